From an optimization exercise on the open Yosys and OpenROAD flow, aimed at small area and a short achievable clock period; shortcuts taken in it are not production practice. Only simulation tests tie the RTL to the original design; equivalence was not proved. Order is by start time. A run may have started before the one above it ended, and the first run may already hold edits. The series may have gaps, and a smaller design here may also do less where the tests do not look. No driver is modelled on the clock port, so clocking that relies on it looks cheaper here than on a real chip. No activity file was given, so power comes from the tool's default toggle rates.

**design/flow/config.mk**
```make
export PLATFORM = sky130hd
export DESIGN_NAME = fir_tap_regfile
export DESIGN_NICKNAME = fir_tap_regfile
export VERILOG_FILES = /design/flow/design.v
export SDC_FILE = /design/flow/constraint.sdc
export NUM_CORES = 4
export LEC_CHECK = 0
export CAP_MARGIN = 20
export CORE_MARGIN = 2
export CORE_UTILIZATION = 30
export PLACE_DENSITY = 0.45
export SETUP_SLACK_MARGIN = 0.3
export SLEW_MARGIN = 20
export SYNTH_MEMORY_MAX_BITS = 8192
```
**design/flow/constraint.sdc**
```tcl
create_clock -name core_clock -period 5.0 [get_ports {clk2}]
set_input_delay 1.0000 -clock core_clock [delete_from_list [all_inputs] [get_ports {clk2}]]
set_output_delay 1.0000 -clock core_clock [all_outputs]
set_load 0.01 [all_outputs]
```
**design/flow/design.v**
```verilog
package fir_rf_pkg;
   localparam logic WMODE_ABS  = 1'b0;
   localparam logic WMODE_PUSH = 1'b1;
   localparam logic RMODE_ABS  = 1'b0;
   localparam logic RMODE_TAP  = 1'b1;
   localparam int DEF_WIDTH = 16;
   localparam int DEF_DEPTH = 64;
   localparam int DEF_NCH   = 4;
   function automatic int unsigned tap_to_phys(input int unsigned head,
                                               input int unsigned tap,
                                               input int unsigned depth);
      tap_to_phys = ((head - 32'd1 - tap) & (depth - 32'd1));
   endfunction
endpackage
module fir_rf_ptr
#(
   parameter int DEPTH  = fir_rf_pkg::DEF_DEPTH,
   parameter int ADDR_W = $clog2(DEPTH)
) (
   input  logic              clk2,
   input  logic              rst,
   input  logic              push_i,
   input  logic              clr_i,
   input  logic [ADDR_W-1:0] tap_i,
   output logic [ADDR_W-1:0] head_o,
   output logic [ADDR_W-1:0] phys_o,
   output logic              tap_hit_o,
   output logic              full_o
);
   localparam logic [ADDR_W:0] FULL_CNT = (ADDR_W+1)'(DEPTH);
   logic [ADDR_W-1:0] head_q, head_d;
   logic [ADDR_W:0]   count_q, count_d;
   logic              full_q, full_d;
   always_ff @(posedge clk2) begin
      if (rst) begin
         head_q  <= '0;
         count_q <= '0;
         full_q  <= 1'b0;
      end else begin
         head_q  <= head_d;
         count_q <= count_d;
         full_q  <= full_d;
      end
   end
   always_comb begin
      head_d  = head_q;
      count_d = count_q;
      if (clr_i) begin
         head_d  = '0;
         count_d = '0;
      end else if (push_i) begin
         head_d = head_q + ADDR_W'(1);
         if (count_q != FULL_CNT) begin
            count_d = count_q + (ADDR_W+1)'(1);
         end
      end
      full_d = (count_d == FULL_CNT);
   end
   assign head_o    = head_q;
   assign phys_o    = head_q - ADDR_W'(1) - tap_i;   
   assign tap_hit_o = ({1'b0, tap_i} < count_q);
   assign full_o    = full_q;
endmodule
module fir_tap_regfile
#(
   parameter int WIDTH  = fir_rf_pkg::DEF_WIDTH,
   parameter int DEPTH  = fir_rf_pkg::DEF_DEPTH,
   parameter int NCH    = fir_rf_pkg::DEF_NCH,
   parameter int ADDR_W = $clog2(DEPTH),
   parameter int CH_W   = (NCH > 1) ? $clog2(NCH) : 1
) (
   input  logic                    clk2,
   input  logic                    rst,
   input  logic                    wen,
   input  logic                    wmode,
   input  logic [CH_W-1:0]         wch,
   input  logic [ADDR_W-1:0]       waddr,
   input  logic signed [WIDTH-1:0] din,
   input  logic                    ren,
   input  logic                    rmode,
   input  logic [CH_W-1:0]         rch,
   input  logic [ADDR_W-1:0]       raddr,
   output logic signed [WIDTH-1:0] dout,
   output logic                    dout_vld,
   input  logic                    clr,
   input  logic [CH_W-1:0]         clr_ch,
   output logic [NCH-1:0]          full
);
   logic signed [WIDTH-1:0] mem_q [NCH][DEPTH];
   logic [ADDR_W-1:0]       head_w [NCH];
   logic [ADDR_W-1:0]       phys_w [NCH];
   logic [NCH-1:0]          tap_hit_w;
   logic signed [WIDTH-1:0] dout_q, dout_d;
   logic                    vld_q;
   logic                    push_clr_collide;
   logic                    mem_we;
   logic [ADDR_W-1:0]       mem_waddr;
   logic [ADDR_W-1:0]       rd_addr;
   logic                    abs_bypass;
   for (genvar c = 0; c < NCH; c++) begin : g_ch
      logic push_c;
      logic clr_c;
      assign push_c = wen && (wmode == fir_rf_pkg::WMODE_PUSH) && (wch == CH_W'(c));
      assign clr_c  = clr && (clr_ch == CH_W'(c));
      fir_rf_ptr #(.DEPTH(DEPTH), .ADDR_W(ADDR_W)) u_ptr (
         .clk2      (clk2),
         .rst       (rst),
         .push_i    (push_c),
         .clr_i     (clr_c),
         .tap_i     (raddr),
         .head_o    (head_w[c]),
         .phys_o    (phys_w[c]),
         .tap_hit_o (tap_hit_w[c]),
         .full_o    (full[c])
      );
   end
   assign push_clr_collide = clr && (clr_ch == wch);
   assign mem_we    = wen && !rst && ((wmode == fir_rf_pkg::WMODE_ABS) || !push_clr_collide);
   assign mem_waddr = (wmode == fir_rf_pkg::WMODE_PUSH) ? head_w[wch] : waddr;
   always_ff @(posedge clk2) begin
      if (mem_we) begin
         mem_q[wch][mem_waddr] <= din;
      end
   end
   assign rd_addr    = (rmode == fir_rf_pkg::RMODE_TAP) ? phys_w[rch] : raddr;
   assign abs_bypass = (rmode == fir_rf_pkg::RMODE_ABS) && wen && (wmode == fir_rf_pkg::WMODE_ABS) &&
                       (wch == rch) && (waddr == raddr);
   always_comb begin
      dout_d = mem_q[rch][rd_addr];
      if (abs_bypass) begin
         dout_d = din;
      end else if ((rmode == fir_rf_pkg::RMODE_TAP) && !tap_hit_w[rch]) begin
         dout_d = '0;
      end
   end
   always_ff @(posedge clk2) begin
      if (rst) begin
         dout_q <= '0;
         vld_q  <= 1'b0;
      end else begin
         vld_q <= ren;
         if (ren) begin
            dout_q <= dout_d;
         end
      end
   end
   assign dout     = dout_q;
   assign dout_vld = vld_q;
endmodule
```
**design/flow/run.sh**
```bash
#!/bin/bash
# synth_recipe.tcl (not shown) runs the flow's synth.tcl, then flattens the netlist and writes it again
# the make line also repeats each setting of config.mk as NAME=value (left out here)
make -C /OpenROAD-flow-scripts/flow DESIGN_CONFIG=/design/flow/config.mk WORK_HOME=/design/flow/orfs CLKGATE_MAP_FILE= SYNTH_SCRIPT=/design/flow/synth_recipe.tcl finish
```
==> flow_summary.json, run 1 <==
{
  "status": "finished clean",
  "dp_hpwl_um": 396000,
  "rsz0062_at_grt": "yes",
  "design_area_mm2": 0.205,
  "max_slew_margin_pct": 15.0,
  "fp.dieH_um": 752,
  "gr-usage-all-layers_pct": 20.8,
  "gp_congestion": 0.866,
  "core_area_mm2": 0.557,
  "cts_buffers": 449,
  "fin_crit_ns": 4.67,
  "hold_viol": 0,
  "initial_utilization_pct": 30.1,
  "clock_skew_ns": 0.103,
  "critPathKind": "in2reg",
  "dpl_cell_area_mm2": 0.190,
  "antenna_found_initial": 35,
  "total_power_uw": 80600,
  "cp-end-kind": "flip-flop",
  "final_util_pct": 36.8,
  "drc_errors": 0,
  "final_cell_mix": "edfxtp_1 (4,096), nand2_1 (2,921), nand3_1 (1,303)",
  "syn_avg_cell_area_um2": 13.6,
  "synth_area_mm2": 0.168,
  "ys_ff_latch": 4169,
  "ir_drop_uv": 324,
  "dieArea_mm2": 0.566,
  "worstPathMaxFanout": 13,
  "fin_cells": 21500,
  "async_flop_share_pct": 0,
  "synth-edff-count": 4096,
  "dp_cells": 20600,
  "synth-main-ff-cell": "edfxtp_1",
  "syn_to_final_growth_pct": 22.0,
  "grt_pass1_vias": 107000,
  "cts_tree": "done",
  "drt-pass1-iter-count": 6,
  "holdBufCountCts": 0,
  "vias_per_cell": 5.17,
  "grt_pass1_wl_um": 852000,
  "grt_start_max_net_pins": 138,
  "cp-start-kind": "input port",
  "max-cap-violations": 0,
  "cts_max_level": 5,
  "yosysSeqAreaShare_pct": 74.1,
  "critPathRequiredTime_ns": 5.94,
  "dr.first_iter.drc_count": 12300,
  "grt_overflow": 0,
  "worstPathArrival_ns": 5.61,
  "yosys_warnings": 4,
  "fmax_mhz": 214,
  "die_x_um": 752,
  "holdCritPathClass": "in2reg",
  "fin_tns_setup_ns": 0,
  "cts_sinks": 4169,
  "insertion_delay_ns": 1.05,
  "finalSetupViolCount": 0,
  "postRouteWirelength_um": 608000,
  "layout_commonest_cell": "edfxtp_1",
  "avgRoutedWirePerCell_um": 28.3,
  "final_nets": 13700,
  "p_leak_uw": 0.0699,
  "synth_cell_types": 92,
  "p_per_area_mw_per_mm2": 393,
  "num_rows": 274,
  "tightest_slew_ns": 1.27,
  "drtAntennaViolNets": 0,
  "clk_path_buf_depth": 4,
  "portBuffers": 61,
  "layout-drive-gt1-share_pct": 18.4,
  "ctsRootBufferMaster": "clkbuf_16",
  "dr_total_vias": 111000,
  "io_pins": 62,
  "period_share_pct": 93.4,
  "slew_violations": 0,
  "syn_inst": 12400,
  "clkTransAtPathRegs_ns": 0.06
}
[layout make-up]
class,count,area [um2]
antenna,10,25.0
clock buffer,568,11800
clock inverter,247,2120
fill,53500,353000
inverter,39,146
multi-input combinational,7337,40100
sequential,4169,124000
tap,7452,9320
timing repair buffer,1652,16900
[sequential cells by signal (all words and copies together), names as in the netlist]
| register | count |
|---|---|
| mem_q | 4096 |
| g_ch.u_ptr.count_q | 28 |
| g_ch.u_ptr.head_q | 24 |
| dout_q | 16 |
| g_ch.u_ptr.full_q | 4 |
| vld_q | 1 |
[path summary, 6_finish.rpt]
kind | from | to | slack, ns | depth (start not counted)
max | raddr[2] | dout_q[9] | 0.33 | 22
min | din[13] | mem_q[103][13] | 0.35 | 1
max reg2reg | g_ch[0].u_ptr.head_q[0] | dout_q[12] | 0.35 | 16
min reg2reg | g_ch[1].u_ptr.count_q[1] | g_ch[1].u_ptr.count_q[1] | 0.49 | 2
[logic make-up after synthesis]
| family | synth area share [%] |
|---|---|
| and+or+nand+nor | 13.8 |
| muxes | 2.78 |
| xor gates and xnor gates | 0.302 |
| AOI/OAI and AO/OA | 6.08 |
| adders and majority gates | 0.435 |
| DFF | 74.1 |
| buffers and inverters | 2.52 |
[synth_stat cells, drive strengths merged (77+ instances only)]
library cell	instances	share of area, %
nand3	1310	3.9
buf	539	1.7
a221oi	153	0.80
o21ai	201	0.60
nand2	2937	6.6
and3	209	0.78
nor2	600	1.3
mux4	125	1.7
clkbuf	311	0.69
a311oi	167	0.87
mux2i	177	1.1
a22oi	77	0.34
edfxtp	4096	73
a21oi	507	1.5
a31oi	136	0.51
a211oi	90	0.40
nor3	112	0.34
[worst max-delay path, stage by stage]
cell and delay [ns]:
clkdlybuf4s50_1 0.53, inv_2 0.11, ha_1 0.32, buf_4 0.12, nand3_1 0.09, a21boi_0 0.25
o32ai_2 0.13, buf_4 0.15, nor4_4 0.30, buf_4 0.17, clkbuf_16 0.20, buf_4 0.33
nand3_1 0.12, a21oi_1 0.58, o211ai_1 0.18, buf_4 0.20, o2111ai_4 0.17, nor4_4 0.06
buf_4 0.19, nand4_1 0.15, buf_4 0.16, o21ai_1 0.05
[report_power, final]
group	switching, uW	leakage [uW]	internal (uW)
clock	14200	0.00684	18100
combinational	6410	0.0257	3320
sequential	84.6	0.0374	38400
total	20700	0.0699	59900
[routing by layer]
layer,global-route usage (%),share of wire (%)
met4,5.81,3.1
met1,30.3,45
met2,32.0,45
met5,0,0.0066
met3,3.40,7.2
[metrics by stage]
step                      setup WS (ns)  hold WS (ns)
after detailed placement          -1.51         0.492
after global routing              0.291         0.299
after CTS                         0.309         0.253
final                             0.329         0.350
after floorplan                   0.370         0.466
after global placement            -2.63         0.490
[timing repair]
item                       4_1_cts  5_1_grt
setup endpoints to repair       15       16
pin swaps                        9        2
gates resized for setup         40       33
cloned                           2        1
setup buffers                    4        2
==> run 2, diff against run 1 <==
--- a/design/flow/design.v
+++ b/design/flow/design.v
@@ -6,11 +6,6 @@
    localparam int DEF_WIDTH = 16;
    localparam int DEF_DEPTH = 64;
    localparam int DEF_NCH   = 4;
-   function automatic int unsigned tap_to_phys(input int unsigned head,
-                                               input int unsigned tap,
-                                               input int unsigned depth);
-      tap_to_phys = ((head - 32'd1 - tap) & (depth - 32'd1));
-   endfunction
 endpackage
 module fir_rf_ptr
 #(
@@ -57,9 +52,21 @@
       full_d = (count_d == FULL_CNT);
    end
    assign head_o    = head_q;
-   assign phys_o    = head_q - ADDR_W'(1) - tap_i;   
+   assign phys_o    = head_q + ~tap_i;   
    assign tap_hit_o = ({1'b0, tap_i} < count_q);
    assign full_o    = full_q;
+endmodule
+module fir_rf_aoi222 (
+   input  logic a0, b0, a1, b1, a2, b2,
+   output logic y
+);
+   assign y = ~((a0 & b0) | (a1 & b1) | (a2 & b2));
+endmodule
+module fir_rf_nand4 (
+   input  logic a, b, c, d,
+   output logic y
+);
+   assign y = ~(a & b & c & d);
 endmodule
 module fir_tap_regfile
 #(
@@ -86,22 +93,31 @@
    input  logic [CH_W-1:0]         clr_ch,
    output logic [NCH-1:0]          full
 );
-   logic signed [WIDTH-1:0] mem_q [NCH][DEPTH];
+   localparam int NENT = NCH * DEPTH;           
+   localparam int NTRM = NENT + 1;              
+   localparam int NG3  = NTRM / 3;              
+   localparam int NGRP = (NTRM + 2) / 3;        
+   localparam int NQ   = (NGRP + 3) / 4;        
    logic [ADDR_W-1:0]       head_w [NCH];
    logic [ADDR_W-1:0]       phys_w [NCH];
    logic [NCH-1:0]          tap_hit_w;
    logic signed [WIDTH-1:0] dout_q, dout_d;
    logic                    vld_q;
-   logic                    push_clr_collide;
-   logic                    mem_we;
-   logic [ADDR_W-1:0]       mem_waddr;
-   logic [ADDR_W-1:0]       rd_addr;
    logic                    abs_bypass;
+   logic [WIDTH-1:0]        word_q [NENT];
+   logic [NENT-1:0]         rsel;
+   assign abs_bypass = (rmode == fir_rf_pkg::RMODE_ABS) && wen && (wmode == fir_rf_pkg::WMODE_ABS) &&
+                       (wch == rch) && (waddr == raddr);
    for (genvar c = 0; c < NCH; c++) begin : g_ch
-      logic push_c;
-      logic clr_c;
+      logic              push_c;
+      logic              clr_c;
+      logic              wsel_c;
+      logic [ADDR_W-1:0] wa_c;
+      logic              rsel_c;
+      logic [ADDR_W-1:0] ra_c;
+      assign clr_c  = clr && (clr_ch == CH_W'(c));
+      assign wsel_c = wen && !rst && (wch == CH_W'(c));
       assign push_c = wen && (wmode == fir_rf_pkg::WMODE_PUSH) && (wch == CH_W'(c));
-      assign clr_c  = clr && (clr_ch == CH_W'(c));
       fir_rf_ptr #(.DEPTH(DEPTH), .ADDR_W(ADDR_W)) u_ptr (
          .clk2      (clk2),
          .rst       (rst),
@@ -113,25 +129,54 @@
          .tap_hit_o (tap_hit_w[c]),
          .full_o    (full[c])
       );
-   end
-   assign push_clr_collide = clr && (clr_ch == wch);
-   assign mem_we    = wen && !rst && ((wmode == fir_rf_pkg::WMODE_ABS) || !push_clr_collide);
-   assign mem_waddr = (wmode == fir_rf_pkg::WMODE_PUSH) ? head_w[wch] : waddr;
-   always_ff @(posedge clk2) begin
-      if (mem_we) begin
-         mem_q[wch][mem_waddr] <= din;
+      assign wa_c = (wmode == fir_rf_pkg::WMODE_PUSH) ? head_w[c] : waddr;
+      assign rsel_c = (rch == CH_W'(c)) && !abs_bypass &&
+                      ((rmode == fir_rf_pkg::RMODE_ABS) || tap_hit_w[c]);
+      assign ra_c   = (rmode == fir_rf_pkg::RMODE_TAP) ? phys_w[c] : raddr;
+      for (genvar a = 0; a < DEPTH; a++) begin : g_word
+         logic we;
+         assign we = wsel_c && (wa_c == ADDR_W'(a)) &&
+                     ((wmode == fir_rf_pkg::WMODE_ABS) || !clr_c);
+         always_ff @(posedge clk2) begin
+            if (we) begin
+               word_q[c*DEPTH+a] <= din;
+            end
+         end
+         assign rsel[c*DEPTH+a] = rsel_c && (ra_c == ADDR_W'(a));
       end
    end
-   assign rd_addr    = (rmode == fir_rf_pkg::RMODE_TAP) ? phys_w[rch] : raddr;
-   assign abs_bypass = (rmode == fir_rf_pkg::RMODE_ABS) && wen && (wmode == fir_rf_pkg::WMODE_ABS) &&
-                       (wch == rch) && (waddr == raddr);
-   always_comb begin
-      dout_d = mem_q[rch][rd_addr];
-      if (abs_bypass) begin
-         dout_d = din;
-      end else if ((rmode == fir_rf_pkg::RMODE_TAP) && !tap_hit_w[rch]) begin
-         dout_d = '0;
+   logic [NGRP*3-1:0] tsel;
+   assign tsel = {{(NGRP*3-NTRM){1'b0}}, abs_bypass, rsel};
+   for (genvar b = 0; b < WIDTH; b++) begin : g_bit
+      logic [NGRP*3-1:0] tdat;
+      logic [NQ*4-1:0]   grp_n;
+      logic [NQ-1:0]     quad;
+      for (genvar i = 0; i < NENT; i++) begin : g_t
+         assign tdat[i] = word_q[i][b];
       end
+      assign tdat[NENT] = din[b];
+      if (NGRP*3 > NTRM) begin : g_pad
+         assign tdat[NGRP*3-1:NTRM] = '0;
+      end
+      for (genvar g = 0; g < NGRP; g++) begin : g_aoi
+         fir_rf_aoi222 u_aoi (
+            .a0 (tsel[3*g]),   .b0 (tdat[3*g]),
+            .a1 (tsel[3*g+1]), .b1 (tdat[3*g+1]),
+            .a2 (tsel[3*g+2]), .b2 (tdat[3*g+2]),
+            .y  (grp_n[g])
+         );
+      end
+      if (NQ*4 > NGRP) begin : g_qpad
+         assign grp_n[NQ*4-1:NGRP] = '1;
+      end
+      for (genvar q = 0; q < NQ; q++) begin : g_nand
+         fir_rf_nand4 u_nand (
+            .a (grp_n[4*q]),   .b (grp_n[4*q+1]),
+            .c (grp_n[4*q+2]), .d (grp_n[4*q+3]),
+            .y (quad[q])
+         );
+      end
+      assign dout_d[b] = |quad;
    end
    always_ff @(posedge clk2) begin
       if (rst) begin
--- a/design/flow/config.mk
+++ b/design/flow/config.mk
@@ -7,8 +7,10 @@
 export LEC_CHECK = 0
 export CAP_MARGIN = 20
 export CORE_MARGIN = 2
-export CORE_UTILIZATION = 30
-export PLACE_DENSITY = 0.45
-export SETUP_SLACK_MARGIN = 0.3
+export CORE_UTILIZATION = 55
+export GPL_TIMING_DRIVEN = 0
+export PLACE_DENSITY = 0.65
+export SETUP_SLACK_MARGIN = 2.5
 export SLEW_MARGIN = 20
+export SYNTH_HIERARCHICAL = 1
 export SYNTH_MEMORY_MAX_BITS = 8192
==> run 2 against run 1 <==
Against the previous run: non-clock buffer count is 899 lower; cell area shrank 9.8%; combinational power is about 80% lower; global-route usage rose by 9.6 points; highest routed layer unchanged; register-to-register slack better by 0.04 ns; synthesized area fell by 11%; largest power group unchanged; cell count fell by 41%; clock skew down 0.027 ns; critical path depth fell by 5; die area fell by 51%; via count shrank 20%; sequential share of layout area grew 6.7 points.
==> flow_summary.json, run 2 <==
{
  "synth-edff-count": 4096,
  "synth_area_leaders": "edfxtp_1 (82%), a222oi_1 (9.2%), nand4_1 (1.5%)",
  "syn_inst": 7574,
  "yosysSeqAreaShare_pct": 83.0,
  "dp_hpwl_um": 268000,
  "dieArea_mm2": 0.277,
  "cts_sinks": 4169,
  "gp_congestion": 0.931,
  "slew_violations": 0,
  "die_x_um": 526,
  "r2r_end": "dout_q[8]",
  "async_flop_share_pct": 0,
  "top_register": "word_q",
  "final_cell_mix": "edfxtp_1 (4,096), a222oi_1 (1,376), clkbuf_16 (419)",
  "postRouteWirelength_um": 441000,
  "largest_register_ffs": 4096,
  "final_nets": 8806,
  "ctsRootBufferMaster": "clkbuf_16",
  "ys_ff_latch": 4169,
  "p_per_area_mw_per_mm2": 378,
  "p_leak_uw": 0.0567,
  "synth_area_mm2": 0.150,
  "reg2reg_slack_ns": 0.39,
  "drc_errors": 0,
  "num_rows": 191,
  "layout_commonest_cell": "edfxtp_1",
  "fin_cells": 12600,
  "synth-main-ff-cell": "edfxtp_1",
  "core_area_mm2": 0.271,
  "period_share_pct": 92.1,
  "worstPathArrival_ns": 5.42,
  "hold_path_end": "word_q[39][2]",
  "yosys_warnings": 12,
  "grt_pass1_vias": 82900,
  "dp_cells": 11300,
  "finalSetupViolCount": 0,
  "cts_tree": "done",
  "netlist.area_leader.share_pct": 82.0,
  "max_slew_margin_pct": 29.4,
  "insertion_delay_ns": 1.00,
  "clkTransAtPathRegs_ns": 0.07,
  "initial_utilization_pct": 55.3,
  "antenna_found_initial": 37,
  "holdBufCountCts": 0,
  "grt_start_max_net_pins": 118,
  "worstHoldStart": "din[2]",
  "avgRoutedWirePerCell_um": 34.9,
  "multiInputGateArea_mm2": 0.0315,
  "ir_drop_uv": 352,
  "syn_avg_cell_area_um2": 19.8,
  "grt_pass1_wl_um": 602000,
  "cts_buffers": 404,
  "synth_common_cells": "edfxtp_1 (4,096), a222oi_1 (1,376), nor2_1 (474)",
  "nFillCells": 16900,
  "clock_skew_ns": 0.0764,
  "r2r_cells": 17,
  "cts_max_level": 5,
  "synth_top_cell_by_area": "edfxtp_1",
  "top_regs": "word_q: 4096 flops, g_ch.u_ptr.count_q: 28 flops, g_ch.u_ptr.head_q: 24 flops",
  "synth_cell_types": 70,
  "layout-drive-gt1-share_pct": 24.5,
  "io_pins": 62,
  "portBuffers": 59,
  "vias_per_cell": 7.05,
  "fp.dieH_um": 526,
  "fin_crit_ns": 4.61,
  "tightest_slew_ns": 1.06,
  "dr_total_vias": 89100,
  "max-cap-violations": 0,
  "seq_area_mm2": 0.125,
  "critPathRequiredTime_ns": 5.82,
  "grt_overflow": 0,
  "cp-end-kind": "flip-flop",
  "whs_path_depth": 1,
  "hold_ws_ns": 0.420,
  "gr-usage-all-layers_pct": 30.3,
  "fmax_mhz": 217,
  "clk_path_buf_depth": 4,
  "drt-pass1-iter-count": 9,
  "worstPathMaxFanout": 9,
  "r2r_start": "g_ch[3].u_ptr.head_q[0]",
  "drtAntennaViolNets": 0,
  "syn_to_final_growth_pct": 23.2,
  "rsz0062_at_grt": "yes",
  "status": "finished clean",
  "hold_viol": 0,
  "holdCritPathClass": "in2reg",
  "critPathKind": "reg2reg",
  "synth.most_common_cell": "edfxtp_1",
  "dr.first_iter.drc_count": 17900,
  "cp-start-kind": "flip-flop"
}
-- run 2: layer usage --
layer	routed length, um	vias up	track usage, %
met5	25	-	0
met1	163000	45600	42.7
met3	48900	869	5.36
li1	-	36700	-
met4	21200	4	13.2
met2	208000	5893	47.2
-- run 2: stage by stage --
| step | TNS, ns | setup WS, ns | total power [uW] | area [um2] | util, % |
|---|---|---|---|---|---|
| after floorplan | 0 | 1.03 | 39700 | 154000 | - |
| after global placement | - | -6.33 | 41100 | 159000 | 58.8 |
| after detailed placement | -46.69 | -3.13 | 40900 | 161000 | 59.5 |
| after CTS | 0 | 0.565 | 70000 | 178000 | 65.6 |
| after global routing | 0 | 0.394 | 71500 | 185000 | 68.2 |
| final | 0 | 0.393 | 69900 | 185000 | 68.2 |
-- run 2: worst max-delay path: stages (launching register included) --
cell and delay, ns:
dfxtp_4 0.36, ha_4 0.16, fa_2 0.34, a21o_1 0.18
a21oi_2 0.17, xnor2_2 0.10, buf_4 0.15, mux2i_4 0.20
nor2_4 0.08, nand2_4 0.17, buf_12 0.16, nor3b_4 0.08
buf_4 0.20, a222oi_1 0.59, nand4_1 0.49, nor4_4 0.45
and4_4 0.39, a311oi_1 0.13
-- run 2: worst max path at each step --
stage                             from        end  slack, ns  cells past startpoint
2_1_floorplan                 raddr[0]  dout_q[8]       1.03                     15
3_3_place_gp                    din[0]  dout_q[0]      -6.33                      6
3_5_place_dp                  raddr[4]  dout_q[3]      -3.13                     13
4_1_cts        g_ch[3].u_ptr.head_q[0]  dout_q[2]       0.56                     16
5_1_grt        g_ch[3].u_ptr.head_q[0]  dout_q[9]       0.39                     18
6_report       g_ch[3].u_ptr.head_q[0]  dout_q[8]       0.39                     17
-- run 2: Yosys stat by module, one instance, submodules excluded, a selection --
module | copies in the design | flops+latches | cells inside
fir_rf_aoi222 | 1376 | 0 | 1
fir_rf_nand4 | 352 | 0 | 1
fir_tap_regfile | 1 | 4113 | 5370
-- run 2: report_power, final --
group	switching [uW]	internal [uW]	total, uW
Combinational	1470	466	1940
Clock	12900	16600	29500
Sequential	21.1	38400	38400
Total	14400	55500	69900
-- run 2: cells by family after synthesis --
kind of cell | share of synthesized area [%]
xor+xnor | 0.350
flops | 83.0
simple gates | 5.18
buf+inv | 0.567
fa+ha+maj | 0.487
mux | 0.131
other cells | 0.00501
compound gates | 10.3
-- run 2: final cells by class --
cell class / count / area share [%]
Clock buffer: 506 / 5.77
Clock inverter: 228 / 1.16
Buffer: 101 / 0.660
Tap cell: 3570 / 2.42
Sequential cell: 4169 / 67.4
Multi-Input combinational cell: 3317 / 17.1
Timing Repair Buffer: 652 / 5.34
Inverter: 64 / 0.137
Antenna cell: 31 / 0.0420
-- run 2: what timing repair did --
item,in CTS,in global routing
setup buffers,138,384
endpoints found under the setup margin,4137,4139
gates resized for setup,431,203
pin swaps,243,389
gates cloned,11,9
==> run 3, diff against run 2 <==
--- a/design/flow/design.v
+++ b/design/flow/design.v
@@ -18,7 +18,8 @@
    input  logic              clr_i,
    input  logic [ADDR_W-1:0] tap_i,
    output logic [ADDR_W-1:0] head_o,
-   output logic [ADDR_W-1:0] phys_o,
+   output logic [7:0]        phys_lo_o,
+   output logic [7:0]        phys_hi_o,
    output logic              tap_hit_o,
    output logic              full_o
 );
@@ -51,22 +52,44 @@
       end
       full_d = (count_d == FULL_CNT);
    end
+   logic [3:0] s_lo;
+   logic [2:0] s_hi;
+   assign s_lo = {1'b0, head_q[2:0]} + {1'b0, ~tap_i[2:0]};
+   assign s_hi = head_q[5:3] + ~tap_i[5:3];
+   always_comb begin
+      for (int k = 0; k < 8; k++) begin
+         phys_lo_o[k] = (s_lo[2:0] == 3'(k));
+         phys_hi_o[k] = s_lo[3] ? (s_hi == 3'(k - 1)) : (s_hi == 3'(k));
+      end
+   end
    assign head_o    = head_q;
-   assign phys_o    = head_q + ~tap_i;   
    assign tap_hit_o = ({1'b0, tap_i} < count_q);
    assign full_o    = full_q;
 endmodule
-module fir_rf_aoi222 (
-   input  logic a0, b0, a1, b1, a2, b2,
+module fir_rf_sel8 (
+   input  logic [7:0] s,
+   input  logic [7:0] d,
+   output logic       y
+);
+   assign y = |(s & d);
+endmodule
+module fir_rf_aoi22 (
+   input  logic a0, b0, a1, b1,
    output logic y
 );
-   assign y = ~((a0 & b0) | (a1 & b1) | (a2 & b2));
-endmodule
-module fir_rf_nand4 (
-   input  logic a, b, c, d,
-   output logic y
-);
-   assign y = ~(a & b & c & d);
+   assign y = ~((a0 & b0) | (a1 & b1));
+endmodule
+module fir_rf_nand #(parameter int N = 4) (
+   input  logic [N-1:0] a,
+   output logic         y
+);
+   assign y = ~(&a);
+endmodule
+module fir_rf_nor #(parameter int N = 2) (
+   input  logic [N-1:0] a,
+   output logic         y
+);
+   assign y = ~(|a);
 endmodule
 module fir_tap_regfile
 #(
@@ -94,27 +117,38 @@
    output logic [NCH-1:0]          full
 );
    localparam int NENT = NCH * DEPTH;           
-   localparam int NTRM = NENT + 1;              
-   localparam int NG3  = NTRM / 3;              
-   localparam int NGRP = (NTRM + 2) / 3;        
-   localparam int NQ   = (NGRP + 3) / 4;        
+   localparam int NGRP = NENT / 8;              
    logic [ADDR_W-1:0]       head_w [NCH];
-   logic [ADDR_W-1:0]       phys_w [NCH];
+   logic [7:0]              plo_w [NCH];
+   logic [7:0]              phi_w [NCH];
    logic [NCH-1:0]          tap_hit_w;
    logic signed [WIDTH-1:0] dout_q, dout_d;
    logic                    vld_q;
+   logic                    rd_go;
    logic                    abs_bypass;
+   logic                    byp_sel;
+   logic                    hold_sel;
    logic [WIDTH-1:0]        word_q [NENT];
-   logic [NENT-1:0]         rsel;
+   logic [7:0]              gsel_lo [NCH];      
+   logic [NGRP-1:0]         gsel_hi;            
+   logic [7:0]              alo, ahi;
+   always_comb begin
+      for (int k = 0; k < 8; k++) begin
+         alo[k] = (raddr[2:0] == 3'(k));
+         ahi[k] = (raddr[5:3] == 3'(k));
+      end
+   end
    assign abs_bypass = (rmode == fir_rf_pkg::RMODE_ABS) && wen && (wmode == fir_rf_pkg::WMODE_ABS) &&
                        (wch == rch) && (waddr == raddr);
+   assign rd_go    = ren && !rst;
+   assign byp_sel  = rd_go && abs_bypass;
+   assign hold_sel = !ren && !rst;
    for (genvar c = 0; c < NCH; c++) begin : g_ch
       logic              push_c;
       logic              clr_c;
       logic              wsel_c;
       logic [ADDR_W-1:0] wa_c;
       logic              rsel_c;
-      logic [ADDR_W-1:0] ra_c;
       assign clr_c  = clr && (clr_ch == CH_W'(c));
       assign wsel_c = wen && !rst && (wch == CH_W'(c));
       assign push_c = wen && (wmode == fir_rf_pkg::WMODE_PUSH) && (wch == CH_W'(c));
@@ -125,14 +159,16 @@
          .clr_i     (clr_c),
          .tap_i     (raddr),
          .head_o    (head_w[c]),
-         .phys_o    (phys_w[c]),
+         .phys_lo_o (plo_w[c]),
+         .phys_hi_o (phi_w[c]),
          .tap_hit_o (tap_hit_w[c]),
          .full_o    (full[c])
       );
       assign wa_c = (wmode == fir_rf_pkg::WMODE_PUSH) ? head_w[c] : waddr;
-      assign rsel_c = (rch == CH_W'(c)) && !abs_bypass &&
+      assign rsel_c = rd_go && (rch == CH_W'(c)) && !abs_bypass &&
                       ((rmode == fir_rf_pkg::RMODE_ABS) || tap_hit_w[c]);
-      assign ra_c   = (rmode == fir_rf_pkg::RMODE_TAP) ? phys_w[c] : raddr;
+      assign gsel_lo[c] = (rmode == fir_rf_pkg::RMODE_TAP) ? plo_w[c] : alo;
+      assign gsel_hi[c*8 +: 8] = ((rmode == fir_rf_pkg::RMODE_TAP) ? phi_w[c] : ahi) & {8{rsel_c}};
       for (genvar a = 0; a < DEPTH; a++) begin : g_word
          logic we;
          assign we = wsel_c && (wa_c == ADDR_W'(a)) &&
@@ -142,51 +178,41 @@
                word_q[c*DEPTH+a] <= din;
             end
          end
-         assign rsel[c*DEPTH+a] = rsel_c && (ra_c == ADDR_W'(a));
-      end
-   end
-   logic [NGRP*3-1:0] tsel;
-   assign tsel = {{(NGRP*3-NTRM){1'b0}}, abs_bypass, rsel};
+      end
+   end
    for (genvar b = 0; b < WIDTH; b++) begin : g_bit
-      logic [NGRP*3-1:0] tdat;
-      logic [NQ*4-1:0]   grp_n;
-      logic [NQ-1:0]     quad;
-      for (genvar i = 0; i < NENT; i++) begin : g_t
-         assign tdat[i] = word_q[i][b];
-      end
-      assign tdat[NENT] = din[b];
-      if (NGRP*3 > NTRM) begin : g_pad
-         assign tdat[NGRP*3-1:NTRM] = '0;
-      end
-      for (genvar g = 0; g < NGRP; g++) begin : g_aoi
-         fir_rf_aoi222 u_aoi (
-            .a0 (tsel[3*g]),   .b0 (tdat[3*g]),
-            .a1 (tsel[3*g+1]), .b1 (tdat[3*g+1]),
-            .a2 (tsel[3*g+2]), .b2 (tdat[3*g+2]),
-            .y  (grp_n[g])
-         );
-      end
-      if (NQ*4 > NGRP) begin : g_qpad
-         assign grp_n[NQ*4-1:NGRP] = '1;
-      end
-      for (genvar q = 0; q < NQ; q++) begin : g_nand
-         fir_rf_nand4 u_nand (
-            .a (grp_n[4*q]),   .b (grp_n[4*q+1]),
-            .c (grp_n[4*q+2]), .d (grp_n[4*q+3]),
-            .y (quad[q])
-         );
-      end
-      assign dout_d[b] = |quad;
+      logic [NGRP-1:0]   g8;       
+      logic [NGRP/8-1:0] g64;      
+      logic [NGRP/16-1:0] g128_n;  
+      logic              ext_n;    
+      for (genvar g = 0; g < NGRP; g++) begin : g_grp
+         logic [7:0] d;
+         for (genvar i = 0; i < 8; i++) begin : g_d
+            assign d[i] = word_q[8*g+i][b];
+         end
+         fir_rf_sel8 u_sel (.s (gsel_lo[g/8]), .d (d), .y (g8[g]));
+      end
+      for (genvar q = 0; q < NGRP/8; q++) begin : g_q
+         fir_rf_sel8 u_sel (.s (gsel_hi[8*q +: 8]), .d (g8[8*q +: 8]), .y (g64[q]));
+      end
+      for (genvar h = 0; h < NGRP/16; h++) begin : g_h
+         fir_rf_nor #(.N(2)) u_nor (.a (g64[2*h +: 2]), .y (g128_n[h]));
+      end
+      fir_rf_aoi22 u_ext (
+         .a0 (byp_sel),  .b0 (din[b]),
+         .a1 (hold_sel), .b1 (dout_q[b]),
+         .y  (ext_n)
+      );
+      fir_rf_nand #(.N(3)) u_out (.a ({ext_n, g128_n}), .y (dout_d[b]));
+   end
+   always_ff @(posedge clk2) begin
+      dout_q <= dout_d;
    end
    always_ff @(posedge clk2) begin
       if (rst) begin
-         dout_q <= '0;
-         vld_q  <= 1'b0;
+         vld_q <= 1'b0;
       end else begin
          vld_q <= ren;
-         if (ren) begin
-            dout_q <= dout_d;
-         end
       end
    end
    assign dout     = dout_q;
==> design/flow/flow/run.sh (new file) <==
#!/bin/bash
# Layout flow: the standard ORFS flow (standard.sh) with two changes:
# port buffers of a fast, resizable buffer cell, and a clock tree of
# clkbuf_16 cells over sink clusters of at most 25 flops without dummy loads.
# Each tool's full output stays in orfs/logs; make's own output goes to
# flow_make.log in this folder.
set -euo pipefail
cd "$(dirname "$0")/.."
bash standard.sh \
   "BUFFER_PORTS_ARGS=-buffer_cell sky130_fd_sc_hd__buf_4" \
   "CTS_ARGS=-sink_clustering_enable -repair_clock_nets -dont_use_dummy_load -root_buf sky130_fd_sc_hd__clkbuf_16 -buf_list sky130_fd_sc_hd__clkbuf_16 -sink_clustering_size 25 -sink_clustering_max_diameter 70" \
   finish > flow_make.log 2>&1
==> design/flow/standard.sh (new file) <==
#!/bin/bash
# synth_recipe.tcl (not shown) runs the flow's synth.tcl, then flattens the netlist and writes it again
# the make line also repeats each setting of config.mk as NAME=value (left out here)
make -C /OpenROAD-flow-scripts/flow DESIGN_CONFIG=/design/flow/config.mk WORK_HOME=/design/flow/orfs CLKGATE_MAP_FILE= SYNTH_SCRIPT=/design/flow/synth_recipe.tcl "${@:-finish}"
--- a/design/flow/config.mk
+++ b/design/flow/config.mk
@@ -7,10 +7,11 @@
 export LEC_CHECK = 0
 export CAP_MARGIN = 20
 export CORE_MARGIN = 2
-export CORE_UTILIZATION = 55
+export CORE_UTILIZATION = 60
 export GPL_TIMING_DRIVEN = 0
-export PLACE_DENSITY = 0.65
-export SETUP_SLACK_MARGIN = 2.5
+export PLACE_DENSITY = 0.7
+export SETUP_SLACK_MARGIN = 2.6
 export SLEW_MARGIN = 20
 export SYNTH_HIERARCHICAL = 1
 export SYNTH_MEMORY_MAX_BITS = 8192
+export TNS_END_PERCENT = 20
removed: design/flow/run.sh
==> run 3 against run 2 <==
Against the previous run: cell area shrank 4.4%; maximum frequency grew 13%; synthesized cell count grew 9.0%.
==> flow_summary.json, run 3 <==
{
  "dr_total_vias": 92100,
  "yosys_warnings": 15,
  "grt_pass1_wl_um": 628000,
  "critPathKind": "in2reg",
  "total_power_uw": 59400,
  "yosysSeqAreaShare_pct": 81.7,
  "worstPathMaxFanout": 18,
  "tightest_slew_ns": 1.27,
  "dpl_cell_area_mm2": 0.164,
  "cts_tree": "done",
  "fmax_mhz": 246,
  "cts_sinks": 4169,
  "seq_area_mm2": 0.124,
  "holdBufCountCts": 0,
  "dieArea_mm2": 0.258,
  "drc_errors": 0,
  "r2r_end": "dout_q[5]",
  "dp_hpwl_um": 250000,
  "cts_max_level": 4,
  "p_leak_uw": 0.0533,
  "cts_buffers": 194,
  "clk_path_buf_depth": 3,
  "avgRoutedWirePerCell_um": 36.5,
  "rsz0062_at_grt": "yes",
  "gr-usage-all-layers_pct": 34.4,
  "vias_per_cell": 7.33,
  "worstHoldStart": "din[1]",
  "critPathRequiredTime_ns": 5.77,
  "syn_avg_cell_area_um2": 18.5,
  "syn_inst": 8253,
  "synth-main-ff-cell": "edfxtp_1",
  "dp_cells": 12000,
  "slew_violations": 0,
  "synth_top_cell_by_area": "edfxtp_1",
  "final_nets": 9292,
  "io_pins": 62,
  "final_cell_mix": "edfxtp_1 (4,096), a22oi_1 (2,133), nand4_1 (594)",
  "ys_ff_latch": 4169,
  "r2r_start": "g_ch[2].u_ptr.head_q[0]",
  "drtAntennaViolNets": 0,
  "synth.most_common_cell": "edfxtp_1",
  "reg2reg_slack_ns": 0.96,
  "initial_utilization_pct": 60.5,
  "synth-edff-count": 4096,
  "grt_start_max_net_pins": 129,
  "design_area_mm2": 0.177,
  "insertion_delay_ns": 0.92,
  "status": "finished clean",
  "cp-start-kind": "input port",
  "gp_congestion": 0.908,
  "r2r_cells": 14,
  "synth_area_leaders": "edfxtp_1 (81%), a22oi_1 (11%), nand4_1 (2.4%)",
  "clock_skew_ns": 0.0826,
  "syn_to_final_growth_pct": 16.0,
  "p_per_area_mw_per_mm2": 336,
  "hold_viol": 0,
  "netlist.area_leader.share_pct": 80.8,
  "largest_register_ffs": 4096,
  "fin_crit_ns": 4.06,
  "whs_path_depth": 1,
  "portBuffers": 61,
  "nFillCells": 15100,
  "fp.dieH_um": 508,
  "period_share_pct": 81.2,
  "synth_cell_types": 56,
  "die_x_um": 508,
  "dr.first_iter.drc_count": 15400,
  "holdCritPathClass": "in2reg",
  "finalSetupViolCount": 0,
  "hold_path_end": "word_q[156][1]",
  "grt_pass1_vias": 85800,
  "async_flop_share_pct": 0,
  "ir_drop_uv": 386,
  "top_register": "word_q",
  "synth_area_mm2": 0.152,
  "max-cap-violations": 0,
  "postRouteWirelength_um": 459000,
  "max_slew_margin_pct": 14.4,
  "fin_cells": 12600,
  "drt-pass1-iter-count": 8,
  "layout_commonest_cell": "edfxtp_1",
  "worstPathArrival_ns": 4.83,
  "grt_overflow": 0,
  "layout-drive-gt1-share_pct": 18.9,
  "multiInputGateArea_mm2": 0.0321,
  "num_rows": 184,
  "cp-end-kind": "flip-flop",
  "top_regs": "word_q: 4096 flops, g_ch.u_ptr.count_q: 28 flops, g_ch.u_ptr.head_q: 24 flops",
  "core_area_mm2": 0.252,
  "antenna_found_initial": 34,
  "clkTransAtPathRegs_ns": 0.09,
  "ctsRootBufferMaster": "clkbuf_16",
  "synth_common_cells": "edfxtp_1 (4,096), a22oi_1 (2,308), nand4_1 (594)"
}
-- run 3: what timing repair did --
item	in CTS	in global routing
endpoints found under the setup margin	4114	3289
pin swaps	147	170
resized for setup	395	172
setup buffers	155	141
gates cloned	71	16
-- run 3: per-layer routing --
layer  part of all wire (%)  vias to the layer above  track usage (%)  wire, um
met5                  0.025                        -                0       116
met4                    5.9                       16             17.0     27100
met3                     13                     1221             6.99     60400
met2                     46                     7162             53.0    213000
met1                     35                    46400             47.5    158000
li1                       -                    37300                -         -
-- run 3: how the worst max path moves through the flow --
| stage | endpoint | depth (start not counted) | from | slack (ns) |
|---|---|---|---|---|
| after detailed placement | dout_q[11] | 14 | raddr[0] | -0.78 |
| after global routing | dout_q[5] | 14 | g_ch[2].u_ptr.head_q[0] | 0.98 |
| after CTS | dout_q[11] | 13 | g_ch[2].u_ptr.head_q[0] | 1.24 |
| after global placement | dout_q[3] | 8 | rst | -0.80 |
| final | dout_q[5] | 12 | rmode | 0.94 |
| after floorplan | dout_q[11] | 12 | raddr[0] | 1.65 |
-- run 3: layout make-up --
type	instances	area share (%)
repair buffers	703	5.83
inverters	61	0.137
diodes	25	0.0354
multi-input cells	4017	18.2
clock buffers	194	2.75
well taps	3348	2.37
plain buffers	49	0.215
flip-flops and latches	4169	70.5
-- run 3: Yosys stat by module, one instance, submodules excluded, excerpt --
| module | area, um2 | cells inside | times used |
|---|---|---|---|
| fir_rf_aoi22 | 12.5 | 1 | 16 |
| fir_rf_sel8 | 36.3 | 5 | 576 |
| fir_tap_regfile | 127000 | 4741 | 1 |
-- run 3: critical path: stages --
cell and delay (ns):
buf_4 0.15, clkbuf_1 0.34, buf_2 0.55, a21o_4 0.43
buf_16 0.19, buf_16 0.18, a22oi_1 0.18, nand4_1 0.29
a22oi_2 0.32, nand4_1 0.56, nor2_4 0.49, nand3_2 0.09
-- run 3: per-stage QoR --
stage | setup slack [ns] | TNS [ns] | util [%] | hold WS [ns]
finish | 0.940 | 0 | 70.1 | 0.398
global placement | -0.803 | -12.22 | 62.8 | 0.524
floorplan | 1.65 | 0 | - | 0.490
global route | 0.984 | 0 | 70.1 | 0.378
CTS | 1.24 | 0 | 69.1 | 0.350
detailed placement | -0.779 | -10.38 | 65.2 | 0.533
-- run 3: kinds of logic after synthesis --
kind of cell,Yosys count,synth area share [%]
buf+inv,110,0.357
xor+xnor,68,0.391
simple gates,1334,4.67
compound gates,2508,12.3
flops,4169,81.7
mux,8,0.0526
fa+ha+maj,56,0.499
-- run 3: where the power goes --
group | switching [uW] | internal [uW] | leakage, uW
combinational | 2910 | 1270 | 0.0135
clock | 9900 | 6910 | 0.00239
sequential | 37.8 | 38300 | 0.0374
==> run 4, diff against run 3 <==
--- a/design/flow/design.v
+++ b/design/flow/design.v
@@ -17,9 +17,12 @@
    input  logic              push_i,
    input  logic              clr_i,
    input  logic [ADDR_W-1:0] tap_i,
+   input  logic              tap_mode_i,   
    output logic [ADDR_W-1:0] head_o,
-   output logic [7:0]        phys_lo_o,
-   output logic [7:0]        phys_hi_o,
+   output logic [7:0]        rd_lo_o,      
+   output logic [7:0]        rd_bw_o,      
+   output logic [7:0]        rd_hi0_o,     
+   output logic [7:0]        rd_hi1_o,     
    output logic              tap_hit_o,
    output logic              full_o
 );
@@ -27,15 +30,40 @@
    logic [ADDR_W-1:0] head_q, head_d;
    logic [ADDR_W:0]   count_q, count_d;
    logic              full_q, full_d;
+   logic [7:0]        hl1_q, hl1_d;      
+   logic [7:0]        hh1_q, hh1_d;      
+   logic [7:0]        ge_q, ge_d;        
    always_ff @(posedge clk2) begin
       if (rst) begin
          head_q  <= '0;
          count_q <= '0;
          full_q  <= 1'b0;
+         hl1_q   <= 8'd1;
+         hh1_q   <= 8'd1;
+         ge_q    <= 8'hff;
       end else begin
          head_q  <= head_d;
          count_q <= count_d;
          full_q  <= full_d;
+         hl1_q   <= hl1_d;
+         hh1_q   <= hh1_d;
+         ge_q    <= ge_d;
+      end
+   end
+   always_comb begin
+      hl1_d = hl1_q;
+      hh1_d = hh1_q;
+      ge_d  = ge_q;
+      if (clr_i) begin
+         hl1_d = 8'd1;
+         hh1_d = 8'd1;
+         ge_d  = 8'hff;
+      end else if (push_i) begin
+         hl1_d = {hl1_q[6:0], hl1_q[7]};
+         ge_d  = hl1_q[7] ? 8'hff : {ge_q[6:0], 1'b0};
+         if (hl1_q[7]) begin
+            hh1_d = {hh1_q[6:0], hh1_q[7]};
+         end
       end
    end
    always_comb begin
@@ -52,15 +80,42 @@
       end
       full_d = (count_d == FULL_CNT);
    end
-   logic [3:0] s_lo;
-   logic [2:0] s_hi;
-   assign s_lo = {1'b0, head_q[2:0]} + {1'b0, ~tap_i[2:0]};
-   assign s_hi = head_q[5:3] + ~tap_i[5:3];
+   logic [7:0] hl1, hh1;             
+   logic [7:0] rl_i, rh_i;           
+   assign hl1 = hl1_q;
+   assign hh1 = hh1_q;
    always_comb begin
       for (int k = 0; k < 8; k++) begin
-         phys_lo_o[k] = (s_lo[2:0] == 3'(k));
-         phys_hi_o[k] = s_lo[3] ? (s_hi == 3'(k - 1)) : (s_hi == 3'(k));
-      end
+         rl_i[k] = (tap_i[2:0] == 3'(k));
+         rh_i[k] = (tap_i[5:3] == 3'(k));
+      end
+   end
+   for (genvar k = 0; k < 8; k++) begin : g_lo
+      logic [7:0] s, d;
+      for (genvar j = 0; j < 8; j++) begin : g_j
+         if (j == (2*k + 1) % 8) begin : g_abs
+            assign s[j] = !tap_mode_i || hl1[j];
+         end else begin : g_tap
+            assign s[j] = tap_mode_i && hl1[j];
+         end
+         assign d[j] = rl_i[(j + 7 - k) % 8];
+      end
+      fir_rf_sel8 u_lo (.s (s), .d (d), .y (rd_lo_o[k]));
+      assign rd_bw_o[k] = tap_mode_i && ge_q[k];
+   end
+   for (genvar m = 0; m < 8; m++) begin : g_hi
+      logic [7:0] s0, d0, d1;
+      for (genvar j = 0; j < 8; j++) begin : g_j
+         if (j == (2*m) % 8) begin : g_abs
+            assign s0[j] = !tap_mode_i || hh1[j];
+         end else begin : g_tap
+            assign s0[j] = tap_mode_i && hh1[j];
+         end
+         assign d0[j] = rh_i[(j + 8 - m) % 8];
+         assign d1[j] = rh_i[(j + 7 - m) % 8];
+      end
+      fir_rf_sel8 u_hi0 (.s (s0),  .d (d0), .y (rd_hi0_o[m]));
+      fir_rf_sel8 u_hi1 (.s (hh1), .d (d1), .y (rd_hi1_o[m]));
    end
    assign head_o    = head_q;
    assign tap_hit_o = ({1'b0, tap_i} < count_q);
@@ -72,6 +127,24 @@
    output logic       y
 );
    assign y = |(s & d);
+endmodule
+module fir_rf_ao22 (
+   input  logic a0, b0, a1, b1,
+   output logic y
+);
+   assign y = (a0 & b0) | (a1 & b1);
+endmodule
+module fir_rf_o21ai (
+   input  logic a1, a2, b1,
+   output logic y
+);
+   assign y = ~((a1 | a2) & b1);
+endmodule
+module fir_rf_and2 (
+   input  logic a, b,
+   output logic y
+);
+   assign y = a & b;
 endmodule
 module fir_rf_aoi22 (
    input  logic a0, b0, a1, b1,
@@ -119,8 +192,10 @@
    localparam int NENT = NCH * DEPTH;           
    localparam int NGRP = NENT / 8;              
    logic [ADDR_W-1:0]       head_w [NCH];
-   logic [7:0]              plo_w [NCH];
-   logic [7:0]              phi_w [NCH];
+   logic [7:0]              plo_w [NCH];       
+   logic [7:0]              pbw_w [NCH];
+   logic [7:0]              ph0_w [NCH];
+   logic [7:0]              ph1_w [NCH];
    logic [NCH-1:0]          tap_hit_w;
    logic signed [WIDTH-1:0] dout_q, dout_d;
    logic                    vld_q;
@@ -129,13 +204,13 @@
    logic                    byp_sel;
    logic                    hold_sel;
    logic [WIDTH-1:0]        word_q [NENT];
-   logic [7:0]              gsel_lo [NCH];      
-   logic [NGRP-1:0]         gsel_hi;            
-   logic [7:0]              alo, ahi;
+   logic [7:0]              gsel_la [NCH];      
+   logic [7:0]              gsel_lb [NCH];      
+   logic [7:0]              wlo, whi;
    always_comb begin
       for (int k = 0; k < 8; k++) begin
-         alo[k] = (raddr[2:0] == 3'(k));
-         ahi[k] = (raddr[5:3] == 3'(k));
+         wlo[k] = (waddr[2:0] == 3'(k));
+         whi[k] = (waddr[5:3] == 3'(k));
       end
    end
    assign abs_bypass = (rmode == fir_rf_pkg::RMODE_ABS) && wen && (wmode == fir_rf_pkg::WMODE_ABS) &&
@@ -143,11 +218,16 @@
    assign rd_go    = ren && !rst;
    assign byp_sel  = rd_go && abs_bypass;
    assign hold_sel = !ren && !rst;
+   logic miss_sel;
+   logic kill_n;
+   assign miss_sel = rd_go && (rmode == fir_rf_pkg::RMODE_TAP) && !tap_hit_w[rch];
+   assign kill_n   = !(byp_sel || miss_sel);
    for (genvar c = 0; c < NCH; c++) begin : g_ch
       logic              push_c;
       logic              clr_c;
       logic              wsel_c;
-      logic [ADDR_W-1:0] wa_c;
+      logic [7:0]        hlo_c, hhi_c;
+      logic [7:0]        wlo_c, whi_c;
       logic              rsel_c;
       assign clr_c  = clr && (clr_ch == CH_W'(c));
       assign wsel_c = wen && !rst && (wch == CH_W'(c));
@@ -158,21 +238,30 @@
          .push_i    (push_c),
          .clr_i     (clr_c),
          .tap_i     (raddr),
+         .tap_mode_i(rmode == fir_rf_pkg::RMODE_TAP),
          .head_o    (head_w[c]),
-         .phys_lo_o (plo_w[c]),
-         .phys_hi_o (phi_w[c]),
+         .rd_lo_o   (plo_w[c]),
+         .rd_bw_o   (pbw_w[c]),
+         .rd_hi0_o  (ph0_w[c]),
+         .rd_hi1_o  (ph1_w[c]),
          .tap_hit_o (tap_hit_w[c]),
          .full_o    (full[c])
       );
-      assign wa_c = (wmode == fir_rf_pkg::WMODE_PUSH) ? head_w[c] : waddr;
-      assign rsel_c = rd_go && (rch == CH_W'(c)) && !abs_bypass &&
-                      ((rmode == fir_rf_pkg::RMODE_ABS) || tap_hit_w[c]);
-      assign gsel_lo[c] = (rmode == fir_rf_pkg::RMODE_TAP) ? plo_w[c] : alo;
-      assign gsel_hi[c*8 +: 8] = ((rmode == fir_rf_pkg::RMODE_TAP) ? phi_w[c] : ahi) & {8{rsel_c}};
+      always_comb begin
+         for (int k = 0; k < 8; k++) begin
+            hlo_c[k] = (head_w[c][2:0] == 3'(k));
+            hhi_c[k] = (head_w[c][5:3] == 3'(k));
+         end
+      end
+      assign wlo_c = (wmode == fir_rf_pkg::WMODE_PUSH) ? hlo_c : wlo;
+      assign whi_c = ((wmode == fir_rf_pkg::WMODE_PUSH) ? (hhi_c & {8{!clr_c}}) : whi) &
+                     {8{wsel_c}};
+      assign rsel_c = rd_go && (rch == CH_W'(c));
+      assign gsel_la[c] = plo_w[c] &  pbw_w[c] & {8{rsel_c}};
+      assign gsel_lb[c] = plo_w[c] & ~pbw_w[c] & {8{rsel_c}};
       for (genvar a = 0; a < DEPTH; a++) begin : g_word
          logic we;
-         assign we = wsel_c && (wa_c == ADDR_W'(a)) &&
-                     ((wmode == fir_rf_pkg::WMODE_ABS) || !clr_c);
+         fir_rf_and2 u_we (.a (whi_c[a/8]), .b (wlo_c[a%8]), .y (we));
          always_ff @(posedge clk2) begin
             if (we) begin
                word_q[c*DEPTH+a] <= din;
@@ -180,23 +269,38 @@
          end
       end
    end
+   logic [NENT-1:0] rsel;
+   for (genvar w = 0; w < NENT; w++) begin : g_rsel
+      localparam int C = w / DEPTH;
+      localparam int M = (w % DEPTH) / 8;
+      localparam int K = w % 8;
+      fir_rf_ao22 u_rsel (
+         .a0 (gsel_la[C][K]), .b0 (ph1_w[C][M]),
+         .a1 (gsel_lb[C][K]), .b1 (ph0_w[C][M]),
+         .y  (rsel[w])
+      );
+   end
    for (genvar b = 0; b < WIDTH; b++) begin : g_bit
-      logic [NGRP-1:0]   g8;       
-      logic [NGRP/8-1:0] g64;      
-      logic [NGRP/16-1:0] g128_n;  
-      logic              ext_n;    
+      logic [NGRP-1:0]    g8;       
+      logic [NGRP/2-1:0]  g16_n;    
+      logic [NGRP/8-1:0]  g64;      
+      logic [NGRP/16-1:0] g128_n;   
+      logic               ext_n;    
       for (genvar g = 0; g < NGRP; g++) begin : g_grp
          logic [7:0] d;
          for (genvar i = 0; i < 8; i++) begin : g_d
             assign d[i] = word_q[8*g+i][b];
          end
-         fir_rf_sel8 u_sel (.s (gsel_lo[g/8]), .d (d), .y (g8[g]));
+         fir_rf_sel8 u_sel (.s (rsel[8*g +: 8]), .d (d), .y (g8[g]));
+      end
+      for (genvar p = 0; p < NGRP/2; p++) begin : g_p
+         fir_rf_nor #(.N(2)) u_nor (.a (g8[2*p +: 2]), .y (g16_n[p]));
       end
       for (genvar q = 0; q < NGRP/8; q++) begin : g_q
-         fir_rf_sel8 u_sel (.s (gsel_hi[8*q +: 8]), .d (g8[8*q +: 8]), .y (g64[q]));
+         fir_rf_nand #(.N(4)) u_nand (.a (g16_n[4*q +: 4]), .y (g64[q]));
       end
       for (genvar h = 0; h < NGRP/16; h++) begin : g_h
-         fir_rf_nor #(.N(2)) u_nor (.a (g64[2*h +: 2]), .y (g128_n[h]));
+         fir_rf_o21ai u_nor (.a1 (g64[2*h]), .a2 (g64[2*h+1]), .b1 (kill_n), .y (g128_n[h]));
       end
       fir_rf_aoi22 u_ext (
          .a0 (byp_sel),  .b0 (din[b]),
==> design/flow/flow/run.sh (replaced) <==
#!/bin/bash
# Layout flow: the standard ORFS flow (standard.sh) with these changes:
# - port buffers of a fast, resizable buffer cell (buf_4);
# - the delay cells (clkdlybuf4s*, dlygate*, dlymetal*) kept out of buffering,
#   on top of the platform's own don't-use list;
# - a clock tree of clkbuf_16 cells over sink clusters of at most 25 flops,
#   without dummy loads;
# - before CTS, flow/hook.tcl upsizes the drivers of the read tree's long nets.
# Each tool's full output stays in orfs/logs; make's own output goes to
# flow_make.log in this folder.
set -euo pipefail
cd "$(dirname "$0")/.."
bash standard.sh \
   "BUFFER_PORTS_ARGS=-buffer_cell sky130_fd_sc_hd__buf_4" \
   "DONT_USE_CELLS=sky130_fd_sc_hd__probe_p_8 sky130_fd_sc_hd__probec_p_8 sky130_fd_sc_hd__lpflow_bleeder_1 sky130_fd_sc_hd__lpflow_clkbufkapwr_1 sky130_fd_sc_hd__lpflow_clkbufkapwr_16 sky130_fd_sc_hd__lpflow_clkbufkapwr_2 sky130_fd_sc_hd__lpflow_clkbufkapwr_4 sky130_fd_sc_hd__lpflow_clkbufkapwr_8 sky130_fd_sc_hd__lpflow_clkinvkapwr_1 sky130_fd_sc_hd__lpflow_clkinvkapwr_16 sky130_fd_sc_hd__lpflow_clkinvkapwr_2 sky130_fd_sc_hd__lpflow_clkinvkapwr_4 sky130_fd_sc_hd__lpflow_clkinvkapwr_8 sky130_fd_sc_hd__lpflow_decapkapwr_12 sky130_fd_sc_hd__lpflow_decapkapwr_3 sky130_fd_sc_hd__lpflow_decapkapwr_4 sky130_fd_sc_hd__lpflow_decapkapwr_6 sky130_fd_sc_hd__lpflow_decapkapwr_8 sky130_fd_sc_hd__lpflow_inputiso0n_1 sky130_fd_sc_hd__lpflow_inputiso0p_1 sky130_fd_sc_hd__lpflow_inputiso1n_1 sky130_fd_sc_hd__lpflow_inputiso1p_1 sky130_fd_sc_hd__lpflow_inputisolatch_1 sky130_fd_sc_hd__lpflow_isobufsrc_1 sky130_fd_sc_hd__lpflow_isobufsrc_16 sky130_fd_sc_hd__lpflow_isobufsrc_2 sky130_fd_sc_hd__lpflow_isobufsrc_4 sky130_fd_sc_hd__lpflow_isobufsrc_8 sky130_fd_sc_hd__lpflow_isobufsrckapwr_16 sky130_fd_sc_hd__lpflow_lsbuf_lh_hl_isowell_tap_1 sky130_fd_sc_hd__lpflow_lsbuf_lh_hl_isowell_tap_2 sky130_fd_sc_hd__lpflow_lsbuf_lh_hl_isowell_tap_4 sky130_fd_sc_hd__lpflow_lsbuf_lh_isowell_4 sky130_fd_sc_hd__lpflow_lsbuf_lh_isowell_tap_1 sky130_fd_sc_hd__lpflow_lsbuf_lh_isowell_tap_2 sky130_fd_sc_hd__lpflow_lsbuf_lh_isowell_tap_4 sky130_fd_sc_hd__clkdlybuf4s15_1 sky130_fd_sc_hd__clkdlybuf4s15_2 sky130_fd_sc_hd__clkdlybuf4s18_1 sky130_fd_sc_hd__clkdlybuf4s18_2 sky130_fd_sc_hd__clkdlybuf4s25_1 sky130_fd_sc_hd__clkdlybuf4s25_2 sky130_fd_sc_hd__clkdlybuf4s50_1 sky130_fd_sc_hd__clkdlybuf4s50_2 sky130_fd_sc_hd__dlygate4sd1_1 sky130_fd_sc_hd__dlygate4sd2_1 sky130_fd_sc_hd__dlygate4sd3_1 sky130_fd_sc_hd__dlymetal6s2s_1 sky130_fd_sc_hd__dlymetal6s4s_1 sky130_fd_sc_hd__dlymetal6s6s_1" \
   "PRE_CTS_TCL=$PWD/flow/hook.tcl" \
   "CTS_ARGS=-sink_clustering_enable -repair_clock_nets -dont_use_dummy_load -root_buf sky130_fd_sc_hd__clkbuf_16 -buf_list sky130_fd_sc_hd__clkbuf_16 -sink_clustering_size 25 -sink_clustering_max_diameter 70" \
   finish > flow_make.log 2>&1
==> design/flow/flow/hook.tcl (new file) <==
# Pre-CTS hook: upsize the drivers of the read tree's long nets, which the
# synthesized netlist leaves at the smallest sizes. Nets are found by name:
# the OR tree's levels g_bit[b].g16_n, .g64 and .g128_n, dout_d[b] (the
# final NAND3); the read one-hots (g_rsel[w].u_rsel.a0/a1 for the low
# halves, u_hi0.y / u_hi1.y for the high halves), each of which runs to eight
# word-select gates across the channel's words, and the word selects
# g_rsel[w].u_rsel.y (sixteen loads each); and the write side's word enables
# (g_ch[c].g_word[a].u_we.y, sixteen enable pins each) and the channel
# one-hots that feed them (u_we.a / u_we.b); and the per-channel write and
# read enables (wsel_c, rsel_c), and kill_n (the output stage's drop).
proc my_resize {inst suffix} {
  set ref [get_property $inst ref_name]
  if {![regexp {^(sky130_fd_sc_hd__[a-z0-9]+)_[0-9]+$} $ref -> fam]} { return 0 }
  set new "${fam}_$suffix"
  if {$new eq $ref || [llength [get_lib_cells -quiet */$new]] == 0} { return 0 }
  replace_cell $inst [get_lib_cells */$new]
  return 1
}
proc my_drivers {netpat} {
  set insts {}
  foreach net [get_nets -quiet $netpat] {
    foreach p [get_pins -quiet -of_objects $net -filter "direction==output"] {
      lappend insts [get_cells -of_objects $p]
    }
  }
  return $insts
}
proc my_upsize {netpat suffix} {
  set n 0
  foreach inst [my_drivers $netpat] { incr n [my_resize $inst $suffix] }
  puts "my_upsize $netpat -> $suffix: $n"
}
proc my_upsize_fanin {netpat suffix} {
  set n 0
  foreach inst [my_drivers $netpat] {
    foreach ip [get_pins -of_objects $inst -filter "direction==input"] {
      foreach dp [get_pins -quiet -of_objects [get_nets -of_objects $ip] -filter "direction==output"] {
        set di [get_cells -of_objects $dp]
        if {[string match "*a22oi*" [get_property $di ref_name]]} { incr n [my_resize $di $suffix] }
      }
    }
  }
  puts "my_upsize_fanin $netpat -> $suffix: $n"
}
my_upsize {g_bit*.g8*} 2
my_upsize {g_bit*.g16_n*} 2
my_upsize {g_bit*.g64*} 4
my_upsize {g_bit*.g128_n*} 4
my_upsize {dout_d*} 2
my_upsize {g_rsel*.u_rsel.a*} 4
my_upsize {*u_hi0.y} 4
my_upsize {*u_hi1.y} 4
my_upsize {g_rsel*.u_rsel.y} 2
my_upsize {*g_word*.u_we.y} 2
my_upsize {*g_word*.u_we.a} 4
my_upsize {*g_word*.u_we.b} 4
my_upsize {*wsel_c*} 4
my_upsize {*rsel_c*} 4
my_upsize {kill_n} 4
# The flip-flops behind the output ports drive a wire to the port's buffer.
set n 0
foreach port [get_ports -quiet * -filter "direction==output"] {
  foreach bp [get_pins -quiet -of_objects [get_nets -quiet [get_full_name $port]] -filter "direction==output"] {
    set buf [get_cells -of_objects $bp]
    foreach ip [get_pins -of_objects $buf -filter "direction==input"] {
      foreach dp [get_pins -quiet -of_objects [get_nets -of_objects $ip] -filter "direction==output"] {
        incr n [my_resize [get_cells -of_objects $dp] 4]
      }
    }
  }
}
puts "my_upsize output flops -> 4: $n"
--- a/design/flow/config.mk
+++ b/design/flow/config.mk
@@ -7,9 +7,9 @@
 export LEC_CHECK = 0
 export CAP_MARGIN = 20
 export CORE_MARGIN = 2
-export CORE_UTILIZATION = 60
+export CORE_UTILIZATION = 65
 export GPL_TIMING_DRIVEN = 0
-export PLACE_DENSITY = 0.7
+export PLACE_DENSITY = 0.75
 export SETUP_SLACK_MARGIN = 2.6
 export SLEW_MARGIN = 20
 export SYNTH_HIERARCHICAL = 1
==> run 4 against run 3 <==
Against the previous run: still clean on timing, DRC and antenna; die area shrank 2.6%; sequential share of layout area shrank 2.7 points; worst setup slack gained 0.52 ns; cell count grew 4.7%; synthesized area grew 5.4%; via count grew 7.6%.
==> flow_summary.json, run 4 <==
{
  "avgRoutedWirePerCell_um": 35.3,
  "rsz0062_at_grt": "yes",
  "finalSetupViolCount": 0,
  "dieArea_mm2": 0.251,
  "synth_cell_types": 60,
  "grt_start_max_net_pins": 123,
  "insertion_delay_ns": 0.90,
  "grt_pass1_wl_um": 654000,
  "clkTransAtPathRegs_ns": 0.09,
  "drtAntennaViolNets": 0,
  "ir_drop_uv": 425,
  "top_register": "word_q",
  "fin_cells": 13200,
  "worstPathCellList": "buf_16 -> and3_2 -> a22oi_1 -> nand4_4 -> buf_6 -> a22o_4 -> a22oi_2 -> nand4_2 -> nor2_4 -> nand4_4 -> o21ai_4 -> nand3_2",
  "final_cell_mix": "edfxtp_1 (4,096), a22oi_1 (2,186), nand4_2 (498)",
  "synth_area_leaders": "edfxtp_1 (77%), a22oi_1 (11%), nand4_1 (2.7%)",
  "total_power_uw": 58400,
  "postRouteWirelength_um": 464000,
  "worstPathArrival_ns": 4.30,
  "status": "finished clean",
  "period_share_pct": 70.7,
  "async_flop_share_pct": 0,
  "syn_avg_cell_area_um2": 17.3,
  "slew_violations": 0,
  "critPathTopFamily": "simple AND/OR/NAND/NOR gates",
  "gr-usage-all-layers_pct": 36.1,
  "synth_common_cells": "edfxtp_1 (4,096), a22oi_1 (2,432), nand4_1 (694)",
  "dp_cells": 12600,
  "holdBufCountCts": 0,
  "cts_tree": "done",
  "yosysSeqAreaShare_pct": 78.6,
  "tightest_slew_ns": 1.13,
  "crit_top_cell": "nand4_4",
  "ys_ff_latch": 4261,
  "worstPathMaxFanout": 37,
  "p_leak_uw": 0.0558,
  "r2r_start": "g_ch[2].u_ptr.hh1_q[2]",
  "drc_errors": 0,
  "layout_commonest_cell": "edfxtp_1",
  "grt_overflow": 0,
  "top_regs": "word_q: 4096 flops, g_ch.u_ptr.ge_q: 32 flops, g_ch.u_ptr.hh1_q: 32 flops",
  "worstHoldStart": "din[4]",
  "final_nets": 9992,
  "nFillCells": 13400,
  "cp-end-kind": "flip-flop",
  "critPathBufInv": 2,
  "synth_top_cell_by_area": "edfxtp_1",
  "die_x_um": 501,
  "dr_total_vias": 99100,
  "cp-start-kind": "input port",
  "fin_crit_ns": 3.54,
  "slowest_stage": "and3_2",
  "setup_ws_ns": 1.46,
  "synth_area_mm2": 0.161,
  "syn_inst": 9271,
  "hold_viol": 0,
  "vias_per_cell": 7.53,
  "max_stage_delay_ns": 0.47,
  "largest_register_ffs": 4096,
  "antenna_found_initial": 26,
  "fp.dieH_um": 501,
  "critPathKind": "in2reg",
  "max_slew_margin_pct": 24.2,
  "portBuffers": 56,
  "max-cap-violations": 0,
  "p_per_area_mw_per_mm2": 313,
  "synth-edff-count": 4096,
  "clock_skew_ns": 0.0887,
  "io_pins": 62,
  "grt_pass1_vias": 93900,
  "cts_sinks": 4261,
  "fin_tns_setup_ns": 0,
  "dp_hpwl_um": 276000,
  "drt-pass1-iter-count": 10,
  "num_rows": 182,
  "netlist.area_leader.share_pct": 76.6,
  "holdCritPathClass": "in2reg",
  "synth-main-ff-cell": "edfxtp_1",
  "fmax_mhz": 283,
  "pre_cts_ws_ns": -0.888,
  "synth.most_common_cell": "edfxtp_1",
  "layout-drive-gt1-share_pct": 26.3,
  "cp-startpoint": "raddr[4]",
  "dr.first_iter.drc_count": 15100,
  "syn_to_final_growth_pct": 16.1,
  "initial_utilization_pct": 65.4,
  "yosys_warnings": 19,
  "critPathRequiredTime_ns": 5.76,
  "core_area_mm2": 0.246,
  "gp_congestion": 0.948,
  "cts_buffers": 203
}
[run 4: changes by cell type in the layout (fill, tap and decap cells not counted), moves of 99 or more]
cell,previous run,this run
a22o_4,0,220
buf_4,271,64
buf_16,108,5
nand4_2,4,498
and2_4,0,102
nand4_1,594,54
and2_2,0,197
nand4_4,0,143
buf_1,0,138
buf_8,126,27
[run 4: kinds of logic after synthesis]
group	Yosys count	synth area share, %
compound gates	2901	13.7
xor+xnor	44	0.240
fa+ha+maj	32	0.249
buf+inv	105	0.277
flops	4261	78.6
mux	57	0.363
simple gates	1871	6.57
[run 4: metal layers]
layer / routed length [um] / vias to the layer above / track usage, %
met1: 165000 / 50300 / 49.8
met5: 41 / - / 0
met2: 215000 / 6804 / 55.1
li1: - / 40800 / -
met3: 58200 / 1116 / 8.58
met4: 25600 / 6 / 16.8
[run 4: area by class of cell]
class                   count  area, um2  share of cell area [%]
flip-flops and latches   4261     126000                    67.8
multi-input cells        4935      46700                    25.1
clock buffers             203       5080                    2.72
well taps                3220       4030                    2.16
repair buffers            413       3590                    1.93
plain buffers              67        508                   0.272
inverters                  38        143                  0.0765
diodes                     22       55.1                  0.0295
[run 4: through the flow]
step / util (%) / hold WS (ns) / area (um2)
2_1_floorplan: - / 0.433 / 163000
3_3_place_gp: 68.1 / 0.448 / 167000
3_5_place_dp: 68.7 / 0.454 / 169000
4_1_cts: 75.0 / 0.419 / 184000
5_1_grt: 75.9 / 0.417 / 186000
6_report: 75.9 / 0.462 / 187000
[run 4: what timing repair did]
action	CTS	global route
gates cloned	21	10
gates resized for setup	653	320
pin swaps	210	151
setup buffers	161	121
endpoints found under the setup margin	4273	3525
[run 4: final timing paths]
path	to	slack [ns]	depth (start not counted)
hold / removal	word_q[110][4]	0.46	1
setup reg to reg	dout_q[3]	1.55	11
setup / recovery	dout_q[3]	1.46	12
hold reg to reg	g_ch[2].u_ptr.ge_q[0]	0.48	2
[run 4: per-module statistics from Yosys (local to each module, per instance), a selection]
module | area (um2) | cells inside | flip-flops and latches
fir_rf_o21ai | 5.00 | 1 | 0
fir_rf_aoi22 | 12.5 | 1 | 0
fir_rf_sel8 | 36.3 | 5 | 0
fir_tap_regfile | 125000 | 4419 | 4113
fir_rf_ao22 | 8.76 | 1 | 0
fir_rf_and2 | 6.26 | 1 | 0
[run 4: power by group]
group | leakage, uW | switching (uW) | internal, uW
logic | 0.0151 | 1500 | 475
clock network | 0.00250 | 10100 | 7210
registers | 0.0382 | 62.1 | 39100
[run 4: worst reg2reg max path: stages, from the launching register on]
cell and delay [ns]:
dfxtp_1 0.48, and2_1 0.32, a22oi_1 0.37, nand4_4 0.12
buf_6 0.19, a22o_4 0.33, a22oi_2 0.28, nand4_2 0.22
nor2_4 0.26, nand4_4 0.23, o21ai_4 0.44, nand3_2 0.09
==> run 5, diff against run 4 <==
--- a/design/flow/config.mk
+++ b/design/flow/config.mk
@@ -7,11 +7,11 @@
 export LEC_CHECK = 0
 export CAP_MARGIN = 20
 export CORE_MARGIN = 2
-export CORE_UTILIZATION = 65
+export CORE_UTILIZATION = 78
 export GPL_TIMING_DRIVEN = 0
-export PLACE_DENSITY = 0.75
+export PLACE_DENSITY = 0.85
 export SETUP_SLACK_MARGIN = 2.6
 export SLEW_MARGIN = 20
 export SYNTH_HIERARCHICAL = 1
 export SYNTH_MEMORY_MAX_BITS = 8192
-export TNS_END_PERCENT = 20
+export TNS_END_PERCENT = 10
==> run 5 against run 4 <==
Against the previous run: the flow now stops in global routing (5_1_grt); synthesized cell count unchanged; synthesized area unchanged.
==> flow_summary.json, run 5 <==
{
  "synth_area_mm2": 0.161,
  "crit_endpoint": "dout_q[13]$_DFF_P_/D",
  "synth.most_common_cell": "edfxtp_1",
  "synthXorXnorAreaFrac_pct": 0.240,
  "synth_area_leaders": "edfxtp_1 (77%), a22oi_1 (11%), nand4_1 (2.7%)",
  "synth-main-ff-cell": "edfxtp_1",
  "error": "[ERROR GRT-0232] Routing congestion too high. Check the congestion heatmap in the GUI.",
  "fp.dieH_um": 458,
  "synth_cell_types": 60,
  "gp_congestion": 0.965,
  "grt_start_max_net_pins": 124,
  "dp_cells": 12100,
  "gr-usage-all-layers_pct": 72.2,
  "dp_hpwl_um": 275000,
  "synth-simple-area-share_pct": 6.57,
  "cts_buffers": 196,
  "synth-edff-count": 4096,
  "portBuffers": 56,
  "synth_comb_area_leader": "compound AO/OA/AOI/OAI gates",
  "yosys_warnings": 19,
  "num_rows": 166,
  "syn_inst": 9271,
  "die_x_um": 458,
  "io_pins": 62,
  "yosysSeqAreaShare_pct": 78.6,
  "holdBufCountCts": 0,
  "grt_overflow": 132,
  "synth-compound-area-share_pct": 13.7,
  "lastStage": "global routing (5_1_grt)",
  "cts_sinks": 4261,
  "worst-ep-kind": "sequential cell input",
  "netlist.area_leader.share_pct": 76.6,
  "status": "aborted with a tool error",
  "synth_mux_area_share_pct": 0.363,
  "syn_avg_cell_area_um2": 17.3,
  "synth_common_cells": "edfxtp_1 (4,096), a22oi_1 (2,432), nand4_1 (694)",
  "antenna_found_initial": 60,
  "async_flop_share_pct": 0,
  "synth_top_cell_by_area": "edfxtp_1",
  "synthAdderAreaFrac_pct": 0.249,
  "pre_cts_ws_ns": -0.752,
  "ys_ff_latch": 4261,
  "initial_utilization_pct": 78.5
}
==> run 5: cell counts after synthesis <==
Identical to the previous run, type by type.
==> run 5: per-stage QoR <==
| stage | instance area [um2] | utilization [%] | TNS [ns] | hold slack (ns) |
|---|---|---|---|---|
| 3_3_place_gp | 166000 | 81.3 | -508.46 | 0.448 |
| 2_1_floorplan | 163000 | - | 0 | 0.433 |
| 3_5_place_dp | 168000 | 82.1 | -8.18 | 0.455 |
| 4_1_cts | 188000 | 91.7 | 0 | 0.329 |
==> run 5: per-module statistics from Yosys, one instance, submodules excluded, excerpt <==
| module | cell area [um2] | copies in the design | flip-flops and latches |
|---|---|---|---|
| fir_rf_and2 | 6.26 | 256 | 0 |
| fir_rf_ao22 | 8.76 | 256 | 0 |
| fir_rf_aoi22 | 12.5 | 16 | 0 |
| fir_rf_o21ai | 5.00 | 32 | 0 |
| fir_rf_sel8 | 36.3 | 608 | 0 |
| fir_tap_regfile | 125000 | 1 | 4113 |
==> run 5: kinds of logic after synthesis <==
logic type | after synthesis
adder cells (fa/ha/maj) | 32
buffers and inverters | 105
multiplexers | 57
AO/OA/AOI/OAI | 2901
XOR/XNOR | 44
flip-flops | 4261
AND/OR/NAND/NOR | 1871
==> run 5: power groups by stage <==
stage / clock network, uW / registers (uW) / logic, uW
after CTS: 17000 / 39200 / 1920
after global placement: 0 / 40100 / 1360
after floorplan: 0 / 40000 / 447
after detailed placement: 0 / 40000 / 1550
==> run 5: per-layer routing <==
| metal | overflow | global-route usage [%] |
|---|---|---|
| met1 | 4 | 75.9 |
| met3 | 4 | 54.2 |
| met2 | 63 | 89.6 |
| met5 | 3 | 27.1 |
| met4 | 58 | 66.0 |
==> run 5: worst max-delay path by stage <==
stage | from | end | slack, ns
CTS | rmode | dout_q[1] | 1.70
floorplan | rmode | dout_q[0] | 1.95
global placement | wmode | word_q[249][10] | -0.60
detailed placement | raddr[5] | dout_q[13] | -0.75
==> run 5: timing repair <==
action | 4_1_cts
pin swaps | 410
setup endpoints to repair | 4273
gates resized for setup | 1143
setup buffers | 309
gates cloned | 71
==> run 6, diff against run 5 <==
--- a/design/flow/config.mk
+++ b/design/flow/config.mk
@@ -7,9 +7,9 @@
 export LEC_CHECK = 0
 export CAP_MARGIN = 20
 export CORE_MARGIN = 2
-export CORE_UTILIZATION = 78
-export GPL_TIMING_DRIVEN = 0
-export PLACE_DENSITY = 0.85
+export CORE_UTILIZATION = 70
+export GPL_TIMING_DRIVEN = 1
+export PLACE_DENSITY = 0.8
 export SETUP_SLACK_MARGIN = 2.6
 export SLEW_MARGIN = 20
 export SYNTH_HIERARCHICAL = 1
==> run 6 against run 5 <==
Against the previous run: now clean on timing, DRC and antenna; synthesized cell count is the same; synthesized area is the same.
==> flow_summary.json, run 6 <==
{
  "fin_tns_setup_ns": 0,
  "grt_overflow": 0,
  "grt_pass1_wl_um": 695000,
  "gr-usage-all-layers_pct": 41.6,
  "portBuffers": 61,
  "cp-end-kind": "flip-flop",
  "total_power_uw": 58500,
  "gp_congestion": 0.967,
  "top_register": "word_q",
  "max-cap-violations": 0,
  "synth_area_mm2": 0.161,
  "clock_skew_ns": 0.0885,
  "final_nets": 10400,
  "status": "finished clean",
  "clkTransAtPathRegs_ns": 0.09,
  "drtAntennaViolNets": 0,
  "postRouteWirelength_um": 493000,
  "io_pins": 62,
  "tightest_slew_ns": 1.32,
  "synth_area_leaders": "edfxtp_1 (77%), a22oi_1 (11%), nand4_1 (2.7%)",
  "yosys_warnings": 19,
  "critPathRequiredTime_ns": 5.73,
  "slew_violations": 0,
  "synth-main-ff-cell": "edfxtp_1",
  "synth-edff-count": 4096,
  "holdBufCountCts": 0,
  "initial_utilization_pct": 70.5,
  "critPathKind": "in2reg",
  "setup_ws_ns": 1.38,
  "grt_start_max_net_pins": 138,
  "p_per_area_mw_per_mm2": 311,
  "period_share_pct": 72.5,
  "cts_tree": "done",
  "finalSetupViolCount": 0,
  "cp-startpoint": "raddr[1]",
  "largest_register_ffs": 4096,
  "top_regs": "word_q: 4096 flops, g_ch.u_ptr.ge_q: 32 flops, g_ch.u_ptr.hh1_q: 32 flops",
  "synth_cell_types": 60,
  "insertion_delay_ns": 0.91,
  "core_area_mm2": 0.228,
  "max_slew_margin_pct": 12.1,
  "cp-start-kind": "input port",
  "dr_total_vias": 104000,
  "drt-pass1-iter-count": 7,
  "syn_to_final_growth_pct": 17.0,
  "dp_hpwl_um": 293000,
  "r2r_end": "dout_q[5]",
  "ys_ff_latch": 4261,
  "num_rows": 175,
  "cts_buffers": 200,
  "dp_cells": 12900,
  "syn_avg_cell_area_um2": 17.3,
  "dpl_cell_area_mm2": 0.170,
  "async_flop_share_pct": 0,
  "drc_errors": 0,
  "antenna_found_initial": 31,
  "crit_end": "dout_q[5]",
  "hold_viol": 0,
  "layout_commonest_cell": "edfxtp_1",
  "netlist.area_leader.share_pct": 76.6,
  "yosysSeqAreaShare_pct": 78.6,
  "ir_drop_uv": 423,
  "final_cell_mix": "edfxtp_1 (4,096), a22oi_1 (2,093), nand4_2 (505)",
  "dr.first_iter.drc_count": 18200,
  "holdCritPathClass": "reg2reg",
  "synth.most_common_cell": "edfxtp_1",
  "dieArea_mm2": 0.233,
  "fmax_mhz": 276,
  "r2r_cells": 14,
  "synth_common_cells": "edfxtp_1 (4,096), a22oi_1 (2,432), nand4_1 (694)",
  "reg2reg_slack_ns": 1.45,
  "die_x_um": 483,
  "layout-drive-gt1-share_pct": 29.1,
  "grt_pass1_vias": 98800,
  "avgRoutedWirePerCell_um": 36.9,
  "rsz0062_at_grt": "yes",
  "p_leak_uw": 0.0571,
  "syn_inst": 9271,
  "cts_sinks": 4261,
  "fin_cells": 13400,
  "vias_per_cell": 7.75,
  "synth_top_cell_by_area": "edfxtp_1",
  "fp.dieH_um": 483,
  "pre_cts_ws_ns": -0.981,
  "fin_crit_ns": 3.62,
  "worstPathMaxFanout": 26,
  "r2r_start": "g_ch[0].u_ptr.hh1_q[5]",
  "worstPathArrival_ns": 4.35,
  "design_area_mm2": 0.188
}
-- run 6: report_power, final --
group	switching, uW	total, uW	internal [uW]
registers	139	39300	39100
logic	1530	2020	494
clock network	10100	17200	7110
total	11800	58500	46700
-- run 6: logic make-up after synthesis --
| logic type | count (synthesis) | share of synthesized area [%] |
|---|---|---|
| AOI/OAI and AO/OA | 2901 | 13.7 |
| xor gates and xnor gates | 44 | 0.240 |
| adders and majority gates | 32 | 0.249 |
| buffers and inverters | 105 | 0.277 |
| DFF | 4261 | 78.6 |
| muxes | 57 | 0.363 |
| and+or+nand+nor | 1871 | 6.57 |
-- run 6: area by class of cell --
type / instances / area, um2
antenna: 32 / 80.1
inverter: 38 / 143
clock buffer: 200 / 5000
fill: 10600 / 39900
tap: 3009 / 3760
sequential: 4261 / 126000
multi-input combinational: 4915 / 46400
timing repair buffer: 912 / 6100
-- run 6: per-module statistics from Yosys, one instance, submodules excluded, a selection --
module / flip-flops and latches / cells
fir_rf_ao22: 0 / 1
fir_rf_o21ai: 0 / 1
fir_rf_sel8: 0 / 5
fir_rf_aoi22: 0 / 1
fir_tap_regfile: 4113 / 4419
fir_rf_and2: 0 / 1
-- run 6: how the worst min path moves through the flow --
stage	from	end	cells after the start
final	g_ch[0].u_ptr.ge_q[0]	g_ch[0].u_ptr.ge_q[0]	2
after global routing	g_ch[0].u_ptr.ge_q[0]	g_ch[0].u_ptr.ge_q[0]	2
after CTS	g_ch[0].u_ptr.ge_q[0]	g_ch[0].u_ptr.ge_q[0]	2
after detailed placement	g_ch[2].u_ptr.ge_q[7]	g_ch[2].u_ptr.ge_q[7]	2
after global placement	g_ch[2].u_ptr.ge_q[7]	g_ch[2].u_ptr.ge_q[7]	2
after floorplan	g_ch[0].u_ptr.ge_q[7]	g_ch[0].u_ptr.ge_q[7]	2
-- run 6: what timing repair did --
| item | in CTS | in global routing |
|---|---|---|
| pin swaps | 139 | 140 |
| setup endpoints to repair | 4270 | 3444 |
| setup buffers | 106 | 120 |
| cloned | 6 | 11 |
| resized for setup | 603 | 348 |
-- run 6: metal layers --
layer  GRT usage, %  wire length [um]  vias up
met1           55.8            161000    51500
met3           9.41             67500     1624
met4           24.1             36400        8
li1               -                 -    41600
met5              0                54        -
met2           63.7            228000     8900
-- run 6: critical path, cell delays in order --
cell     delay [ns]
buf_16         0.15
buf_8          0.16
and3b_2        0.29
a22oi_1        0.22
nand4_1        0.24
and3_4         0.35
buf_1          0.14
a22o_4         0.35
a22oi_1        0.22
nand4_2        0.19
nor2_4         0.17
buf_6          0.17
nand4_4        0.11
buf_6          0.14
o21ai_4        0.18
buf_4          0.16
nand3_2        0.06
-- run 6: metrics by stage --
step,utilization (%),hold WS (ns)
global route,82.5,0.482
CTS,81.4,0.472
global placement,74.8,0.451
floorplan,-,0.433
finish,82.5,0.470
detailed placement,74.8,0.452
==> run 7, diff against run 6 <==
--- a/design/flow/flow/hook.tcl
+++ b/design/flow/flow/hook.tcl
@@ -42,7 +42,6 @@
   }
   puts "my_upsize_fanin $netpat -> $suffix: $n"
 }
-my_upsize {g_bit*.g8*} 2
 my_upsize {g_bit*.g16_n*} 2
 my_upsize {g_bit*.g64*} 4
 my_upsize {g_bit*.g128_n*} 4
--- a/design/flow/config.mk
+++ b/design/flow/config.mk
@@ -7,9 +7,9 @@
 export LEC_CHECK = 0
 export CAP_MARGIN = 20
 export CORE_MARGIN = 2
-export CORE_UTILIZATION = 70
-export GPL_TIMING_DRIVEN = 1
-export PLACE_DENSITY = 0.8
+export CORE_UTILIZATION = 65
+export GPL_TIMING_DRIVEN = 0
+export PLACE_DENSITY = 0.75
 export SETUP_SLACK_MARGIN = 2.6
 export SLEW_MARGIN = 20
 export SYNTH_HIERARCHICAL = 1
==> run 7 against run 6 <==
Against the previous run: still clean on timing, DRC and antenna; utilization decreased by 7.1 points; sequential share of layout area increased by 0.98 points; sequential cell count unchanged.
==> flow_summary.json, run 7 <==
{
  "initial_utilization_pct": 65.4,
  "fp.dieH_um": 501,
  "dp_hpwl_um": 276000,
  "drt-pass1-iter-count": 7,
  "clkTransAtPathRegs_ns": 0.09,
  "power.internal_uw": 47000,
  "insertion_delay_ns": 0.90,
  "async_flop_share_pct": 0,
  "yosys_warnings": 19,
  "top_register": "word_q",
  "synth-main-ff-cell": "edfxtp_1",
  "yosysSeqAreaShare_pct": 78.6,
  "drc_errors": 0,
  "die_x_um": 501,
  "ir_drop_uv": 374,
  "tightest_slew_ns": 1.01,
  "setup_ws_ns": 1.45,
  "pwr-share-comb_pct": 3.6,
  "critPathKind": "in2reg",
  "synth.most_common_cell": "edfxtp_1",
  "syn_avg_cell_area_um2": 17.3,
  "max_slew_margin_pct": 32.5,
  "layout-drive-gt1-share_pct": 21.8,
  "pre_cts_ws_ns": -0.838,
  "layout_commonest_cell": "edfxtp_1",
  "final_nets": 10200,
  "status": "finished clean",
  "netlist.area_leader.share_pct": 76.6,
  "vias_per_cell": 7.52,
  "synth_common_cells": "edfxtp_1 (4,096), a22oi_1 (2,432), nand4_1 (694)",
  "num_rows": 182,
  "dr.first_iter.drc_count": 16600,
  "hold_ws_ns": 0.420,
  "grt_pass1_vias": 95200,
  "dr_total_vias": 101000,
  "final_cell_mix": "edfxtp_1 (4,096), a22oi_1 (2,196), nand4_1 (566)",
  "gp_congestion": 0.949,
  "p_leak_uw": 0.0566,
  "portBuffers": 56,
  "cts_tree": "done",
  "io_pins": 62,
  "avgRoutedWirePerCell_um": 35.4,
  "hold_viol": 0,
  "synth-edff-count": 4096,
  "fin_crit_ns": 3.55,
  "core_area_mm2": 0.246,
  "synth_area_leaders": "edfxtp_1 (77%), a22oi_1 (11%), nand4_1 (2.7%)",
  "p_per_area_mw_per_mm2": 317,
  "rsz0062_at_grt": "yes",
  "grt_pass1_wl_um": 672000,
  "synth_cell_types": 60,
  "power_switching_share_pct": 20.1,
  "p_sw_uw": 11800,
  "ys_ff_latch": 4261,
  "dieArea_mm2": 0.251,
  "reg2reg_slack_ns": 1.54,
  "worstPathArrival_ns": 4.32,
  "seqPwrFrac_pct": 66.7,
  "slew_violations": 0,
  "synth_top_cell_by_area": "edfxtp_1",
  "period_share_pct": 70.9,
  "worstPathMaxFanout": 8,
  "cts_sinks": 4261,
  "postRouteWirelength_um": 474000,
  "antenna_found_initial": 30,
  "clockPowerShare_pct": 29.8,
  "critPathRequiredTime_ns": 5.78,
  "cts_buffers": 206,
  "holdCritPathClass": "in2reg",
  "synth_area_mm2": 0.161,
  "syn_inst": 9271,
  "max-cap-violations": 0,
  "grt_start_max_net_pins": 122,
  "clock_skew_ns": 0.0678,
  "syn_to_final_growth_pct": 15.3,
  "finalSetupViolCount": 0,
  "gr-usage-all-layers_pct": 37.2,
  "cp-end-kind": "flip-flop",
  "drtAntennaViolNets": 0,
  "cp-start-kind": "input port",
  "grt_overflow": 0,
  "top_regs": "word_q: 4096 flops, g_ch.u_ptr.ge_q: 32 flops, g_ch.u_ptr.hh1_q: 32 flops",
  "largest_register_ffs": 4096,
  "fmax_mhz": 282
}
## run 7: cell counts after synthesis
Identical to the previous run, type by type.
## run 7: kinds of logic (layout without fill, tap and decap cells)
family	Yosys count	after routing	share of synthesized area, %
other cells	0	15	0
flops	4261	4261	78.6
fa+ha+maj	32	32	0.249
mux	57	57	0.363
buf+inv	105	931	0.277
compound gates	2901	2945	13.7
simple gates	1871	1895	6.57
xor+xnor	44	44	0.240
## run 7: path summary, 6_finish.rpt
kind	start	endpoint	depth (start not counted)
worst min-delay path	din[8]	word_q[194][8]	1
worst max-delay path	rmode	dout_q[2]	15
worst min register to register	g_ch[0].u_ptr.ge_q[7]	g_ch[0].u_ptr.ge_q[7]	2
worst max register to register	g_ch[0].u_ptr.ge_q[0]	dout_q[2]	13
## run 7: modules after synthesis, one instance, submodules excluded, a selection
| module | copies in the design | cells inside | flops+latches |
|---|---|---|---|
| fir_rf_sel8 | 608 | 5 | 0 |
| fir_rf_aoi22 | 16 | 1 | 0 |
| fir_rf_and2 | 256 | 1 | 0 |
| fir_tap_regfile | 1 | 4419 | 4113 |
| fir_rf_ao22 | 256 | 1 | 0 |
| fir_rf_o21ai | 32 | 1 | 0 |
## run 7: critical path, stage by stage
cell and delay (ns):
buf_16 0.15, clkbuf_16 0.17, and2_4 0.19, a22oi_1 0.19, nand4_1 0.13, buf_6 0.17, and3_4 0.24, a22o_4 0.34
buf_6 0.15, a22oi_1 0.31, nand4_1 0.28, nor2_4 0.24, nand4_4 0.19, o21ai_4 0.46, nand3_2 0.09
## run 7: area by class of cell
type                    instances  area (um2)
fillers                     13700       60600
clock buffers                 206        5150
repair buffers                620        5170
flip-flops and latches       4261      126000
well taps                    3220        4030
plain buffers                  67         568
inverters                      38         143
diodes                         15        37.5
multi-input cells            4973       43700
## run 7: per-layer routing
| metal | vias to the layer above | global-route usage (%) | wire [um] |
|---|---|---|---|
| met5 | - | 0 | 47 |
| met4 | 6 | 19.8 | 31200 |
| met3 | 1330 | 7.98 | 58700 |
| met2 | 7303 | 56.1 | 215000 |
| met1 | 50700 | 51.7 | 169000 |
| li1 | 41400 | - | - |
## run 7: power by group through the flow
stage,sequential [uW],combinational [uW],clock [uW]
3_3_place_gp,40000,1390,0
2_1_floorplan,40000,447,0
6_report,39200,2090,17500
3_5_place_dp,40000,1580,0
5_1_grt,39200,2140,18600
4_1_cts,39200,1980,17500
## run 7: repair_timing
item,4_1_cts,5_1_grt
hold buffers,0,0
pin swaps,376,208
resized for setup,881,181
cloned,78,1
endpoints found under the hold margin,0,0
setup buffers,357,117
endpoints found under the setup margin,4264,3836
## run 7: metrics by stage
step                      setup TNS [ns]  area [um2]  utilization, %  power (uW)  std cells
final                                  0      185000            75.4       58800      13400
after global routing                   0      185000            75.4       59900      13400
after CTS                              0      184000            74.8       58700      13300
after detailed placement          -11.46      169000            68.6       41600      12600
after global placement           -491.12      167000            68.0       41400      12500
after floorplan                        0      163000               -       40400       9271

-- what the ideal ports hide --
The results above use ideal ports. As a check the final layouts listed here were re-extracted and re-timed, cells and wires unchanged.
Step 1 (the two cells are an assumption about what drives the block):
set clk [get_ports {clk2}]
set_driving_cell -lib_cell sky130_fd_sc_hd__clkbuf_16 $clk
set_driving_cell -lib_cell sky130_fd_sc_hd__buf_2 [delete_from_list [all_inputs] $clk]
Step 2 moves the port delays by t, midway between the first and last clock arrival at a register: inputs arrive t later, outputs are due t later. That takes back most of the time a late clock gives input paths.
Three values: ideal ports, drivers, drivers and shift; two values: the first two.
| run | t, ns | slack for setup (ns) | hold slack, ns | clock arrival spread, ns | worst data-port slew with drivers (ns) |
|---|---|---|---|---|---|
| run 1 | 1.139 | 0.329 / 0.349 / -0.712 | 0.350 / 0.292 / 0.492 | 0.115 / 0.115 | 0.15 |
| run 2 | 1.052 | 0.393 / 0.321 / -0.731 | 0.420 / 0.362 / 0.508 | 0.090 / 0.090 | 0.28 |
| run 3 | 0.987 | 0.940 / 0.851 / -0.136 | 0.398 / 0.354 / 0.550 | 0.082 / 0.082 | 0.23 |
| run 4 | 0.944 | 1.464 / 1.390 / 0.446 | 0.462 / 0.417 / 0.480 | 0.094 / 0.094 | 0.36 |
| run 6 | 0.964 | 1.376 / 1.147 / 0.184 | 0.470 / 0.468 / 0.470 | 0.092 / 0.091 | 0.40 |
| run 7 | 0.970 | 1.455 / 1.178 / 0.209 | 0.420 / 0.372 / 0.470 | 0.085 / 0.085 | 0.47 |
Met with ideal ports but missed after step 2: setup timing in run 1, run 2 and run 3. For run 7, which loses most, drivers alone change the setup slack by -0.277 ns; drivers and shift together by -1.246 ns.
